This design comes from an exercise in tuning for a short achievable clock period and few clock cycles on the open sky130 flow, not from production work.
Only simulation tests tie the RTL to the original design; equivalence was not proved.
The runs stand in the order in which they began. Some may have run side by side, so a run need not build on the results above it, and the first need not be the original design.
Not every run is shown, and edits may drop behaviour that the tests do not exercise.
Power is estimated from default activity; no workload was simulated.

File: config.mk
export PLATFORM = sky130hd
export DESIGN_NAME = cpuCore
export DESIGN_NICKNAME = cpuCore
export VERILOG_FILES = /design/flow/design.v
export SDC_FILE = /design/flow/constraint.sdc
export NUM_CORES = 4
export LEC_CHECK = 0
export CAP_MARGIN = 20
export CORE_MARGIN = 2
export CORE_UTILIZATION = 40
export PLACE_DENSITY = 0.6
export SLEW_MARGIN = 20
File: constraint.sdc
create_clock -name core_clock -period 12.0 [get_ports {iClk}]
set_input_delay 2.4000 -clock core_clock [delete_from_list [all_inputs] [get_ports {iClk}]]
set_output_delay 2.4000 -clock core_clock [all_outputs]
set_load 0.01 [all_outputs]
File: design.v
`timescale 1ns/1ps
`default_nettype none
module instDecode (
    input  logic [32-1:0]     inst,
    output logic                   isBranch,
    output logic                   isLoad,
    output logic                   isStore,
    output logic                   isDirect,
    output logic                   isDirectOr,
    output logic                   isAlu,
    output logic                   isMove,
    output logic                   isSwap,
    output logic                   isHalt,
    output logic [3:0]             cond,
    output logic [4-1:0] rdA,
    output logic [4-1:0] rdB,
    output logic [4-1:0] wrA,
    output logic [4-1:0] wrB,
    output logic                   wantWrA,
    output logic                   wantWrB,
    output logic [5-1:0]   aluOp,
    output logic [32-1:0]     immB,
    output logic                   useImm,
    output logic                   setsFlags
);
    logic isBranchCls, isMemCls, isDirectCls, isAluCls, isRegCls, isCoreCls;
    logic [32-1:0] offsetExt, directVal, aluVal;
    assign isBranchCls = inst[31:28] == 4'b1000;
    assign isMemCls    = inst[31:30] == 2'b01;
    assign isDirectCls = inst[31:29] == 3'b001;
    assign isAluCls    = inst[31:28] == 4'b0001;
    assign isRegCls    = inst[31:27] == 5'b00001;
    assign isCoreCls   = inst[31:26] == 6'b000001;
    assign isBranch   = isBranchCls;
    assign isLoad     = isMemCls && !inst[29];
    assign isStore    = isMemCls && inst[29];
    assign isDirect   = isDirectCls;
    assign isDirectOr = isDirectCls && inst[28];
    assign isAlu      = isAluCls;
    assign isMove     = isRegCls && !inst[24];
    assign isSwap     = isRegCls && inst[24];
    assign isHalt     = isCoreCls && (inst[25:20] == 6'd2);
    assign cond       = inst[27:24];
    always_comb begin
        rdA = '0;
        rdB = '0;
        wrA = '0;
        wrB = '0;
        if (isBranchCls) begin
            rdA = inst[23:20];
        end else if (isMemCls) begin
            rdA = inst[27:24];
            rdB = inst[23:20];
            wrA = inst[23:20];
        end else if (isDirectCls) begin
            rdA = inst[27:24];
            wrB = inst[27:24];
        end else if (isAluCls) begin
            rdA = inst[15:12];
            rdB = inst[11:8];
            wrA = inst[19:16];
        end else if (isRegCls) begin
            rdA = inst[23:20];
            rdB = inst[19:16];
            wrA = inst[19:16];
            wrB = inst[23:20];
        end
    end
    assign wantWrA = isAluCls || (isMemCls && !inst[29]) || (isRegCls && inst[24]);
    assign wantWrB = isDirectCls || isRegCls;
    assign offsetExt = {{(32 - 20){inst[20-1]}}, inst[20-1:0]};
    assign directVal = {{(32 - 20){1'b0}}, inst[20-1:0]} << {inst[23:20], 1'b0};
    assign aluVal    = {{(32 - 8){1'b0}}, inst[7:0]} << {inst[11:8], 1'b0};
    assign immB = isDirectCls ? directVal : (isAluCls ? aluVal : offsetExt);
    assign useImm    = isBranchCls || isMemCls || isDirectCls || (isAluCls && inst[27]);
    assign setsFlags = isAluCls;
    always_comb begin
        if (isAluCls) begin
            aluOp = inst[24:20];
        end else if (isDirectCls) begin
            aluOp = inst[28] ? 5'd3 : 5'd31;
        end else begin
            aluOp = 5'd0;
        end
    end
endmodule
`default_nettype wire
`timescale 1ns/1ps
`default_nettype none
module pipeCtrl (
    input  logic                 iClk,
    input  logic                 rstN,
    input  logic                 isLoad,
    input  logic                 isStore,
    input  logic                 isBranch,
    input  logic                 isHalt,
    input  logic [3:0]           cond,
    input  logic [4-1:0]  flags,
    input  logic                 memReady,
    output logic [3-1:0]     state,
    output logic                 execTaken,
    output logic                 memAccess,
    output logic                 memWrite,
    output logic                 halt
);
    logic [3-1:0] nextState;
    logic             memOp;
    logic             condMet;
    logic             c, z, n, v;
    assign memOp = isLoad || isStore;
    always_ff @(posedge iClk) begin
        if (!rstN) begin
            state <= 3'd0;
        end else begin
            state <= nextState;
        end
    end
    always_comb begin
        case (state)
            3'd0:     nextState = memReady ? 3'd1 : 3'd0;
            3'd1:    nextState = 3'd2;
            3'd2:   nextState = 3'd3;
            3'd3:    nextState = (!memOp || memReady) ? 3'd4 : 3'd3;
            3'd4: nextState = isHalt ? 3'd5 : 3'd0;
            3'd5:      nextState = 3'd5;
            default:       nextState = 3'd0;
        endcase
    end
    assign c = flags[3];
    assign z = flags[2];
    assign n = flags[1];
    assign v = flags[0];
    always_comb begin
        case (cond)
            4'd0:    condMet = 1'b1;
            4'd1:    condMet = z;
            4'd2:    condMet = !z;
            4'd3:    condMet = c;
            4'd4:    condMet = !c;
            4'd5:    condMet = n;
            4'd6:    condMet = !n;
            4'd7:    condMet = v;
            4'd8:    condMet = !v;
            4'd9:    condMet = c && !z;
            4'd10:   condMet = !c || z;
            4'd11:   condMet = n == v;
            4'd12:   condMet = n != v;
            4'd13:   condMet = !z && (n == v);
            4'd14:   condMet = z || (n != v);
            default: condMet = 1'b0;
        endcase
    end
    assign execTaken = isBranch && condMet;
    assign memAccess = (state == 3'd0) || (state == 3'd3 && memOp);
    assign memWrite  = (state == 3'd3) && isStore;
    assign halt      = state == 3'd5;
endmodule
`default_nettype wire
`timescale 1ns/1ps
`default_nettype none
module regFile (
    input  logic                   iClk,
    input  logic [32-1:0]     ip,
    input  logic [4-1:0] rdA,
    input  logic [4-1:0] rdB,
    output logic [32-1:0]     rdDataA,
    output logic [32-1:0]     rdDataB,
    input  logic [4-1:0] wrA,
    input  logic [4-1:0] wrB,
    input  logic                   wrEnA,
    input  logic                   wrEnB,
    input  logic [32-1:0]     wrDataA,
    input  logic [32-1:0]     wrDataB
);
    logic [32-1:0] regs [0:16-1];
    always_ff @(posedge iClk) begin
        if (wrEnA && (wrA != '0)) begin
            regs[wrA] <= wrDataA;
        end
        if (wrEnB && (wrB != '0)) begin
            regs[wrB] <= wrDataB;
        end
    end
    assign rdDataA = (rdA == '0) ? ip : regs[rdA];
    assign rdDataB = (rdB == '0) ? ip : regs[rdB];
endmodule
`default_nettype wire
`timescale 1ns/1ps
`default_nettype none
module aluFlags (
    input  logic                 iClk,
    input  logic                 rstN,
    input  logic [3-1:0]     state,
    input  logic [5-1:0] aluOp,
    input  logic                 setsFlags,
    input  logic [32-1:0]   opA,
    input  logic [32-1:0]   opB,
    output logic [32-1:0]   result,
    output logic [4-1:0]  flags
);
    logic [32:0] aluOut;
    logic [32:0] carryIn;
    logic             carryNew, overNew;
    assign carryIn = {{32{1'b0}}, flags[3]};
    always_comb begin
        case (aluOp)
            5'd0:           aluOut = {1'b0, opA} + {1'b0, opB};
            5'd1, 5'd14: aluOut = {1'b0, opA} - {1'b0, opB};
            5'd2, 5'd15: aluOut = {1'b0, opA & opB};
            5'd3:            aluOut = {1'b0, opA | opB};
            5'd4:           aluOut = {1'b0, opA ^ opB};
            5'd5:           aluOut = {1'b0, ~opA};
            5'd16:           aluOut = {1'b0, opA} + {1'b0, opB} + carryIn;
            5'd17:           aluOut = {1'b0, opA} - ({1'b0, opB} + carryIn);
            5'd18:         aluOut = {1'b0, opA[7:0], opA[15:8], opA[23:16], opA[31:24]};
            5'd31:         aluOut = {1'b0, opB};
            default:            aluOut = {1'b0, 32'h0BADC0DE};
        endcase
    end
    always_comb begin
        case (aluOp)
            5'd0, 5'd16:           carryNew = aluOut[32];
            5'd1, 5'd14, 5'd17: carryNew = !aluOut[32];
            default:                      carryNew = 1'b0;
        endcase
    end
    always_comb begin
        case (aluOp)
            5'd0: overNew = (opA[32-1] == opB[32-1])
                                && (aluOut[32-1] != opA[32-1]);
            5'd1: overNew = (opA[32-1] != opB[32-1])
                                && (aluOut[32-1] != opA[32-1]);
            default:  overNew = 1'b0;
        endcase
    end
    always_ff @(posedge iClk) begin
        if (!rstN) begin
            flags <= '0;
        end else if ((state == 3'd4) && setsFlags) begin
            flags[3] <= carryNew;
            flags[2] <= aluOut[32-1:0] == '0;
            flags[1] <= aluOut[32-1];
            flags[0] <= overNew;
        end
    end
    assign result = aluOut[32-1:0];
endmodule
`default_nettype wire
`timescale 1ns/1ps
`default_nettype none
module dataPath (
    input  logic                   iClk,
    input  logic                   rstN,
    input  logic [3-1:0]       state,
    input  logic                   execTaken,
    input  logic                   isLoad,
    input  logic                   isAlu,
    input  logic                   isMove,
    input  logic                   isSwap,
    input  logic                   isDirect,
    input  logic                   isDirectOr,
    input  logic [4-1:0] decRdA,
    input  logic [4-1:0] decRdB,
    input  logic [4-1:0] decWrA,
    input  logic [4-1:0] decWrB,
    input  logic                   wantWrA,
    input  logic                   wantWrB,
    input  logic [32-1:0]     immB,
    input  logic                   useImm,
    input  logic [32-1:0]     result,
    output logic [32-1:0]     opA,
    output logic [32-1:0]     opB,
    output logic [32-1:0]     ip,
    output logic [4-1:0] rdA,
    output logic [4-1:0] rdB,
    input  logic [32-1:0]     rdDataA,
    input  logic [32-1:0]     rdDataB,
    output logic [4-1:0] wrA,
    output logic [4-1:0] wrB,
    output logic                   wrEnA,
    output logic                   wrEnB,
    output logic [32-1:0]     wrDataA,
    output logic [32-1:0]     wrDataB,
    output logic [32-1:0]     memAddr,
    output logic [32-1:0]     memWdata,
    input  logic [32-1:0]     memRdata,
    input  logic                   memReady,
    output logic [32-1:0]     inst
);
    logic [32-1:0] aReg, bReg, mReg, rReg;
    always_ff @(posedge iClk) begin
        if (!rstN) begin
            ip   <= '0;
            inst <= '0;
        end else begin
            if ((state == 3'd0) && memReady) begin
                inst <= memRdata;
            end
            if (state == 3'd4) begin
                ip <= execTaken ? rReg : ip + 1'b1;
            end
        end
    end
    always_ff @(posedge iClk) begin
        if (state == 3'd1) begin
            aReg <= rdDataA;
            bReg <= useImm ? immB : rdDataB;
            mReg <= rdDataB;
        end
        if (state == 3'd2) begin
            rReg <= result;
        end
        if ((state == 3'd3) && memReady && isLoad) begin
            mReg <= memRdata;
        end
    end
    assign opA      = aReg;
    assign opB      = bReg;
    assign memAddr  = (state == 3'd0) ? ip : rReg;
    assign memWdata = mReg;
    assign rdA   = decRdA;
    assign rdB   = decRdB;
    assign wrA   = decWrA;
    assign wrB   = decWrB;
    assign wrEnA = (state == 3'd4) && wantWrA;
    assign wrEnB = (state == 3'd4) && wantWrB;
    always_comb begin
        wrDataA = rReg;
        wrDataB = rReg;
        unique case (1'b1)
            isAlu:    wrDataA = rReg;
            isLoad:   wrDataA = mReg;
            isMove:   wrDataB = bReg;
            isSwap: begin
                wrDataA = aReg;
                wrDataB = bReg;
            end
            isDirect: wrDataB = isDirectOr ? rReg : bReg;
            default:  wrDataA = rReg;
        endcase
    end
endmodule
`default_nettype wire
`timescale 1ns/1ps
`default_nettype none
module cpuCore (
    input  logic               iClk,
    input  logic               rstN,
    output logic [32-1:0] memAddr,
    output logic [32-1:0] memWdata,
    output logic               memWrite,
    output logic               memAccess,
    input  logic [32-1:0] memRdata,
    input  logic               memReady,
    output logic               halt
);
    logic [3-1:0]       state;
    logic [4-1:0]    flags;
    logic                   execTaken;
    logic [32-1:0]     inst, result, opA, opB, ip;
    logic [32-1:0]     rdDataA, rdDataB, wrDataA, wrDataB;
    logic [4-1:0] rdA, rdB, wrA, wrB;
    logic                   wrEnA, wrEnB;
    logic                   isBranch, isLoad, isStore, isDirect, isDirectOr;
    logic                   isAlu, isMove, isSwap, isHalt;
    logic [3:0]             cond;
    logic [4-1:0] decRdA, decRdB, decWrA, decWrB;
    logic                   wantWrA, wantWrB;
    logic [5-1:0]   aluOp;
    logic [32-1:0]     immB;
    logic                   useImm, setsFlags;
    instDecode uDecode (
        .inst       (inst),
        .isBranch   (isBranch),
        .isLoad     (isLoad),
        .isStore    (isStore),
        .isDirect   (isDirect),
        .isDirectOr (isDirectOr),
        .isAlu      (isAlu),
        .isMove     (isMove),
        .isSwap     (isSwap),
        .isHalt     (isHalt),
        .cond       (cond),
        .rdA        (decRdA),
        .rdB        (decRdB),
        .wrA        (decWrA),
        .wrB        (decWrB),
        .wantWrA    (wantWrA),
        .wantWrB    (wantWrB),
        .aluOp      (aluOp),
        .immB       (immB),
        .useImm     (useImm),
        .setsFlags  (setsFlags)
    );
    pipeCtrl uCtrl (
        .iClk      (iClk),
        .rstN      (rstN),
        .isLoad    (isLoad),
        .isStore   (isStore),
        .isBranch  (isBranch),
        .isHalt    (isHalt),
        .cond      (cond),
        .flags     (flags),
        .memReady  (memReady),
        .state     (state),
        .execTaken (execTaken),
        .memAccess (memAccess),
        .memWrite  (memWrite),
        .halt      (halt)
    );
    regFile uRegs (
        .iClk    (iClk),
        .ip      (ip),
        .rdA     (rdA),
        .rdB     (rdB),
        .rdDataA (rdDataA),
        .rdDataB (rdDataB),
        .wrA     (wrA),
        .wrB     (wrB),
        .wrEnA   (wrEnA),
        .wrEnB   (wrEnB),
        .wrDataA (wrDataA),
        .wrDataB (wrDataB)
    );
    aluFlags uAlu (
        .iClk      (iClk),
        .rstN      (rstN),
        .state     (state),
        .aluOp     (aluOp),
        .setsFlags (setsFlags),
        .opA       (opA),
        .opB       (opB),
        .result    (result),
        .flags     (flags)
    );
    dataPath uPath (
        .iClk       (iClk),
        .rstN       (rstN),
        .state      (state),
        .execTaken  (execTaken),
        .isLoad     (isLoad),
        .isAlu      (isAlu),
        .isMove     (isMove),
        .isSwap     (isSwap),
        .isDirect   (isDirect),
        .isDirectOr (isDirectOr),
        .decRdA     (decRdA),
        .decRdB     (decRdB),
        .decWrA     (decWrA),
        .decWrB     (decWrB),
        .wantWrA    (wantWrA),
        .wantWrB    (wantWrB),
        .immB       (immB),
        .useImm     (useImm),
        .result     (result),
        .opA        (opA),
        .opB        (opB),
        .ip         (ip),
        .rdA        (rdA),
        .rdB        (rdB),
        .rdDataA    (rdDataA),
        .rdDataB    (rdDataB),
        .wrA        (wrA),
        .wrB        (wrB),
        .wrEnA      (wrEnA),
        .wrEnB      (wrEnB),
        .wrDataA    (wrDataA),
        .wrDataB    (wrDataB),
        .memAddr    (memAddr),
        .memWdata   (memWdata),
        .memRdata   (memRdata),
        .memReady   (memReady),
        .inst       (inst)
    );
endmodule
`default_nettype wire
File: run.sh
#!/bin/bash
# synth_recipe.tcl (not shown) runs the flow's synth.tcl, then flattens the netlist and writes it again
# the make line also repeats each setting of config.mk as NAME=value (left out here)
make -C /OpenROAD-flow-scripts/flow DESIGN_CONFIG=/design/flow/config.mk WORK_HOME=/design/flow/orfs CLKGATE_MAP_FILE= SYNTH_SCRIPT=/design/flow/synth_recipe.tcl finish
==> results.ini, run 1 <==
[global_routing]
grt_use_total_pct = 35.4
grt_max_degree = 149
grt_overflow = 0
grt_first_pass_wirelength_um = 340000
antenna_found_initial = 10
grt_pass1_vias = 47800

[synthesis]
yosysWarnings = 5
synthArstFlopShare_pct = 0
avgSynthCellArea_um2 = 7.96
ys_types = 91
ys_ff_latch = 711
synthCells = 6480
synth_flop_cell = edfxtp_1
ys_seq_area_share_pct = 40.0
synth_edf_count = 640
syn-cell-area_um2 = 51600

[critical_path]
crit_arrival_ns = 6.78
path_delay_family = simple AND/OR/NAND/NOR gates
cp_max_fo = 6
critPathKind = reg2reg
crit_chain = ha_1, fa_1, a211oi_1, nor2_1, o41ai_2, nand4_1, or2_1, or4_1, xnor2_1, a21o_1, or4b_1, nor4_1, or4b_1, nor4_1, a21o_1
cpPeakStageDelay_ns = 0.67
cp.buffers_inverters = 0
cp-start-kind = flop
required_ns = 12.67
worst_setup_path_end_kind = flop
slowest_stage = or4_1

[placement]
port_buffers = 101
placed_cells = 7839
place_congestion = 1.06
dp_hpwl_um = 157000

[outcome]
status = finished clean

[sta]
setup_viol = 0
fin_setup_tns_ns = 0
fin_skew_ns = 0.0448
min_period_ns = 6.11
drv_slew = 0
post-route-period-util_pct = 50.9
fin_hold_ws_ns = 0.575
rsz0062_at_grt = no
max_slew_margin_pct = 15.8
fmaxAchievable_mhz = 164
worst_pin_slew_ns = 1.26
hold_viol = 0

[clock_network]
cts-root-buf = clkbuf_16
cts_setup_buffers = 0
cts_made_buffers = 86
cts_tree = built
clkSinkCount = 711
clk_path_buf_depth = 3
htree_levels = 3
cts_resized = 0
hold_buffers = 0
clkSlewWorstSetupHoldPaths_ns = 0.06
clk-insertion-delay-late_ns = 0.74

[detailed_routing]
wirelength_um = 240000
first_iter_violations = 8309
antenna_left = 0
avgViaCountPerCell = 6.53
drc = 0
first_pass_iters = 7
via_count = 52300
routedWlPerCell_um = 30.0

[floorplanning]
fp.dieH_um = 363
fp.dieW_um = 363
core-area_um2 = 128000
boundaryPins = 102
initial_core_util_pct = 40.4
dieArea_um2 = 132000
num_rows = 131

[final_layout]
drive_gt1_share_pct = 7.65
final_util_pct = 44.7
nets = 6451
syn_to_final_growth_pct = 10.8
instances_no_fill = 8005

[flow_run]
cap_viol_max_count = 0

[power_and_ir_drop]
p_per_area_nw_per_um2 = 146
vdd_drop_max_mv = 0.102
leakage_nw = 21.1

[min_path]
min_path_type = reg2reg

[cell type report]
type                       instances  area, µm²
timing repair buffer             232       2050
fill                           12500      70600
multi-input combinational       5070      28800
clock buffer                     105       2290
antenna                            6       15.0
tap                             1662       2080
inverter                         165        619
clock inverter                    54        627
sequential                       711      20600
[worst register-to-register path, stage by stage, from the launching register on]
cell and delay, ns:
edfxtp_1 0.52, ha_1 0.35, fa_1 0.54, a211oi_1 0.49
nor2_1 0.22, o41ai_2 0.35, nand4_1 0.35, or2_1 0.39
or4_1 0.67, xnor2_1 0.18, a21o_1 0.20, or4b_1 0.57
nor4_1 0.36, or4b_1 0.49, nor4_1 0.26, a21o_1 0.15
[power by group]
group	internal [mW]	switching (mW)	leakage [nW]	total, mW
combinational	0.808	1.82	13.3	2.63
clock	1.58	1.17	1.42	2.75
sequential	2.86	0.125	6.42	2.98
total	5.25	3.12	21.1	8.36
[Yosys cell counts, types with 44 or more instances]
| cell type | number | area share, % |
|---|---|---|
| o21ai_0 | 355 | 3.4 |
| mux2i_1 | 50 | 0.97 |
| nand2_1 | 1335 | 9.7 |
| a211oi_1 | 46 | 0.67 |
| nor2b_1 | 48 | 0.58 |
| and3_1 | 81 | 0.98 |
| clkbuf_1 | 511 | 3.7 |
| edfxtp_1 | 640 | 37 |
| a22o_1 | 45 | 0.76 |
| xnor2_1 | 66 | 1.1 |
| inv_1 | 160 | 1.2 |
| nor2_1 | 678 | 4.9 |
| nand2b_1 | 44 | 0.53 |
| nand3_1 | 236 | 2.3 |
| a221oi_1 | 57 | 0.97 |
| a22oi_1 | 52 | 0.76 |
| nor3_1 | 126 | 1.2 |
| dfxtp_1 | 71 | 2.8 |
| a21oi_1 | 839 | 8.1 |
| a311oi_1 | 78 | 1.3 |
| mux2_2 | 109 | 2.4 |
| a31oi_1 | 60 | 0.73 |
| ha_1 | 146 | 3.5 |
[flip-flops by register name (all words and copies together) (netlist names)]
register / cells
uPath.ip: 32
uPath.aReg: 32
uPath.inst: 32
uPath.bReg: 32
uAlu.flags: 4
uPath.mReg: 32
uRegs.regs: 512
uPath.rReg: 32
uCtrl.state: 3
[layout by cell type, fill, tap and decap left out, drive strengths merged, types with 106 or more instances in the layout]
| cell type | count |
|---|---|
| ha | 146 |
| nand3 | 236 |
| nor3 | 126 |
| a21oi | 839 |
| mux2 | 109 |
| buf | 131 |
| nor2 | 678 |
| inv | 164 |
| edfxtp | 640 |
| clkbuf | 106 |
| o21ai | 363 |
| nand2 | 1335 |
[routing by layer]
metal | wire, µm | GRT usage (%) | vias up
met5 | 27 | 0 | -
met4 | 18000 | 24.1 | 4
met3 | 29500 | 7.59 | 744
met2 | 102000 | 52.0 | 3729
met1 | 91300 | 46.6 | 25000
li1 | - | - | 22800
[per-stage QoR]
stage | power, mW | area (µm²) | setup slack (ns)
after CTS | 8.25 | 57100 | 6.01
after global placement | 5.51 | 54100 | 5.96
final | 8.36 | 57100 | 5.89
after detailed placement | 5.52 | 54100 | 5.92
after global routing | 8.61 | 57100 | 5.53
after floorplan | 4.58 | 51700 | 5.44
[kinds of logic (layout without fill, tap and decap cells)]
kind of cell	count (synthesis)	count (layout)	synth area share, %
other	1	38	0.00727
and+or+nand+nor	2719	2719	22.6
buffers and inverters	730	556	5.36
adders and majority gates	155	155	3.80
DFF	711	711	40.0
muxes	172	172	3.92
xor gates and xnor gates	86	86	1.46
AOI/OAI and AO/OA	1906	1906	22.8
[path summary, 6_finish.rpt]
check	startpoint	end	slack (ns)	depth (start not counted)
worst min-delay path	uPath.inst[5]$_SDFFE_PN0P_	uPath.inst[5]$_SDFFE_PN0P_	0.58	2
worst min register to register	uPath.inst[5]$_SDFFE_PN0P_	uPath.inst[5]$_SDFFE_PN0P_	0.58	2
worst max-delay path	uPath.aReg[0]$_DFFE_PP_	uAlu.flags[2]$_SDFFE_PN0P_	5.89	15
worst max register to register	uPath.aReg[0]$_DFFE_PP_	uAlu.flags[2]$_SDFFE_PN0P_	5.89	15
Testbench counts, summed over its fixed seeds: cycles 227,076.
==> run 2: changes to the inputs <==
==> design.v (replaced) <==
`timescale 1ns/1ps
`default_nettype none
module instDecode (
    input  logic [32-1:0]     inst,
    output logic                   isBranch,
    output logic                   isLoad,
    output logic                   isStore,
    output logic                   isDirect,
    output logic                   isAlu,
    output logic                   isReg,
    output logic                   isSwap,
    output logic                   isHalt,
    output logic                   aluImm,
    output logic                   selA1,
    output logic                   selA2,
    output logic                   selA3,
    output logic                   useRegB,
    output logic [4-1:0] srcB,
    output logic                   wrAEn,
    output logic                   wrBEn,
    output logic [4-1:0] wrBIdx,
    output logic [8-1:0]       aluGrp,
    output logic                   aluInv,
    output logic                   aluCinC,
    output logic                   aluCinOne,
    output logic                   aluCarry,
    output logic                   aluOver,
    output logic [32-1:0]     immB
);
    logic isBranchCls, isMemCls, isDirectCls, isAluCls, isRegCls, isCoreCls;
    logic [4:0] op;
    assign isBranchCls = inst[31:28] == 4'b1000;
    assign isMemCls    = inst[31:30] == 2'b01;
    assign isDirectCls = inst[31:29] == 3'b001;
    assign isAluCls    = inst[31:28] == 4'b0001;
    assign isRegCls    = inst[31:27] == 5'b00001;
    assign isCoreCls   = inst[31:26] == 6'b000001;
    assign isBranch = isBranchCls;
    assign isLoad   = isMemCls && !inst[29];
    assign isStore  = isMemCls && inst[29];
    assign isDirect = isDirectCls;
    assign isAlu    = isAluCls;
    assign isReg    = isRegCls;
    assign isSwap   = isRegCls && inst[24];
    assign isHalt   = isCoreCls && (inst[25:20] == 6'd2);
    assign aluImm   = inst[27];
    assign selA1 = isAluCls;
    assign selA2 = isMemCls || isDirectCls;
    assign selA3 = isBranchCls || isRegCls;
    assign useRegB = isRegCls || (isAluCls && !inst[27]);
    assign srcB = isRegCls ? inst[19:16] : ((isAluCls && !inst[27]) ? inst[11:8] : 4'd0);
    assign wrAEn  = (isAluCls || (isRegCls && inst[24])) && (inst[19:16] != 4'd0);
    assign wrBIdx = isDirectCls ? inst[27:24] : inst[23:20];
    assign wrBEn  = (isDirectCls || isRegCls) && (wrBIdx != 4'd0);
    assign op = inst[24:20];
    always_comb begin
        aluGrp    = '0;
        aluInv    = 1'b0;
        aluCinC   = 1'b0;
        aluCinOne = 1'b0;
        aluCarry  = 1'b0;
        aluOver   = 1'b0;
        case (op)
            5'd0: begin
                aluGrp[0] = 1'b1;
                aluCarry = 1'b1;
                aluOver  = 1'b1;
            end
            5'd1: begin
                aluGrp[0] = 1'b1;
                aluInv = 1'b1; aluCinOne = 1'b1;
                aluCarry = 1'b1;
                aluOver  = 1'b1;
            end
            5'd14: begin
                aluGrp[0] = 1'b1;
                aluInv = 1'b1; aluCinOne = 1'b1;
                aluCarry = 1'b1;
            end
            5'd16: begin
                aluGrp[0] = 1'b1;
                aluCinC = 1'b1;
                aluCarry = 1'b1;
            end
            5'd17: begin
                aluGrp[0] = 1'b1;
                aluInv = 1'b1; aluCinC = 1'b1;
                aluCarry = 1'b1;
            end
            5'd2, 5'd15: aluGrp[1]   = 1'b1;
            5'd3:            aluGrp[2]    = 1'b1;
            5'd4:           aluGrp[3]   = 1'b1;
            5'd5:           aluGrp[4]   = 1'b1;
            5'd18:         aluGrp[5] = 1'b1;
            5'd31:         aluGrp[6] = 1'b1;
            default:            aluGrp[7]   = 1'b1;
        endcase
    end
    logic [32-1:0] offsetExt, directVal, aluVal;
    assign offsetExt = {{(32 - 20){inst[20-1]}}, inst[20-1:0]};
    assign directVal = {{(32 - 20){1'b0}}, inst[20-1:0]} << {inst[23:20], 1'b0};
    assign aluVal    = {{(32 - 8){1'b0}}, inst[7:0]} << {inst[11:8], 1'b0};
    assign immB = isDirectCls ? directVal : (isAluCls ? aluVal : offsetExt);
endmodule
`default_nettype wire
`timescale 1ns/1ps
`default_nettype none
module pipeCtrl (
    input  logic [3:0]  cond,
    output logic [15:0] table_
);
    always_comb begin
        for (int f = 0; f < 16; f++) begin
            logic c, z, n, v;
            c = f[3];
            z = f[2];
            n = f[1];
            v = f[0];
            case (cond)
                4'd0:    table_[f] = 1'b1;
                4'd1:    table_[f] = z;
                4'd2:    table_[f] = !z;
                4'd3:    table_[f] = c;
                4'd4:    table_[f] = !c;
                4'd5:    table_[f] = n;
                4'd6:    table_[f] = !n;
                4'd7:    table_[f] = v;
                4'd8:    table_[f] = !v;
                4'd9:    table_[f] = c && !z;
                4'd10:   table_[f] = !c || z;
                4'd11:   table_[f] = n == v;
                4'd12:   table_[f] = n != v;
                4'd13:   table_[f] = !z && (n == v);
                4'd14:   table_[f] = z || (n != v);
                default: table_[f] = 1'b0;
            endcase
        end
    end
endmodule
`default_nettype wire
`timescale 1ns/1ps
`default_nettype none
module regFile (
    input  logic                   iClk,
    input  logic                   en,
    input  logic [32-1:0]     pc,
    input  logic [4-1:0] rd1,
    input  logic [4-1:0] rd2,
    input  logic [4-1:0] rd3,
    input  logic [4-1:0] rd4,
    input  logic [4-1:0] rd5,
    output logic [32-1:0]     q1,
    output logic [32-1:0]     q2,
    output logic [32-1:0]     q3,
    output logic [32-1:0]     q4,
    output logic [32-1:0]     q5,
    input  logic                   wrAEn,
    input  logic [4-1:0] wrA,
    input  logic [32-1:0]     wrDataA,
    input  logic                   wrBEn,
    input  logic [4-1:0] wrB,
    input  logic [32-1:0]     wrDataB,
    input  logic                   wrLEn,
    input  logic [4-1:0] wrL,
    input  logic [32-1:0]     wrDataL
);
    logic [32-1:0] regs [1:16-1];
    always_ff @(posedge iClk) begin
        for (int i = 1; i < 16; i++) begin
            if (en) begin
                if (wrBEn && wrB == i[3:0]) begin
                    regs[i] <= wrDataB;
                end else if (wrAEn && wrA == i[3:0]) begin
                    regs[i] <= wrDataA;
                end else if (wrLEn && wrL == i[3:0]) begin
                    regs[i] <= wrDataL;
                end
            end
        end
    end
    logic [32-1:0] rv [0:16-1];
    always_comb begin
        rv[0] = pc;
        for (int i = 1; i < 16; i++) rv[i] = regs[i];
    end
    assign q1 = rv[rd1];
    assign q2 = rv[rd2];
    assign q3 = rv[rd3];
    assign q4 = rv[rd4];
    assign q5 = rv[rd5];
endmodule
`default_nettype wire
`timescale 1ns/1ps
`default_nettype none
module aluFlags (
    input  logic [8-1:0]     grp,
    input  logic                 inv,
    input  logic                 cinC,
    input  logic                 cinOne,
    input  logic                 carryOp,
    input  logic                 overOp,
    input  logic                 cIn,
    input  logic [32-1:0]   opA,
    input  logic [32-1:0]   opB,
    output logic [32-1:0]   result,
    output logic [4-1:0]  flagsNew
);
    logic [32-1:0] bx;
    logic [32:0]   sum;
    logic               cin;
    assign bx  = inv ? ~opB : opB;
    assign cin = cinOne | (cinC & (cIn ^ inv));
    assign sum = {1'b0, opA} + {1'b0, bx} + {{32{1'b0}}, cin};
    logic [32-1:0] other;
    logic               zArith, zOther;
    always_comb begin
        other  = ({32{grp[1]}}   & (opA & opB))
               | ({32{grp[2]}}    & (opA | opB))
               | ({32{grp[3]}}   & (opA ^ opB))
               | ({32{grp[4]}}   & ~opA)
               | ({32{grp[5]}} & {opA[7:0], opA[15:8], opA[23:16], opA[31:24]})
               | ({32{grp[6]}} & opB)
               | ({32{grp[7]}}   & 32'h0BADC0DE);
        result = ({32{grp[0]}} & sum[32-1:0]) | other;
    end
    assign zArith = ((opA ^ bx) == {opA[32-2:0] | bx[32-2:0], cin});
    assign zOther = other == '0;
    assign flagsNew[3] = carryOp & sum[32];
    assign flagsNew[2] = grp[0] ? zArith : zOther;
    assign flagsNew[1] = result[32-1];
    assign flagsNew[0] = overOp & (opA[32-1] == bx[32-1])
                                      & (sum[32-1] != opA[32-1]);
endmodule
`default_nettype wire
`timescale 1ns/1ps
`default_nettype none
module dataPath (
    input  logic                 fwdA,
    input  logic                 fwdB,
    input  logic [32-1:0]   lastA,
    input  logic [32-1:0]   lastB,
    input  logic [32-1:0]   val,
    output logic [32-1:0]   q
);
    assign q = fwdB ? lastB : (fwdA ? lastA : val);
endmodule
`default_nettype wire
`timescale 1ns/1ps
`default_nettype none
module cpuCore (
    input  logic               iClk,
    input  logic               rstN,
    output logic [32-1:0] memAddr,
    output logic [32-1:0] memWdata,
    output logic               memWrite,
    output logic               memAccess,
    input  logic [32-1:0] memRdata,
    input  logic               memReady,
    output logic               halt
);
    logic                   halted;
    logic [32-1:0]     pcF;         
    logic [4-1:0]    flags;
    logic                   mState;
    logic                   mStore;
    logic [4-1:0] mLdRd;       
    logic [32-1:0]     mAddr, mWdata;
    logic                   eV;
    logic                   eAlu, eMem, eStore, eDirOr, eHalt;
    logic                   eWrAEn, eWrBEn;
    logic [4-1:0] eWrA, eWrB, eLdRd, eSrcA, eSrcB, eSrcS;
    logic [8-1:0]       eGrp;
    logic                   eInv, eCinC, eCinOne, eCarry, eOver;
    logic [32-1:0]     opA, opB, opS;
    logic [15:0]            eTtRel, eTtInd;    
    logic [20:0]        tgtLo;
    logic                   tgtNeg;
    logic [32-20-1:0] tgtHi0, tgtHiP, tgtHiM;
    logic                   fAa, fAb, fBa, fBb, fSa, fSb;
    logic [32-1:0]     lastA, lastB;
    logic adv, normal;
    assign adv    = rstN && memReady && !halted;
    assign normal = !mState;
    logic takenRel, takenInd, squash;
    logic [32-1:0] fetchPC, fetchPC1, tgtE;
    logic [32-20-1:0] tgtHi;
    assign tgtHi = (tgtLo[20] == tgtNeg) ? tgtHi0 : (tgtLo[20] ? tgtHiP : tgtHiM);
    assign tgtE  = {tgtHi, tgtLo[20-1:0]};
    assign takenRel = !mState && eTtRel[flags];
    assign takenInd = eTtInd[flags];
    assign squash   = takenInd || (eV && eHalt);
    assign fetchPC  = takenRel ? tgtE : pcF;
    assign fetchPC1 = takenRel ? (tgtE + 1'b1) : (pcF + 1'b1);
    logic [32-1:0] ins;
    assign ins = memRdata;
    logic                   dBranch, dLoad, dStore, dDirect, dAlu, dReg, dSwap, dHalt, dAluImm;
    logic                   dSelA1, dSelA2, dSelA3, dUseRegB, dWrAEn, dWrBEn;
    logic [4-1:0] dSrcB, dWrBIdx;
    logic [8-1:0]       dGrp;
    logic                   dInv, dCinC, dCinOne, dCarry, dOver;
    logic [32-1:0]     dImmB;
    instDecode uDec (
        .inst      (ins),
        .isBranch  (dBranch),
        .isLoad    (dLoad),
        .isStore   (dStore),
        .isDirect  (dDirect),
        .isAlu     (dAlu),
        .isReg     (dReg),
        .isSwap    (dSwap),
        .isHalt    (dHalt),
        .aluImm    (dAluImm),
        .selA1     (dSelA1),
        .selA2     (dSelA2),
        .selA3     (dSelA3),
        .useRegB   (dUseRegB),
        .srcB      (dSrcB),
        .wrAEn     (dWrAEn),
        .wrBEn     (dWrBEn),
        .wrBIdx    (dWrBIdx),
        .aluGrp    (dGrp),
        .aluInv    (dInv),
        .aluCinC   (dCinC),
        .aluCinOne (dCinOne),
        .aluCarry  (dCarry),
        .aluOver   (dOver),
        .immB      (dImmB)
    );
    logic [32-1:0] q1, q2, q3, q4, q5;
    logic [32-1:0] resA, resB;
    logic               wrAGo, wrBGo, wrLGo;
    regFile uRegs (
        .iClk    (iClk),
        .en      (adv),
        .pc      (fetchPC),
        .rd1     (ins[15:12]),
        .rd2     (ins[27:24]),
        .rd3     (ins[23:20]),
        .rd4     (ins[11:8]),
        .rd5     (ins[19:16]),
        .q1      (q1),
        .q2      (q2),
        .q3      (q3),
        .q4      (q4),
        .q5      (q5),
        .wrAEn   (wrAGo),
        .wrA     (eWrA),
        .wrDataA (resA),
        .wrBEn   (wrBGo),
        .wrB     (eWrB),
        .wrDataB (resB),
        .wrLEn   (wrLGo),
        .wrL     (mLdRd),
        .wrDataL (memRdata)
    );
    logic [15:0] dTable;
    pipeCtrl uCond (
        .cond   (ins[27:24]),
        .table_ (dTable)
    );
    logic [4-1:0] dSrcA;
    logic [32-1:0]     dA, dB;
    assign dSrcA = dSelA1 ? ins[15:12] : (dSelA2 ? ins[27:24] : ins[23:20]);
    assign dA    = dSelA1 ? q1 : (dSelA2 ? q2 : q3);
    assign dB    = dUseRegB ? (dReg ? q5 : q4) : dImmB;
    logic [32-1:0]  xA, xB, xS, aluRes, addr;
    logic [4-1:0] flagsNew;
    dataPath uFwdA (.fwdA(fAa), .fwdB(fAb), .lastA(lastA), .lastB(lastB), .val(opA), .q(xA));
    dataPath uFwdB (.fwdA(fBa), .fwdB(fBb), .lastA(lastA), .lastB(lastB), .val(opB), .q(xB));
    dataPath uFwdS (.fwdA(fSa), .fwdB(fSb), .lastA(lastA), .lastB(lastB), .val(opS), .q(xS));
    aluFlags uAlu (
        .grp      (eGrp),
        .inv      (eInv),
        .cinC     (eCinC),
        .cinOne   (eCinOne),
        .carryOp  (eCarry),
        .overOp   (eOver),
        .cIn      (flags[3]),
        .opA      (xA),
        .opB      (xB),
        .result   (aluRes),
        .flagsNew (flagsNew)
    );
    assign addr = xA + xB;
    assign resA = eAlu ? aluRes : xA;
    assign resB = (eDirOr ? xA : '0) | xB;
    assign wrAGo = normal && eV && eWrAEn;
    assign wrBGo = normal && eV && eWrBEn;
    assign wrLGo = mState && (mLdRd != '0);
    always_ff @(posedge iClk) begin
        if (!rstN) begin
            halted <= 1'b0;
            pcF    <= '0;
            flags  <= '0;
            mState <= 1'b0;
            eV     <= 1'b0;
            eTtRel <= '0;
            eTtInd <= '0;
        end else if (adv) begin
            if (mState) begin
                mState <= 1'b0;
                if (eV && eHalt) halted <= 1'b1;
                if (mLdRd != '0) begin
                    if (eSrcA == mLdRd) opA <= memRdata;
                    if (eSrcB == mLdRd) opB <= memRdata;
                    if (eSrcS == mLdRd) opS <= memRdata;
                end
            end else begin
                if (eV) begin
                    lastA <= resA;
                    lastB <= resB;
                    if (eAlu) flags <= flagsNew;
                    if (eMem) mState <= 1'b1;
                    if (eHalt) halted <= 1'b1;
                end
                mAddr  <= addr;
                mWdata <= xS;
                mStore <= eStore;
                mLdRd  <= eStore ? 4'd0 : eLdRd;
                pcF    <= takenInd ? addr : fetchPC1;
                eV      <= !squash;
                eAlu    <= dAlu;
                eMem    <= dStore || (dLoad && ins[23:20] != 4'd0);
                eStore  <= dStore;
                eDirOr  <= dDirect && ins[28];
                eTtRel  <= (dBranch && ins[23:20] == 4'd0 && !squash) ? dTable : 16'd0;
                eTtInd  <= (dBranch && ins[23:20] != 4'd0 && !squash) ? dTable : 16'd0;
                eHalt   <= dHalt;
                eWrAEn  <= dWrAEn;
                eWrBEn  <= dWrBEn;
                eWrA    <= ins[19:16];
                eWrB    <= dWrBIdx;
                eLdRd   <= ins[23:20];
                eSrcA   <= dSrcA;
                eSrcB   <= dSrcB;
                eSrcS   <= ins[23:20];
                eGrp    <= dGrp;
                eInv    <= dInv;
                eCinC   <= dCinC;
                eCinOne <= dCinOne;
                eCarry  <= dCarry;
                eOver   <= dOver;
                tgtLo   <= {1'b0, fetchPC[20-1:0]} + {1'b0, ins[20-1:0]};
                tgtNeg  <= ins[20-1];
                tgtHi0  <= fetchPC[32-1:20];
                tgtHiP  <= fetchPC[32-1:20] + 1'b1;
                tgtHiM  <= fetchPC[32-1:20] - 1'b1;
                opA     <= dA;
                opB     <= dB;
                opS     <= q3;
                fAa     <= eV && eWrAEn && (dSrcA == eWrA);
                fAb     <= eV && eWrBEn && (dSrcA == eWrB);
                fBa     <= eV && eWrAEn && (dSrcB == eWrA);
                fBb     <= eV && eWrBEn && (dSrcB == eWrB);
                fSa     <= eV && eWrAEn && (ins[23:20] == eWrA);
                fSb     <= eV && eWrBEn && (ins[23:20] == eWrB);
            end
        end
    end
    assign memAddr   = mState ? mAddr : fetchPC;
    assign memWdata  = mWdata;
    assign memWrite  = mState && mStore;
    assign memAccess = !halted;
    assign halt      = halted;
endmodule
`default_nettype wire
==> flow/run.sh (new file) <==
#!/bin/bash
set -euo pipefail
bash standard.sh SETUP_SLACK_MARGIN=8 finish > standard_make.log 2>&1
==> standard.sh (new file) <==
#!/bin/bash
# synth_recipe.tcl (not shown) runs the flow's synth.tcl, then flattens the netlist and writes it again
# the make line also repeats each setting of config.mk as NAME=value (left out here)
make -C /OpenROAD-flow-scripts/flow DESIGN_CONFIG=/design/flow/config.mk WORK_HOME=/design/flow/orfs CLKGATE_MAP_FILE= SYNTH_SCRIPT=/design/flow/synth_recipe.tcl "${@:-finish}"
--- a/config.mk
+++ b/config.mk
@@ -5,6 +5,7 @@
 export SDC_FILE = /design/flow/constraint.sdc
 export NUM_CORES = 4
 export LEC_CHECK = 0
+export ABC_CLOCK_PERIOD_IN_PS = 3500
 export CAP_MARGIN = 20
 export CORE_MARGIN = 2
 export CORE_UTILIZATION = 40
removed: run.sh
==> run 2 against run 1 <==
  * The flow now stops in 5_1_grt
  * Synthesized cell count is 24% higher
  * Area after synthesis is 33% higher
==> results.ini, run 2 <==
[outcome]
status = did not finish
flow.stopped_at = 5_1_grt
first-error = [ERROR GRT-0232] Routing congestion too high. Check the congestion heatmap in the GUI.

[synthesis]
synthCells = 8034  ; +24%
synthMostInstantiatedCell = nand2_1
synth_flop_cell = edfxtp_1
synth_top_area_cell = edfxtp_1
avgSynthCellArea_um2 = 8.55  ; +7.5%
yosys.area.top_type_share_pct = 35.4  ; -1.9 points
ys_seq_area_share_pct = 37.5  ; -2.6 points
netlist_top_cells_area = edfxtp_1 35%, a22oi_1 8.6%, a21oi_1 4.7%
synth_edf_count = 810  ; +27%
ys_types = 100  ; +9.9%
synthArstFlopShare_pct = 0  ; unchanged
yosysWarnings = 7  ; +2
ys_ff_latch = 881  ; +24%
netlist_top_cells_count = 816 x nand2_1, 810 x edfxtp_1, 783 x a22oi_1
syn-cell-area_um2 = 68700  ; +33%

[global_routing]
grt_overflow = 3
grt_use_total_pct = 77.7
grt_max_degree = 67

[placement]
dp_hpwl_um = 385000  ; +150%
port_buffers = 101  ; unchanged
dpl-instance-area_um2 = 74700  ; +38%
place_congestion = 1.19  ; +13%

[floorplanning]
boundaryPins = 102  ; unchanged
num_rows = 152  ; +16%
fp.dieH_um = 418  ; +15%
fp.dieW_um = 418  ; +15%
initial_core_util_pct = 40.1  ; -0.24 points

[clock_network]
clk_path_buf_depth = 3  ; unchanged
htree_levels = 3  ; unchanged
clkSinkCount = 881  ; +24%
cts-root-buf = clkbuf_16
hold_buffers = 0  ; unchanged
cts_made_buffers = 109  ; +27%

==> run 2: power by group through the flow <==
| stage | registers (mW) | clock network (mW) | logic (mW) |
|---|---|---|---|
| 3_5_place_dp | 3.60 | 0 | 2.05 |
| 2_1_floorplan | 3.54 | 0 | 1.14 |
| 3_3_place_gp | 3.60 | 0 | 2.05 |
| 4_1_cts | 3.54 | 3.68 | 2.77 |
==> run 2: worst min path at each step <==
stage / from / to / depth (start not counted)
4_1_cts: pcF[1]$_SDFFE_PN0P_ / pcF[1]$_SDFFE_PN0P_ / 2
3_5_place_dp: pcF[1]$_SDFFE_PN0P_ / pcF[1]$_SDFFE_PN0P_ / 2
3_3_place_gp: pcF[19]$_SDFFE_PN0P_ / pcF[19]$_SDFFE_PN0P_ / 2
2_1_floorplan: pcF[19]$_SDFFE_PN0P_ / pcF[19]$_SDFFE_PN0P_ / 2
==> run 2: through the flow <==
stage          worst slack, ns  hold WS (ns)  cells  utilization, %
4_1_cts                   5.94         0.493  11000            55.0
3_5_place_dp              4.91         0.485  10000            43.6
3_3_place_gp              4.95         0.479  10000            43.6
2_1_floorplan             7.15         0.459   8034               -
==> run 2: cells by family after synthesis <==
family / Yosys count / synth area share [%]
adder cells (fa/ha/maj): 154 / 2.85
multiplexers: 243 / 3.92
flip-flops: 881 / 37.5
AND/OR/NAND/NOR: 2294 / 14.9
XOR/XNOR: 211 / 2.69
buffers and inverters: 1048 / 6.02
AO/OA/AOI/OAI: 3203 / 32.2
==> run 2: repair_timing <==
action,in CTS
cloned,75
resized for setup,2110
setup buffers,656
endpoints found under the setup margin,1585
pin swaps,475
==> run 2: layer usage <==
layer  overflow  global-route usage, %
met3          0                   70.7
met5          0                   53.8
met4          2                   68.9
met1          0                   81.1
met2          1                   85.4
Testbench counts for the RTL of run 2, summed over its fixed seeds: cycles 57,073.
==> run 3: changes to the inputs <==
==> design.v (replaced) <==
`timescale 1ns/1ps
`default_nettype none
module instDecode (
    input  logic [32-1:0]                  memRdata,
    input  logic [32-1:0]                  cWord,
    input  logic                                fromCache,
    input  logic [32-1:0]                  pc,
    input  logic [(16-1)*32-1:0]   regsFlat,
    input  logic                                wrAEn,
    input  logic                                wrBEn,
    input  logic [4-1:0]              wrA,
    input  logic [4-1:0]              wrB,
    input  logic [4-1:0]              ldRd,
    output logic [32-1:0]                  ins,
    output logic                                isBranch,
    output logic                                isLoad,
    output logic                                isStore,
    output logic                                isDirect,
    output logic                                isAlu,
    output logic                                isHalt,
    output logic                                wrAEnD,
    output logic                                wrBEnD,
    output logic [4-1:0]              wrBIdx,
    output logic [4-1:0]              srcA,
    output logic [4-1:0]              srcB,
    output logic [4-1:0]              srcS,
    output logic [8-1:0]                    aluGrp,
    output logic                                aluInv,
    output logic                                aluCinC,
    output logic                                aluCinOne,
    output logic                                aluCarry,
    output logic                                aluOver,
    output logic [15:0]                         condTable,
    output logic [32-1:0]                  rdA,
    output logic [32-1:0]                  rdB,
    output logic [32-1:0]                  rdS,
    output logic                                useRegB,
    output logic [32-1:0]                  immB,
    output logic                                fwA,
    output logic                                fwB,
    output logic                                fwS,
    output logic                                fwAB,
    output logic                                fwBB,
    output logic                                fwSB
);
    assign ins = fromCache ? cWord : memRdata;
    logic isBranchCls, isMemCls, isDirectCls, isAluCls, isRegCls, isCoreCls;
    assign isBranchCls = ins[31:28] == 4'b1000;
    assign isMemCls    = ins[31:30] == 2'b01;
    assign isDirectCls = ins[31:29] == 3'b001;
    assign isAluCls    = ins[31:28] == 4'b0001;
    assign isRegCls    = ins[31:27] == 5'b00001;
    assign isCoreCls   = ins[31:26] == 6'b000001;
    assign isBranch = isBranchCls;
    assign isLoad   = isMemCls && !ins[29];
    assign isStore  = isMemCls && ins[29];
    assign isDirect = isDirectCls;
    assign isAlu    = isAluCls;
    assign isHalt   = isCoreCls && (ins[25:20] == 6'd2);
    logic [4-1:0] fA, fB;
    assign fA = ins[31] ? ins[23:20] :
                (ins[30] || ins[29]) ? ins[27:24] :
                ins[28] ? ins[15:12] : ins[23:20];
    assign fB = isRegCls ? ins[19:16] : ins[11:8];
    assign useRegB = isRegCls || (isAluCls && !ins[27]);
    assign srcA = (isAluCls || isMemCls || (isDirectCls && ins[28]) ||
                   (isBranchCls && ins[23:20] != 4'd0) || (isRegCls && ins[24])) ? fA : 4'd0;
    assign srcB = useRegB ? fB : 4'd0;
    assign srcS = isStore ? ins[23:20] : 4'd0;
    logic [32-1:0] rv [0:16-1];
    always_comb begin
        rv[0] = pc;
        for (int i = 1; i < 16; i++) rv[i] = regsFlat[(i-1)*32 +: 32];
    end
    logic [32-1:0] qA, q4, q5, qS;
    assign qA = rv[fA];
    assign q4 = rv[ins[11:8]];
    assign q5 = rv[ins[19:16]];
    assign qS = rv[ins[23:20]];
    logic [32-1:0] offsetExt, directVal, aluVal;
    assign offsetExt = {{(32 - 20){ins[20-1]}}, ins[20-1:0]};
    assign directVal = {{(32 - 20){1'b0}}, ins[20-1:0]} << {ins[23:20], 1'b0};
    assign aluVal    = {{(32 - 8){1'b0}}, ins[7:0]} << {ins[11:8], 1'b0};
    assign immB = isDirectCls ? directVal : (isAluCls ? aluVal : offsetExt);
    logic pA, pS;
    assign pA = (ldRd != '0) && (fA == ldRd);
    logic p4, p5;
    assign p4 = (ldRd != '0) && (ins[11:8] == ldRd);
    assign p5 = (ldRd != '0) && (ins[19:16] == ldRd);
    assign pS = (ldRd != '0) && (ins[23:20] == ldRd);
    assign rdA = pA ? memRdata : qA;
    assign rdB = isRegCls ? (p5 ? memRdata : q5) : (p4 ? memRdata : q4);
    assign rdS = pS ? memRdata : qS;
    assign fwA  = (wrAEn && (fA == wrA)) || (wrBEn && (fA == wrB));
    assign fwB  = (wrAEn && (fB == wrA)) || (wrBEn && (fB == wrB));
    assign fwS  = (wrAEn && (ins[23:20] == wrA)) || (wrBEn && (ins[23:20] == wrB));
    assign fwAB = wrBEn && (fA == wrB);
    assign fwBB = wrBEn && (fB == wrB);
    assign fwSB = wrBEn && (ins[23:20] == wrB);
    assign wrAEnD = (isAluCls || (isRegCls && ins[24])) && (ins[19:16] != 4'd0);
    assign wrBIdx = isDirectCls ? ins[27:24] : ins[23:20];
    assign wrBEnD = (isDirectCls || isRegCls) && (wrBIdx != 4'd0);
    logic [4:0] op;
    assign op = ins[24:20];
    always_comb begin
        aluGrp    = '0;
        aluInv    = 1'b0;
        aluCinC   = 1'b0;
        aluCinOne = 1'b0;
        aluCarry  = 1'b0;
        aluOver   = 1'b0;
        case (isAluCls ? op : 5'd0)
            5'd0: begin
                aluGrp[0] = 1'b1;
                aluCarry = 1'b1;
                aluOver  = 1'b1;
            end
            5'd1: begin
                aluGrp[0] = 1'b1;
                aluInv = 1'b1; aluCinOne = 1'b1;
                aluCarry = 1'b1;
                aluOver  = 1'b1;
            end
            5'd14: begin
                aluGrp[0] = 1'b1;
                aluInv = 1'b1; aluCinOne = 1'b1;
                aluCarry = 1'b1;
            end
            5'd16: begin
                aluGrp[0] = 1'b1;
                aluCinC = 1'b1;
                aluCarry = 1'b1;
            end
            5'd17: begin
                aluGrp[0] = 1'b1;
                aluInv = 1'b1; aluCinC = 1'b1;
                aluCarry = 1'b1;
            end
            5'd2, 5'd15: aluGrp[1]   = 1'b1;
            5'd3:            aluGrp[2]    = 1'b1;
            5'd4:           aluGrp[3]   = 1'b1;
            5'd5:           aluGrp[4]   = 1'b1;
            5'd18:         aluGrp[5] = 1'b1;
            5'd31:         aluGrp[6] = 1'b1;
            default:            aluGrp[7]   = 1'b1;
        endcase
    end
    always_comb begin
        for (int f = 0; f < 16; f++) begin
            logic c, z, n, v;
            c = f[3];
            z = f[2];
            n = f[1];
            v = f[0];
            case (ins[27:24])
                4'd0:    condTable[f] = 1'b1;
                4'd1:    condTable[f] = z;
                4'd2:    condTable[f] = !z;
                4'd3:    condTable[f] = c;
                4'd4:    condTable[f] = !c;
                4'd5:    condTable[f] = n;
                4'd6:    condTable[f] = !n;
                4'd7:    condTable[f] = v;
                4'd8:    condTable[f] = !v;
                4'd9:    condTable[f] = c && !z;
                4'd10:   condTable[f] = !c || z;
                4'd11:   condTable[f] = n == v;
                4'd12:   condTable[f] = n != v;
                4'd13:   condTable[f] = !z && (n == v);
                4'd14:   condTable[f] = z || (n != v);
                default: condTable[f] = 1'b0;
            endcase
        end
    end
endmodule
`default_nettype wire
`timescale 1ns/1ps
`default_nettype none
module pipeCtrl (
    input  logic               taken,
    input  logic [32-1:0] tgtE,
    input  logic [32-1:0] pcF,
    input  logic [20-1:0]  off,
    output logic [32-1:0] fetchPC,
    output logic [32-1:0] fetchPC1,
    output logic [32-1:0] tgt
);
    logic [32-1:0] pcInc, tgtInc;
    incr32 uIncPc  (.a(pcF),  .s(pcInc));
    incr32 uIncTgt (.a(tgtE), .s(tgtInc));
    assign fetchPC  = taken ? tgtE : pcF;
    assign fetchPC1 = taken ? tgtInc : pcInc;
    logic [20:0] tSum;
    logic [32-20-1:0] hi0, hiP, hiM;
    dataPath #(.W(20), .L(5)) uAdd (
        .a  (fetchPC[20-1:0]),
        .b  (off),
        .s  (tSum[20-1:0]),
        .co (tSum[20])
    );
    assign hi0   = fetchPC[32-1:20];
    logic [32-20-1:0] hiMn;
    incr32 #(.W(32-20), .L(4)) uIncHi (.a(hi0),  .s(hiP));
    incr32 #(.W(32-20), .L(4)) uDecHi (.a(~hi0), .s(hiMn));
    assign hiM   = ~hiMn;
    assign tgt   = {(tSum[20] == off[20-1]) ? hi0 : (tSum[20] ? hiP : hiM),
                    tSum[20-1:0]};
endmodule
`default_nettype wire
`timescale 1ns/1ps
`default_nettype none
module aluFlags (
    input  logic [32-1:0]                  opA,
    input  logic [32-1:0]                  opB,
    input  logic [32-1:0]                  opS,
    input  logic [8-1:0]                    grp,
    input  logic                                inv,
    input  logic                                cinC,
    input  logic                                cinOne,
    input  logic                                carryOp,
    input  logic                                overOp,
    input  logic                                isAlu,
    input  logic                                dirOr,
    input  logic                                aluGo,
    input  logic [4-1:0]                 flags,
    input  logic [15:0]                         condTable,
    input  logic                                wrAGo,
    input  logic [4-1:0]              wrA,
    input  logic                                wrBGo,
    input  logic [4-1:0]              wrB,
    input  logic                                wrLGo,
    input  logic [4-1:0]              wrL,
    input  logic [32-1:0]                  memRdata,
    output logic [32-1:0]                  xS,
    output logic [32-1:0]                  addr,
    output logic [32-1:0]                  resA,
    output logic [32-1:0]                  resB,
    output logic [4-1:0]                 flagsNew,
    output logic                                condNext,
    output logic [16-1:1]               regWe,
    output logic [(16-1)*32-1:0]   regWd
);
    logic [32-1:0] xA, xB;
    assign xA = opA;
    assign xB = opB;
    assign xS = opS;
    logic [32-1:0] bx, other, aluRes;
    logic [32:0]   sum;
    logic               cin, zArith, zOther;
    assign bx  = inv ? ~xB : xB;
    assign cin = cinOne | (cinC & (flags[3] ^ inv));
    assign sum = {1'b0, xA} + {1'b0, bx} + {{32{1'b0}}, cin};
    always_comb begin
        other  = ({32{grp[1]}}   & (xA & xB))
               | ({32{grp[2]}}    & (xA | xB))
               | ({32{grp[3]}}   & (xA ^ xB))
               | ({32{grp[4]}}   & ~xA)
               | ({32{grp[5]}} & {xA[7:0], xA[15:8], xA[23:16], xA[31:24]})
               | ({32{grp[6]}} & xB)
               | ({32{grp[7]}}   & 32'h0BADC0DE);
        aluRes = ({32{grp[0]}} & sum[32-1:0]) | other;
    end
    assign zArith = ((xA ^ bx) == {xA[32-2:0] | bx[32-2:0], cin});
    assign zOther = other == '0;
    assign flagsNew[3] = carryOp & sum[32];
    assign flagsNew[2] = grp[0] ? zArith : zOther;
    assign flagsNew[1] = aluRes[32-1];
    assign flagsNew[0] = overOp & (xA[32-1] == bx[32-1])
                                      & (sum[32-1] != xA[32-1]);
    logic [4-1:0] flagsNext;
    assign flagsNext = aluGo ? flagsNew : flags;
    assign condNext  = condTable[flagsNext];
    assign addr = xA + xB;
    assign resA = isAlu ? aluRes : xA;
    assign resB = (dirOr ? xA : '0) | xB;
    always_comb begin
        for (int i = 1; i < 16; i++) begin
            regWe[i] = (wrBGo && wrB == i[3:0]) || (wrAGo && wrA == i[3:0]) ||
                       (wrLGo && wrL == i[3:0]);
            if (wrBGo && wrB == i[3:0]) begin
                regWd[(i-1)*32 +: 32] = resB;
            end else if (wrAGo && wrA == i[3:0]) begin
                regWd[(i-1)*32 +: 32] = resA;
            end else begin
                regWd[(i-1)*32 +: 32] = memRdata;
            end
        end
    end
endmodule
`default_nettype wire
`timescale 1ns/1ps
`default_nettype none
module dataPath #(
    parameter int W = 20,
    parameter int L = 5          
) (
    input  logic [W-1:0] a,
    input  logic [W-1:0] b,
    output logic [W-1:0] s,
    output logic         co
);
    logic [W-1:0] g [0:L];
    logic [W-1:0] p [0:L];
    always_comb begin
        g[0] = a & b;
        p[0] = a ^ b;
        for (int l = 0; l < L; l++) begin
            for (int i = 0; i < W; i++) begin
                if (i >= (1 << l)) begin
                    g[l+1][i] = g[l][i] | (p[l][i] & g[l][i-(1<<l)]);
                    p[l+1][i] = p[l][i] & p[l][i-(1<<l)];
                end else begin
                    g[l+1][i] = g[l][i];
                    p[l+1][i] = p[l][i];
                end
            end
        end
        s[0] = p[0][0];
        for (int i = 1; i < W; i++) s[i] = p[0][i] ^ g[L][i-1];
        co = g[L][W-1];
    end
endmodule
module incr32 #(
    parameter int W = 32,
    parameter int L = 5          
) (
    input  logic [W-1:0] a,
    output logic [W-1:0] s
);
    logic [W-1:0] c [0:L];
    always_comb begin
        c[0] = a;
        for (int l = 0; l < L; l++) begin
            for (int i = 0; i < W; i++) begin
                c[l+1][i] = (i >= (1 << l)) ? (c[l][i] & c[l][i-(1<<l)]) : c[l][i];
            end
        end
        s[0] = !a[0];
        for (int i = 1; i < W; i++) s[i] = a[i] ^ c[L][i-1];
    end
endmodule
`default_nettype wire
`timescale 1ns/1ps
`default_nettype none
module cpuCore (
    input  logic               iClk,
    input  logic               rstN,
    output logic [32-1:0] memAddr,
    output logic [32-1:0] memWdata,
    output logic               memWrite,
    output logic               memAccess,
    input  logic [32-1:0] memRdata,
    input  logic               memReady,
    output logic               halt
);
    logic                   halted;
    logic [32-1:0]     pcF;         
    logic [4-1:0]    flags;
    logic [32-1:0]     regs [1:16-1];
    logic                   mState;
    logic                   mStore;
    logic [4-1:0] mLdRd;       
    logic [32-1:0]     mAddr, mWdata;
    logic                   eV;
    logic                   eAlu, eMem, eStore, eDirOr, eHalt;
    logic                   eWrAEn, eWrBEn;
    logic [4-1:0] eWrA, eWrB, eLdRd, eSrcA, eSrcB, eSrcS;
    logic [8-1:0]       eGrp;
    logic                   eInv, eCinC, eCinOne, eCarry, eOver;
    logic [32-1:0]     opA, opB, opS;
    logic                   takenOut, takenSave, takenInd;
    logic [32-1:0]     tgtE;        
    localparam int CI = 3;
    localparam int CN = 1 << CI;
    logic [32-1:0]     cData [0:CN-1];
    logic [32-CI-1:0]  cTag  [0:CN-1];
    logic [CN-1:0]          cValid;
    logic adv;
    assign adv = rstN && memReady && !halted;
    logic ldDep, exec;
    assign ldDep = mState && (mLdRd != '0) &&
                   ((eSrcA == mLdRd) || (eSrcB == mLdRd) || (eSrcS == mLdRd));
    assign exec  = eV && !ldDep;
    logic squash;
    logic [32-1:0] fetchPC, fetchPC1;
    logic [32-1:0] ins;
    assign squash   = takenInd || (eV && eHalt);
    logic [32-1:0] dTgt;
    pipeCtrl uPc (
        .taken    (takenSave),
        .tgtE     (tgtE),
        .pcF      (pcF),
        .off      (ins[20-1:0]),
        .fetchPC  (fetchPC),
        .fetchPC1 (fetchPC1),
        .tgt      (dTgt)
    );
    logic               fOk, cHitN, cHit1;
    logic [32-1:0] nextFA, cWordN, cWord1;
    assign nextFA = fOk ? fetchPC1 : fetchPC;
    assign cHitN  = cValid[nextFA[CI-1:0]] && (cTag[nextFA[CI-1:0]] == nextFA[32-1:CI]);
    assign cWordN = cData[nextFA[CI-1:0]];
    assign fOk    = !mState || (cHit1 && !takenSave);
    logic [(16-1)*32-1:0] regsFlat;
    always_comb begin
        for (int i = 1; i < 16; i++) regsFlat[(i-1)*32 +: 32] = regs[i];
    end
    logic [32-1:0]     dA, dB, dS;
    logic                   dBranch, dLoad, dStore, dDirect, dAlu, dHalt;
    logic                   dWrAEn, dWrBEn;
    logic [4-1:0] dWrBIdx, dSrcA, dSrcB, dSrcS;
    logic [8-1:0]       dGrp;
    logic                   dInv, dCinC, dCinOne, dCarry, dOver;
    logic [15:0]            dTable;
    logic                   wrAGo, wrBGo, wrLGo;
    logic [32-1:0]     xS, addr, resA, resB;
    instDecode uFetch (
        .memRdata  (memRdata),
        .cWord     (cWord1),
        .fromCache (mState),
        .pc        (fetchPC),
        .regsFlat  (regsFlat),
        .wrAEn     (wrAGo),
        .wrBEn     (wrBGo),
        .wrA       (eWrA),
        .wrB       (eWrB),
        .ldRd      (mState ? mLdRd : 4'd0),
        .ins       (ins),
        .isBranch  (dBranch),
        .isLoad    (dLoad),
        .isStore   (dStore),
        .isDirect  (dDirect),
        .isAlu     (dAlu),
        .isHalt    (dHalt),
        .wrAEnD    (dWrAEn),
        .wrBEnD    (dWrBEn),
        .wrBIdx    (dWrBIdx),
        .srcA      (dSrcA),
        .srcB      (dSrcB),
        .srcS      (dSrcS),
        .aluGrp    (dGrp),
        .aluInv    (dInv),
        .aluCinC   (dCinC),
        .aluCinOne (dCinOne),
        .aluCarry  (dCarry),
        .aluOver   (dOver),
        .condTable (dTable),
        .rdA       (rdA),
        .rdB       (rdB),
        .rdS       (rdS),
        .useRegB   (dUseRegB),
        .immB      (dImmB),
        .fwA       (fwA),
        .fwB       (fwB),
        .fwS       (fwS),
        .fwAB      (fwAB),
        .fwBB      (fwBB),
        .fwSB      (fwSB)
    );
    logic [32-1:0] rdA, rdB, rdS, dImmB, bVal;
    logic               dUseRegB, fwA, fwB, fwS, fwAB, fwBB, fwSB;
    assign dA   = fwA ? (fwAB ? resB : resA) : rdA;
    assign bVal = dUseRegB ? (fwB ? (fwBB ? resB : resA) : rdB) : dImmB;
    assign dS   = fwS ? (fwSB ? resB : resA) : rdS;
    assign dB   = bVal;
    logic [4-1:0]               flagsNew;
    logic                              condNext;
    logic [16-1:1]             regWe;
    logic [(16-1)*32-1:0] regWd;
    assign wrAGo = exec && eWrAEn;
    assign wrBGo = exec && eWrBEn;
    assign wrLGo = mState && (mLdRd != '0);
    aluFlags uExec (
        .opA       (opA),
        .opB       (opB),
        .opS       (opS),
        .grp       (eGrp),
        .inv       (eInv),
        .cinC      (eCinC),
        .cinOne    (eCinOne),
        .carryOp   (eCarry),
        .overOp    (eOver),
        .isAlu     (eAlu),
        .dirOr     (eDirOr),
        .aluGo     (exec && eAlu),
        .flags     (flags),
        .condTable (dTable),
        .wrAGo     (wrAGo),
        .wrA       (eWrA),
        .wrBGo     (wrBGo),
        .wrB       (eWrB),
        .wrLGo     (wrLGo),
        .wrL       (mLdRd),
        .memRdata  (memRdata),
        .xS        (xS),
        .addr      (addr),
        .resA      (resA),
        .resB      (resB),
        .flagsNew  (flagsNew),
        .condNext  (condNext),
        .regWe     (regWe),
        .regWd     (regWd)
    );
    logic relNext, indNext;
    assign relNext = fOk && !squash && dBranch && (ins[23:20] == 4'd0) && condNext;
    assign indNext = fOk && !squash && dBranch && (ins[23:20] != 4'd0) && condNext;
    always_ff @(posedge iClk) begin
        for (int i = 1; i < 16; i++) begin
            if (adv && regWe[i]) regs[i] <= regWd[(i-1)*32 +: 32];
        end
    end
    always_ff @(posedge iClk) begin
        if (adv) begin
            cHit1  <= cHitN && !takenInd;
            cWord1 <= cWordN;
        end
    end
    always_ff @(posedge iClk) begin
        if (!rstN) begin
            cValid <= '0;
        end else if (adv && !mState) begin
            cValid[fetchPC[CI-1:0]] <= 1'b1;
            cTag[fetchPC[CI-1:0]]   <= fetchPC[32-1:CI];
            cData[fetchPC[CI-1:0]]  <= memRdata;
        end
    end
    always_ff @(posedge iClk) begin
        if (!rstN) begin
            halted <= 1'b0;
            pcF    <= '0;
            flags  <= '0;
            mState <= 1'b0;
            eV     <= 1'b0;
            takenOut  <= 1'b0;
            takenSave <= 1'b0;
            takenInd  <= 1'b0;
        end else if (adv) begin
            if (exec) begin
                if (eAlu) flags <= flagsNew;
                if (eHalt) halted <= 1'b1;
            end
            mState <= exec && eMem;
            if (!ldDep) begin
                mAddr  <= addr;
                mWdata <= xS;
                mStore <= eStore;
                mLdRd  <= eStore ? 4'd0 : eLdRd;
            end
            if (ldDep) begin
                takenOut <= takenSave;
                if (eSrcA == mLdRd) opA <= memRdata;
                if (eSrcB == mLdRd) opB <= memRdata;
                if (eSrcS == mLdRd) opS <= memRdata;
            end else begin
                pcF     <= takenInd ? addr : (fOk ? fetchPC1 : fetchPC);
                eV      <= fOk && !squash;
                eAlu    <= dAlu;
                eMem    <= dStore || (dLoad && ins[23:20] != 4'd0);
                eStore  <= dStore;
                eDirOr  <= dDirect && ins[28];
                takenOut  <= relNext && !(exec && eMem);
                takenSave <= relNext;
                takenInd  <= indNext;
                eHalt   <= dHalt;
                eWrAEn  <= dWrAEn;
                eWrBEn  <= dWrBEn;
                eWrA    <= ins[19:16];
                eWrB    <= dWrBIdx;
                eLdRd   <= ins[23:20];
                eSrcA   <= dSrcA;
                eSrcB   <= dSrcB;
                eSrcS   <= dSrcS;
                eGrp    <= dGrp;
                eInv    <= dInv;
                eCinC   <= dCinC;
                eCinOne <= dCinOne;
                eCarry  <= dCarry;
                eOver   <= dOver;
                tgtE    <= dTgt;
                opA     <= dA;
                opB     <= dB;
                opS     <= dS;
            end
        end
    end
    logic [32-1:0] addrBase;
    assign addrBase  = mState ? mAddr : pcF;
    assign memAddr   = takenOut ? tgtE : addrBase;
    assign memWdata  = mWdata;
    assign memWrite  = mState && mStore;
    assign memAccess = !halted;
    assign halt      = halted;
endmodule
`default_nettype wire
==> flow/run.sh (replaced) <==
#!/bin/bash
set -euo pipefail
bash standard.sh SETUP_SLACK_MARGIN=8 "BUFFER_PORTS_ARGS=-buffer_cell sky130_fd_sc_hd__buf_4" finish > standard_make.log 2>&1
==> config.mk (replaced) <==
export PLATFORM = sky130hd
export DESIGN_NAME = cpuCore
export DESIGN_NICKNAME = cpuCore
export VERILOG_FILES = /design/flow/design.v
export SDC_FILE = /design/flow/constraint.sdc
export NUM_CORES = 4
export LEC_CHECK = 0
export CAP_MARGIN = 20
export CELL_PAD_IN_SITES_DETAIL_PLACEMENT = 1
export CELL_PAD_IN_SITES_GLOBAL_PLACEMENT = 2
export CORE_MARGIN = 2
export CORE_UTILIZATION = 25
export PLACE_DENSITY = 0.45
export SLEW_MARGIN = 20
export SYNTH_HIERARCHICAL = 1
export TNS_END_PERCENT = 10
==> run 3 against run 2 <==
  * The run now finishes clean
  * Area after synthesis is 29% higher
  * Synthesized cell count up 17%
==> results.ini, run 3 <==
[global_routing]
grt_pass1_vias = 93000
grt_first_pass_wirelength_um = 995000
grt_max_degree = 102
grt_use_total_pct = 42.2
grt_overflow = 0
antenna_found_initial = 95

[clock_network]
clkSlewWorstSetupHoldPaths_ns = 0.06
cts_made_buffers = 173  ; +59%
clkSinkCount = 1292  ; +47%
htree_levels = 4  ; +1
clk-insertion-delay-late_ns = 0.95
clk_path_buf_depth = 4  ; +1
cts_tree = built
cts-root-buf = clkbuf_16

[min_path]
min_delay_worst_endpoint = mWdata[16]$_DFFE_PP_
hp-start = opS[16]$_DFFE_PP_
hold_depth = 0
min_path_type = reg2reg

[sta]
fin_hold_ws_ns = 0.420
post-route-period-util_pct = 41.6
max_slew_margin_pct = 17.2
setup_viol = 0
hold_viol = 0
drv_slew = 0
fin_setup_tns_ns = 0
fmaxAchievable_mhz = 200
min_period_ns = 4.99
rsz0062_at_grt = yes
fin_skew_ns = 0.0922
worst_pin_slew_ns = 1.24

[final_layout]
nets = 10300
seqCellArea_um2 = 38300
drive_gt1_share_pct = 26.4
largest_reg_flops = 480
syn_to_final_growth_pct = 34.6
fill_cells = 38900
layout_commonest_cell = edfxtp_1
final_util_pct = 33.8
mostFrequentLayoutCells = 1242 x edfxtp_1, 1239 x nand2_1, 836 x buf_4
instances_no_fill = 15000
top_register = regs
multiInputGateArea_um2 = 51300

[detailed_routing]
via_count = 99100
antenna_left = 0
drc = 0
routedWlPerCell_um = 53.0
first_iter_violations = 14800
first_pass_iters = 14
wirelength_um = 798000
avgViaCountPerCell = 6.59

[synthesis]
netlist_top_cells_count = 1286 x nand2_1, 1242 x edfxtp_1, 734 x nor2_1
synth_edf_count = 1242  ; +53%
ys_ff_latch = 1292  ; +47%
synth_flop_cell = edfxtp_1
synthArstFlopShare_pct = 0  ; unchanged
synthMostInstantiatedCell = nand2_1
synth_top_area_cell = edfxtp_1
yosys.area.top_type_share_pct = 42.2  ; +6.8 points
synthCells = 9404  ; +17%
ys_types = 124  ; +24%
yosysWarnings = 18  ; +11
syn-cell-area_um2 = 88400  ; +29%
netlist_top_cells_area = edfxtp_1 42%, a22oi_1 6.1%, nand2_1 5.5%
avgSynthCellArea_um2 = 9.40  ; +10%
ys_seq_area_share_pct = 43.3  ; +5.8 points

[placement]
place_congestion = 1.01  ; -15%
port_buffers = 101  ; unchanged
dp_hpwl_um = 516000  ; +34%
placed_cells = 13900  ; +39%

[power_and_ir_drop]
p_per_area_nw_per_um2 = 120
vdd_drop_max_mv = 0.113
leakage_nw = 41.9

[outcome]
status = finished clean

[floorplanning]
fp.dieW_um = 599  ; +43%
boundaryPins = 102  ; unchanged
num_rows = 218  ; +43%
core-area_um2 = 352000
fp.dieH_um = 599  ; +43%
initial_core_util_pct = 25.1  ; -15 points
dieArea_um2 = 359000

[flow_run]
cap_viol_max_count = 0

[critical_path]
reg2reg_from = mState$_SDFFE_PN0P_
critPathKind = in2reg
timing.rr.end = opB[8]$_DFFE_PP_
cp_max_fo = 28
r2r_cells = 15
required_ns = 12.73
reg2reg_slack_ns = 7.16
crit_arrival_ns = 5.73
cp-start-kind = input port
worst_setup_path_end_kind = flop

-- run 3: cells by family after synthesis --
logic type      synth area share [%]
compound gates                  25.8
simple gates                    14.5
flops                           43.3
buf+inv                         5.29
mux                             6.34
xor+xnor                        2.53
fa+ha+maj                       2.26
-- run 3: how the worst max path moves through the flow --
stage	startpoint	slack, ns	cells after the start	end
after floorplan	memRdata[31]	6.94	15	opA[16]$_DFFE_PP_
after global placement	memRdata[22]	4.16	16	opA[16]$_DFFE_PP_
after detailed placement	memRdata[22]	4.10	16	opA[16]$_DFFE_PP_
after CTS	memRdata[31]	7.15	20	opA[11]$_DFFE_PP_
after global routing	memRdata[29]	7.03	18	opA[14]$_DFFE_PP_
final	memRdata[12]	7.01	16	opA[15]$_DFFE_PP_
-- run 3: per-module statistics from Yosys, one instance, submodules excluded, a selection --
module	flip-flops and latches	cells inside	cell area, µm²	copies in the design
cpuCore	1292	2959	49600	1
instDecode	0	2892	17600	1
aluFlags	0	3034	17300	1
pipeCtrl	0	150	1260	1
incr32	0	88	599	2
-- run 3: power breakdown --
part | switching, mW | total, mW | internal [mW]
registers | 0.0964 | 5.15 | 5.05
logic | 2.61 | 3.95 | 1.33
clock network | 2.32 | 5.18 | 2.87
total | 5.02 | 14.3 | 9.26
-- run 3: per-layer routing --
metal  global-route usage (%)  up-vias  part of all wire [%]
met5                        0        -                 0.048
met4                     34.0       24                   9.9
met3                     13.5     2406                    10
met2                     62.7     7318                    42
met1                     50.1    51600                    38
li1                         -    37800                     -
-- run 3: stage by stage --
step	worst slack, ns	instance area [µm²]	power (mW)
final	7.01	119000	14.3
after global routing	7.03	119000	14.5
after CTS	7.15	114000	13.9
after detailed placement	4.10	97000	8.15
after global placement	4.16	96900	8.14
after floorplan	6.94	88800	6.65
-- run 3: critical path: stages --
cell and delay (ns):
buf_16 0.20, mux2i_1 0.12, buf_4 0.21, o211ai_1 0.16, buf_4 0.18, o221ai_4 0.12, buf_12 0.20, buf_4 0.15
nor4_4 0.31, buf_6 0.33, a22oi_1 0.16, o211ai_1 0.20, nor3_4 0.10, o31ai_4 0.49, o21ai_1 0.15, o21ai_1 0.15
-- run 3: timing repair --
item,4_1_cts,5_1_grt
setup buffers,443,208
gates resized for setup,1205,617
setup endpoints to repair,1555,1426
cloned,64,32
hold buffers,0,0
pin swaps,263,248
-- run 3: area by class of cell --
| type | instances | area share, % |
|---|---|---|
| Multi-Input combinational cell | 7033 | 43.1 |
| Sequential cell | 1292 | 32.2 |
| Timing Repair Buffer | 1386 | 14.3 |
| Tap cell | 4730 | 4.97 |
| Clock buffer | 218 | 3.78 |
| Inverter | 222 | 0.804 |
| Clock inverter | 85 | 0.649 |
| Antenna cell | 75 | 0.158 |
| Timing Repair inverter | 1 | 0.00946 |
Testbench counts for the RTL of run 3, summed over its fixed seeds: cycles 54,169.
==> run 4: changes to the inputs <==
==> design.v (replaced) <==
`timescale 1ns/1ps
`default_nettype none
module instDecode (
    input  logic [32-1:0]     inst,
    output logic                   isBranch,
    output logic                   isLoad,
    output logic                   isStore,
    output logic                   isDirect,
    output logic                   isAlu,
    output logic                   isReg,
    output logic                   isSwap,
    output logic                   isHalt,
    output logic                   aluImm,
    output logic                   selA1,
    output logic                   selA2,
    output logic                   selA3,
    output logic                   useRegB,
    output logic [4-1:0] srcB,
    output logic                   wrAEn,
    output logic                   wrBEn,
    output logic [4-1:0] wrBIdx,
    output logic [8-1:0]       aluGrp,
    output logic                   aluInv,
    output logic                   aluCinC,
    output logic                   aluCinOne,
    output logic                   aluCarry,
    output logic                   aluOver,
    output logic [32-1:0]     immB
);
    logic isBranchCls, isMemCls, isDirectCls, isAluCls, isRegCls, isCoreCls;
    logic [4:0] op;
    assign isBranchCls = inst[31:28] == 4'b1000;
    assign isMemCls    = inst[31:30] == 2'b01;
    assign isDirectCls = inst[31:29] == 3'b001;
    assign isAluCls    = inst[31:28] == 4'b0001;
    assign isRegCls    = inst[31:27] == 5'b00001;
    assign isCoreCls   = inst[31:26] == 6'b000001;
    assign isBranch = isBranchCls;
    assign isLoad   = isMemCls && !inst[29];
    assign isStore  = isMemCls && inst[29];
    assign isDirect = isDirectCls;
    assign isAlu    = isAluCls;
    assign isReg    = isRegCls;
    assign isSwap   = isRegCls && inst[24];
    assign isHalt   = isCoreCls && (inst[25:20] == 6'd2);
    assign aluImm   = inst[27];
    assign selA1 = isAluCls;
    assign selA2 = isMemCls || isDirectCls;
    assign selA3 = isBranchCls || isRegCls;
    assign useRegB = isRegCls || (isAluCls && !inst[27]);
    assign srcB = isRegCls ? inst[19:16] : ((isAluCls && !inst[27]) ? inst[11:8] : 4'd0);
    assign wrAEn  = (isAluCls || (isRegCls && inst[24])) && (inst[19:16] != 4'd0);
    assign wrBIdx = isDirectCls ? inst[27:24] : inst[23:20];
    assign wrBEn  = (isDirectCls || isRegCls) && (wrBIdx != 4'd0);
    assign op = inst[24:20];
    always_comb begin
        aluGrp    = '0;
        aluInv    = 1'b0;
        aluCinC   = 1'b0;
        aluCinOne = 1'b0;
        aluCarry  = 1'b0;
        aluOver   = 1'b0;
        case (op)
            5'd0: begin
                aluGrp[0] = 1'b1;
                aluCarry = 1'b1;
                aluOver  = 1'b1;
            end
            5'd1: begin
                aluGrp[0] = 1'b1;
                aluInv = 1'b1; aluCinOne = 1'b1;
                aluCarry = 1'b1;
                aluOver  = 1'b1;
            end
            5'd14: begin
                aluGrp[0] = 1'b1;
                aluInv = 1'b1; aluCinOne = 1'b1;
                aluCarry = 1'b1;
            end
            5'd16: begin
                aluGrp[0] = 1'b1;
                aluCinC = 1'b1;
                aluCarry = 1'b1;
            end
            5'd17: begin
                aluGrp[0] = 1'b1;
                aluInv = 1'b1; aluCinC = 1'b1;
                aluCarry = 1'b1;
            end
            5'd2, 5'd15: aluGrp[1]   = 1'b1;
            5'd3:            aluGrp[2]    = 1'b1;
            5'd4:           aluGrp[3]   = 1'b1;
            5'd5:           aluGrp[4]   = 1'b1;
            5'd18:         aluGrp[5] = 1'b1;
            5'd31:         aluGrp[6] = 1'b1;
            default:            aluGrp[7]   = 1'b1;
        endcase
    end
    logic [32-1:0] offsetExt, directVal, aluVal;
    assign offsetExt = {{(32 - 20){inst[20-1]}}, inst[20-1:0]};
    assign directVal = {{(32 - 20){1'b0}}, inst[20-1:0]} << {inst[23:20], 1'b0};
    assign aluVal    = {{(32 - 8){1'b0}}, inst[7:0]} << {inst[11:8], 1'b0};
    assign immB = isDirectCls ? directVal : (isAluCls ? aluVal : offsetExt);
endmodule
`default_nettype wire
`timescale 1ns/1ps
`default_nettype none
module pipeCtrl (
    input  logic [3:0]  cond,
    output logic [15:0] table_
);
    always_comb begin
        for (int f = 0; f < 16; f++) begin
            logic c, z, n, v;
            c = f[3];
            z = f[2];
            n = f[1];
            v = f[0];
            case (cond)
                4'd0:    table_[f] = 1'b1;
                4'd1:    table_[f] = z;
                4'd2:    table_[f] = !z;
                4'd3:    table_[f] = c;
                4'd4:    table_[f] = !c;
                4'd5:    table_[f] = n;
                4'd6:    table_[f] = !n;
                4'd7:    table_[f] = v;
                4'd8:    table_[f] = !v;
                4'd9:    table_[f] = c && !z;
                4'd10:   table_[f] = !c || z;
                4'd11:   table_[f] = n == v;
                4'd12:   table_[f] = n != v;
                4'd13:   table_[f] = !z && (n == v);
                4'd14:   table_[f] = z || (n != v);
                default: table_[f] = 1'b0;
            endcase
        end
    end
endmodule
`default_nettype wire
`timescale 1ns/1ps
`default_nettype none
module regFile (
    input  logic                   iClk,
    input  logic                   en,
    input  logic [32-1:0]     pc,
    input  logic [4-1:0] rdA,
    input  logic [4-1:0] rdB,
    input  logic [4-1:0] rdS,
    output logic [32-1:0]     qA,
    output logic [32-1:0]     qB,
    output logic [32-1:0]     qS,
    input  logic                   wrAEn,
    input  logic [4-1:0] wrA,
    input  logic [32-1:0]     wrDataA,
    input  logic                   wrBEn,
    input  logic [4-1:0] wrB,
    input  logic [32-1:0]     wrDataB,
    input  logic                   wrLEn,
    input  logic [4-1:0] wrL,
    input  logic [32-1:0]     wrDataL
);
    logic [32-1:0] regs [1:16-1];
    always_ff @(posedge iClk) begin
        for (int i = 1; i < 16; i++) begin
            if (en) begin
                if (wrBEn && wrB == i[3:0]) begin
                    regs[i] <= wrDataB;
                end else if (wrAEn && wrA == i[3:0]) begin
                    regs[i] <= wrDataA;
                end else if (wrLEn && wrL == i[3:0]) begin
                    regs[i] <= wrDataL;
                end
            end
        end
    end
    logic [32-1:0] rv [0:16-1];
    always_comb begin
        rv[0] = pc;
        for (int i = 1; i < 16; i++) rv[i] = regs[i];
    end
    assign qA = rv[rdA];
    assign qB = rv[rdB];
    assign qS = qB;
endmodule
`default_nettype wire
`timescale 1ns/1ps
`default_nettype none
module aluFlags (
    input  logic [8-1:0]     grp,
    input  logic                 inv,
    input  logic                 cinC,
    input  logic                 cinOne,
    input  logic                 carryOp,
    input  logic                 overOp,
    input  logic                 cIn,
    input  logic [32-1:0]   opA,
    input  logic [32-1:0]   opB,
    output logic [32-1:0]   result,
    output logic [4-1:0]  flagsNew
);
    logic [32-1:0] bx;
    logic [32:0]   sum;
    logic               cin;
    assign bx  = inv ? ~opB : opB;
    assign cin = cinOne | (cinC & (cIn ^ inv));
    assign sum = {1'b0, opA} + {1'b0, bx} + {{32{1'b0}}, cin};
    logic [32-1:0] other;
    logic               zArith, zOther;
    always_comb begin
        other  = ({32{grp[1]}}   & (opA & opB))
               | ({32{grp[2]}}    & (opA | opB))
               | ({32{grp[3]}}   & (opA ^ opB))
               | ({32{grp[4]}}   & ~opA)
               | ({32{grp[5]}} & {opA[7:0], opA[15:8], opA[23:16], opA[31:24]})
               | ({32{grp[6]}} & opB)
               | ({32{grp[7]}}   & 32'h0BADC0DE);
        result = ({32{grp[0]}} & sum[32-1:0]) | other;
    end
    assign zArith = ((opA ^ bx) == {opA[32-2:0] | bx[32-2:0], cin});
    assign zOther = other == '0;
    assign flagsNew[3] = carryOp & sum[32];
    assign flagsNew[2] = grp[0] ? zArith : zOther;
    assign flagsNew[1] = result[32-1];
    assign flagsNew[0] = overOp & (opA[32-1] == bx[32-1])
                                      & (sum[32-1] != opA[32-1]);
endmodule
`default_nettype wire
`timescale 1ns/1ps
`default_nettype none
module dataPath (
    input  logic                 fwdA,
    input  logic                 fwdB,
    input  logic [32-1:0]   lastA,
    input  logic [32-1:0]   lastB,
    input  logic [32-1:0]   val,
    output logic [32-1:0]   q
);
    assign q = fwdB ? lastB : (fwdA ? lastA : val);
endmodule
module ksAdd #(
    parameter int W = 32
) (
    input  logic [W-1:0] a,
    input  logic [W-1:0] b,
    input  logic         ci,
    output logic [W-1:0] s,
    output logic         co
);
    localparam int L = (W < 2) ? 1 : (W < 4) ? 2 : (W < 8) ? 3 : (W < 16) ? 4 : (W < 32) ? 5 : 6;
    logic [W:0] g [0:L];
    logic [W:0] p [0:L];
    always_comb begin
        g[0][0] = ci;
        p[0][0] = 1'b0;
        for (int i = 0; i < W; i++) begin
            g[0][i+1] = a[i] & b[i];
            p[0][i+1] = a[i] ^ b[i];
        end
        for (int l = 0; l < L; l++) begin
            for (int i = 0; i <= W; i++) begin
                if (i >= (1 << l)) begin
                    g[l+1][i] = g[l][i] | (p[l][i] & g[l][i-(1<<l)]);
                    p[l+1][i] = p[l][i] & p[l][i-(1<<l)];
                end else begin
                    g[l+1][i] = g[l][i];
                    p[l+1][i] = p[l][i];
                end
            end
        end
        for (int i = 0; i < W; i++) begin
            s[i] = a[i] ^ b[i] ^ g[L][i];
        end
        co = g[L][W];
    end
endmodule
`default_nettype wire
`timescale 1ns/1ps
`default_nettype none
module cpuCore (
    input  logic               iClk,
    input  logic               rstN,
    output logic [32-1:0] memAddr,
    output logic [32-1:0] memWdata,
    output logic               memWrite,
    output logic               memAccess,
    input  logic [32-1:0] memRdata,
    input  logic               memReady,
    output logic               halt
);
    logic                   halted;
    logic [32-1:0]     pcF;         
    logic [4-1:0]    flags;
    logic                   mState;
    logic                   mStore;
    logic [4-1:0] mLdRd;       
    logic [32-1:0]     mAddr, mWdata;
    logic                   eV;
    logic                   eAlu, eMem, eStore, eDirOr, eHalt;
    logic                   eWrAEn, eWrBEn;
    logic [4-1:0] eWrA, eWrB, eLdRd, eSrcA, eSrcB, eSrcS;
    logic [8-1:0]       eGrp;
    logic                   eInv, eCinC, eCinOne, eCarry, eOver;
    logic [32-1:0]     opA, opB, opS;
    logic                   takenOut, takenSave, takenInd;
    logic [20:0]        tgtLo;
    logic                   tgtNeg;
    logic [32-20-1:0] tgtHi0, tgtHiP, tgtHiM;
    logic                   fAa, fAb, fBa, fBb, fSa, fSb;
    logic [32-1:0]     lastA, lastB;
    logic adv, normal;
    assign adv    = rstN && memReady && !halted;
    assign normal = !mState;
    logic squash;
    logic [32-1:0] fetchPC, fetchPC1, tgtE;
    logic [32-20-1:0] tgtHi;
    assign tgtHi = (tgtLo[20] == tgtNeg) ? tgtHi0 : (tgtLo[20] ? tgtHiP : tgtHiM);
    assign tgtE  = {tgtHi, tgtLo[20-1:0]};
    assign squash   = takenInd || (eV && eHalt);
    assign fetchPC  = takenOut ? tgtE : pcF;
    assign fetchPC1 = takenOut ? (tgtE + 1'b1) : (pcF + 1'b1);
    logic [32-1:0] ins;
    assign ins = memRdata;
    logic                   dBranch, dLoad, dStore, dDirect, dAlu, dReg, dSwap, dHalt, dAluImm;
    logic                   dSelA1, dSelA2, dSelA3, dUseRegB, dWrAEn, dWrBEn;
    logic [4-1:0] dSrcB, dWrBIdx;
    logic [8-1:0]       dGrp;
    logic                   dInv, dCinC, dCinOne, dCarry, dOver;
    logic [32-1:0]     dImmB;
    instDecode uDec (
        .inst      (ins),
        .isBranch  (dBranch),
        .isLoad    (dLoad),
        .isStore   (dStore),
        .isDirect  (dDirect),
        .isAlu     (dAlu),
        .isReg     (dReg),
        .isSwap    (dSwap),
        .isHalt    (dHalt),
        .aluImm    (dAluImm),
        .selA1     (dSelA1),
        .selA2     (dSelA2),
        .selA3     (dSelA3),
        .useRegB   (dUseRegB),
        .srcB      (dSrcB),
        .wrAEn     (dWrAEn),
        .wrBEn     (dWrBEn),
        .wrBIdx    (dWrBIdx),
        .aluGrp    (dGrp),
        .aluInv    (dInv),
        .aluCinC   (dCinC),
        .aluCinOne (dCinOne),
        .aluCarry  (dCarry),
        .aluOver   (dOver),
        .immB      (dImmB)
    );
    logic [4-1:0] dSrcA, dSrcBr;
    logic [32-1:0]     qA, qB, qS, dA, dB;
    logic [32-1:0]     resA, resB;
    logic                   wrAGo, wrBGo, wrLGo;
    assign dSrcA  = dSelA1 ? ins[15:12] : (dSelA2 ? ins[27:24] : ins[23:20]);
    assign dSrcBr = dStore ? ins[23:20] : (dReg ? ins[19:16] : ins[11:8]);
    regFile uRegs (
        .iClk    (iClk),
        .en      (adv),
        .pc      (fetchPC),
        .rdA     (dSrcA),
        .rdB     (dSrcBr),
        .rdS     (ins[23:20]),
        .qA      (qA),
        .qB      (qB),
        .qS      (qS),
        .wrAEn   (wrAGo),
        .wrA     (eWrA),
        .wrDataA (resA),
        .wrBEn   (wrBGo),
        .wrB     (eWrB),
        .wrDataB (resB),
        .wrLEn   (wrLGo),
        .wrL     (mLdRd),
        .wrDataL (memRdata)
    );
    assign dA = qA;
    assign dB = dUseRegB ? qB : dImmB;
    logic [15:0] dTable;
    pipeCtrl uCond (
        .cond   (ins[27:24]),
        .table_ (dTable)
    );
    localparam int TH = 20 / 2;
    logic [20:0] tgtSum;
    logic [TH-1:0]   tsLo, tsMid0, tsMid1;
    logic            tcLo, tcMid0, tcMid1;
    ksAdd #(.W(TH)) uTgtLo (
        .a  (fetchPC[TH-1:0]),
        .b  (ins[TH-1:0]),
        .ci (1'b0),
        .s  (tsLo),
        .co (tcLo)
    );
    ksAdd #(.W(TH)) uTgtMid0 (
        .a  (fetchPC[20-1:TH]),
        .b  (ins[20-1:TH]),
        .ci (1'b0),
        .s  (tsMid0),
        .co (tcMid0)
    );
    ksAdd #(.W(TH)) uTgtMid1 (
        .a  (fetchPC[20-1:TH]),
        .b  (ins[20-1:TH]),
        .ci (1'b1),
        .s  (tsMid1),
        .co (tcMid1)
    );
    assign tgtSum = tcLo ? {tcMid1, tsMid1, tsLo} : {tcMid0, tsMid0, tsLo};
    logic [32-1:0]  xA, xB, xS, aluRes, addr;
    logic [4-1:0] flagsNew;
    dataPath uFwdA (.fwdA(fAa), .fwdB(fAb), .lastA(lastA), .lastB(lastB), .val(opA), .q(xA));
    dataPath uFwdB (.fwdA(fBa), .fwdB(fBb), .lastA(lastA), .lastB(lastB), .val(opB), .q(xB));
    dataPath uFwdS (.fwdA(fSa), .fwdB(fSb), .lastA(lastA), .lastB(lastB), .val(opS), .q(xS));
    aluFlags uAlu (
        .grp      (eGrp),
        .inv      (eInv),
        .cinC     (eCinC),
        .cinOne   (eCinOne),
        .carryOp  (eCarry),
        .overOp   (eOver),
        .cIn      (flags[3]),
        .opA      (xA),
        .opB      (xB),
        .result   (aluRes),
        .flagsNew (flagsNew)
    );
    assign addr = xA + xB;
    assign resA = eAlu ? aluRes : xA;
    assign resB = (eDirOr ? xA : '0) | xB;
    logic [4-1:0] flagsNext;
    logic                condNext, relNext, indNext;
    assign flagsNext = (eV && eAlu) ? flagsNew : flags;
    assign condNext  = dTable[flagsNext];
    assign relNext   = !squash && dBranch && (ins[23:20] == 4'd0) && condNext;
    assign indNext   = !squash && dBranch && (ins[23:20] != 4'd0) && condNext;
    assign wrAGo = normal && eV && eWrAEn;
    assign wrBGo = normal && eV && eWrBEn;
    assign wrLGo = mState && (mLdRd != '0);
    always_ff @(posedge iClk) begin
        if (!rstN) begin
            halted <= 1'b0;
            pcF    <= '0;
            flags  <= '0;
            mState <= 1'b0;
            eV     <= 1'b0;
            takenOut  <= 1'b0;
            takenSave <= 1'b0;
            takenInd  <= 1'b0;
        end else if (adv) begin
            if (mState) begin
                mState <= 1'b0;
                takenOut <= takenSave;
                if (eV && eHalt) halted <= 1'b1;
                if (mLdRd != '0) begin
                    if (eSrcA == mLdRd) opA <= memRdata;
                    if (eSrcB == mLdRd) opB <= memRdata;
                    if (eSrcS == mLdRd) opS <= memRdata;
                end
            end else begin
                if (eV) begin
                    lastA <= resA;
                    lastB <= resB;
                    if (eAlu) flags <= flagsNew;
                    if (eMem) mState <= 1'b1;
                    if (eHalt) halted <= 1'b1;
                end
                mAddr  <= addr;
                mWdata <= xS;
                mStore <= eStore;
                mLdRd  <= eStore ? 4'd0 : eLdRd;
                pcF    <= takenInd ? addr : fetchPC1;
                eV      <= !squash;
                eAlu    <= dAlu;
                eMem    <= dStore || (dLoad && ins[23:20] != 4'd0);
                eStore  <= dStore;
                eDirOr  <= dDirect && ins[28];
                takenOut  <= relNext && !(eV && eMem);
                takenSave <= relNext;
                takenInd  <= indNext;
                eHalt   <= dHalt;
                eWrAEn  <= dWrAEn;
                eWrBEn  <= dWrBEn;
                eWrA    <= ins[19:16];
                eWrB    <= dWrBIdx;
                eLdRd   <= ins[23:20];
                eSrcA   <= dSrcA;
                eSrcB   <= dSrcB;
                eSrcS   <= ins[23:20];
                eGrp    <= dGrp;
                eInv    <= dInv;
                eCinC   <= dCinC;
                eCinOne <= dCinOne;
                eCarry  <= dCarry;
                eOver   <= dOver;
                tgtLo   <= tgtSum;
                tgtNeg  <= ins[20-1];
                tgtHi0  <= fetchPC[32-1:20];
                tgtHiP  <= fetchPC[32-1:20] + 1'b1;
                tgtHiM  <= fetchPC[32-1:20] - 1'b1;
                opA     <= dA;
                opB     <= dB;
                opS     <= qS;
                fAa     <= eV && eWrAEn && (dSrcA == eWrA);
                fAb     <= eV && eWrBEn && (dSrcA == eWrB);
                fBa     <= eV && eWrAEn && (dSrcB == eWrA);
                fBb     <= eV && eWrBEn && (dSrcB == eWrB);
                fSa     <= eV && eWrAEn && (ins[23:20] == eWrA);
                fSb     <= eV && eWrBEn && (ins[23:20] == eWrB);
            end
        end
    end
    logic [32-1:0] addrBase;
    assign addrBase  = mState ? mAddr : pcF;
    assign memAddr   = takenOut ? tgtE : addrBase;
    assign memWdata  = mWdata;
    assign memWrite  = mState && mStore;
    assign memAccess = !halted;
    assign halt      = halted;
endmodule
`default_nettype wire
==> run.sh (new file) <==
#!/bin/bash
# synth_recipe.tcl (not shown) runs the flow's synth.tcl, then flattens the netlist and writes it again
# the make line also repeats each setting of config.mk as NAME=value (left out here)
make -C /OpenROAD-flow-scripts/flow DESIGN_CONFIG=/design/flow/config.mk WORK_HOME=/design/flow/orfs CLKGATE_MAP_FILE= SYNTH_SCRIPT=/design/flow/synth_recipe.tcl finish
==> config.mk (replaced) <==
export PLATFORM = sky130hd
export DESIGN_NAME = cpuCore
export DESIGN_NICKNAME = cpuCore
export VERILOG_FILES = /design/flow/design.v
export SDC_FILE = /design/flow/constraint.sdc
export NUM_CORES = 4
export LEC_CHECK = 0
export CAP_MARGIN = 20
export CORE_MARGIN = 2
export CORE_UTILIZATION = 40
export PLACE_DENSITY = 0.6
export SETUP_SLACK_MARGIN = 5
export SLEW_MARGIN = 20
export TNS_END_PERCENT = 10
removed: flow/run.sh
removed: standard.sh
==> run 4 against run 3 <==
  * First-iteration DRC count shrank 24%
  * Die area shrank 58%
  * Register-to-register slack lost 1.5 ns
  * Via count shrank 40%
  * Synthesized cell count shrank 30%
  * Fmax shrank 30%
==> results.ini, run 4 <==
[outcome]
status = finished clean

[power_and_ir_drop]
p_per_area_nw_per_um2 = 128  ; +6.6%
vdd_drop_max_mv = 0.108  ; -3.9%
leakage_nw = 23.3  ; -44%

[final_layout]
mostFrequentLayoutCells = 810 x edfxtp_1, 782 x nand2_1, 540 x a21oi_1
fill_cells = 14000  ; -64%
top_register = uRegs.regs
drive_gt1_share_pct = 9.59  ; -17 points
syn_to_final_growth_pct = 11.9
largest_reg_flops = 480  ; unchanged
layout_commonest_cell = edfxtp_1
nets = 6589  ; -36%

[synthesis]
synth-adder-area-share_pct = 3.37  ; +1.1 points
netlist_top_cells_area = edfxtp_1 42%, a22oi_1 5.7%, nand2_1 5.1%
netlist_top_cells_count = 810 x edfxtp_1, 794 x nand2_1, 575 x nor2_1
synth_comb_area_leader = compound AO/OA/AOI/OAI gates
synthMuxAreaShare_pct = 4.76  ; -1.6 points
yosys.area.top_type_share_pct = 41.6  ; -0.60 points
ys_seq_area_share_pct = 43.0  ; -0.30 points
ys_types = 94  ; -24%
synth-xor-area-share_pct = 3.13  ; +0.60 points
synth_flop_cell = edfxtp_1
synth-simple-area-share_pct = 14.4  ; -0.094 points
syn-cell-area_um2 = 58500  ; -34%
synthArstFlopShare_pct = 0  ; unchanged
synth_top_area_cell = edfxtp_1
synth_edf_count = 810  ; -35%
avgSynthCellArea_um2 = 8.93  ; -5.0%
synthMostInstantiatedCell = edfxtp_1
synthCells = 6552  ; -30%
ys_ff_latch = 852  ; -34%
synth_compound_area_share_pct = 25.6  ; -0.24 points
yosysWarnings = 10  ; -8

[detailed_routing]
antenna_left = 0  ; unchanged
wirelength_um = 320000  ; -60%
avgViaCountPerCell = 7.03  ; +6.7%
first_iter_violations = 11200  ; -24%
routedWlPerCell_um = 38.0  ; -28%
via_count = 59100  ; -40%
first_pass_iters = 10  ; -4
drc = 0  ; unchanged

[clock_network]
cts-root-buf = clkbuf_16
clkSlewWorstSetupHoldPaths_ns = 0.06  ; about the same
cts_resized = 0  ; -100%
cts_setup_buffers = 0  ; -100%
htree_levels = 3  ; -1
cts_tree = built
clk_path_buf_depth = 3  ; -1
hold_buffers = 0  ; unchanged
cts_made_buffers = 99  ; -43%
clk-insertion-delay-late_ns = 0.77  ; -0.18 ns
clkSinkCount = 852  ; -34%

[critical_path]
required_ns = 12.56  ; -0.17 ns
worst_setup_path_end_kind = flop
crit_chain = clkdlybuf4s50_1, buf_4, nor4_2, and2_1, a21oi_1, a21oi_1, nand2b_1, nor2_4, buf_4, a22oi_1, nand3_1, o221ai_1, o211ai_1
slowest_stage = nor2_4
crit_arrival_ns = 7.65  ; +1.92 ns
path_delay_family = simple AND/OR/NAND/NOR gates
cp.buffers_inverters = 3  ; -3
cpPeakStageDelay_ns = 0.85  ; +0.36 ns
cp_max_fo = 25  ; -11%
r2r_cells = 17  ; +2
cp-start-kind = input port
critical_path_depth = 13  ; -3
critPathKind = in2reg
reg2reg_slack_ns = 5.65  ; -1.51 ns

[global_routing]
grt_first_pass_wirelength_um = 435000  ; -56%
grt_max_degree = 76  ; -25%
grt_pass1_vias = 54500  ; -41%
grt_overflow = 0  ; unchanged
grt_use_total_pct = 41.3  ; -0.98 points
antenna_found_initial = 17  ; -82%

[floorplanning]
fp.dieH_um = 386  ; -35%
dieArea_um2 = 149000  ; -58%
core-area_um2 = 145000  ; -59%
num_rows = 140  ; -36%
fp.dieW_um = 386  ; -35%
boundaryPins = 102  ; unchanged
initial_core_util_pct = 40.2  ; +15 points

[sta]
fin_hold_ws_ns = 0.461  ; +0.0408 ns
worst_pin_slew_ns = 1.25  ; +0.00929 ns
setup_viol = 0  ; unchanged
fmaxAchievable_mhz = 141  ; -30%
drv_slew = 0  ; unchanged
post-route-period-util_pct = 59.1  ; +17 points
max_slew_margin_pct = 16.2  ; -1.0 points
rsz0062_at_grt = yes
hold_viol = 0  ; unchanged
fin_setup_tns_ns = 0  ; unchanged
fin_skew_ns = 0.0609  ; -0.0314 ns
min_period_ns = 7.09  ; +2.09 ns

[placement]
place_congestion = 1.05  ; +3.9%
port_buffers = 101  ; unchanged
dp_hpwl_um = 210000  ; -59%

[min_path]
min_path_type = reg2reg
hold_depth = 2  ; +2

[flow_run]
cap_viol_max_count = 0  ; unchanged

[run 4: cells by family after synthesis]
logic type	count (synthesis)
AOI/OAI and AO/OA	2284
xor gates and xnor gates	209
adders and majority gates	155
buffers and inverters	868
DFF	852
muxes	272
and+or+nand+nor	1912
[run 4: area by class of cell]
| class | instances | area [µm²] | share of cell area [%] |
|---|---|---|---|
| clock inverter | 74 | 722 | 1.10 |
| antenna | 12 | 30.0 | 0.0459 |
| multi-input combinational | 4832 | 30700 | 46.9 |
| inverter | 244 | 923 | 1.41 |
| tap | 1917 | 2400 | 3.66 |
| clock buffer | 111 | 2520 | 3.85 |
| timing repair buffer | 370 | 3000 | 4.58 |
| sequential | 852 | 25200 | 38.4 |
[run 4: final timing paths]
path,from,end
max,memRdata[29],opB[24]$_DFFE_PP_
min reg2reg,takenSave$_SDFFE_PN0P_,takenSave$_SDFFE_PN0P_
max reg2reg,fAa$_DFFE_PP_,takenSave$_SDFFE_PN0P_
min,takenSave$_SDFFE_PN0P_,takenSave$_SDFFE_PN0P_
[run 4: stage by stage]
stage	utilization, %	power [mW]	cell area [µm²]	setup WS, ns	std cells
CTS	45.0	8.26	65400	5.25	8395
global route	45.0	8.53	65500	4.95	8400
floorplan	-	4.48	58500	5.19	6552
detailed placement	42.8	5.20	62200	4.50	8210
global placement	42.7	5.19	62100	4.62	8209
finish	45.0	8.38	65500	4.91	8412
[run 4: power breakdown]
part           leakage, nW  switching (mW)  total, mW  internal [mW]
logic                 14.0            1.27       1.81          0.539
registers             7.74          0.0628       3.44           3.38
clock network         1.57            1.40       3.12           1.72
total                 23.3            2.74       8.38           5.64
[run 4: worst register-to-register path, delay by kind of cell, from the launching register on]
kind / cells / cell delay [ns]
buffers and inverters: 2 / 0.66
AOI/OAI and AO/OA: 6 / 2.02
DFF: 1 / 0.32
and+or+nand+nor: 5 / 1.20
muxes: 3 / 1.56
adders and majority gates: 1 / 0.46
[run 4: routing by layer]
metal / up-vias / routed length, µm / GRT usage, %
met5: - / 115 / 0
met4: 14 / 29600 / 30.6
met3: 1517 / 47400 / 16.9
met2: 5203 / 130000 / 59.6
met1: 28200 / 112000 / 49.1
li1: 24200 / - / -
Testbench counts for the RTL of run 4, summed over its fixed seeds: cycles 57,073.

what the ideal ports hide:
No port has a modelled driver above. Below, the same layouts with a new extraction and two added sets of constraints.
Step 1 sets driving cells, clkbuf_16 on the clock port and buf_2 on the other inputs (assumed; they add their load-dependent delay and slew).
Step 2 moves the port delays by t, midway between the first and last clock arrival at a register: inputs arrive t later, outputs are due t later. That takes back most of the time a late clock gives input paths.
Three values: ideal ports, drivers, drivers and shift; two values: the first two.
run | t, ns | setup WS [ns] | latest minus earliest clock arrival (ns) | worst slew at a driven data input, ns | cell pins on the clock port's net
run 1 | 0.792 | 5.886 / 5.886 / 5.809 | 0.051 / 0.052 | 0.09 | 1
run 3 | 1.020 | 7.006 / 6.658 / 5.638 | 0.092 / 0.093 | 0.71 | 1
run 4 | 0.827 | 4.914 / 4.973 / 4.147 | 0.061 / 0.061 | 0.05 | 1
After both steps setup and hold are still met in every run listed. For run 3, which loses most, drivers alone change the setup slack by -0.348 ns; drivers and shift together by -1.368 ns.
